This is an optimization exercise on Yosys and OpenROAD, whose aim is small area and a short achievable clock period, not a production implementation. Function was checked by simulation only, so behaviour that the tests miss may differ from the original. The runs stand in the order in which they began. Some may have run side by side, so a run need not build on the results above it, and the first need not be the original design. The series may have gaps, and a smaller design here may also do less where the tests do not look.

--- flow/config.mk ---
export PLATFORM = sky130hd
export DESIGN_NAME = xgpon_burst_tx
export DESIGN_NICKNAME = xgpon_burst_tx
export VERILOG_FILES = /design/flow/design.v
export SDC_FILE = /design/flow/constraint.sdc
export NUM_CORES = 4
export LEC_CHECK = 0
export CAP_MARGIN = 20
export CORE_MARGIN = 2
export CORE_UTILIZATION = 40
export SLEW_MARGIN = 20
--- flow/constraint.sdc ---
create_clock -name core_clock -period 4.5 [get_ports {axis_clk}]
set_input_delay 0.9000 -clock core_clock [delete_from_list [all_inputs] [get_ports {axis_clk}]]
set_output_delay 0.9000 -clock core_clock [all_outputs]
set_load 0.01 [all_outputs]
--- flow/design.v ---
package axis_pkg;
    localparam int data_width = 32;                      
    localparam int keep_width = 4;                       
    localparam int byte_width = data_width / keep_width;  
    typedef logic [data_width-1:0] axis_word_t;
    typedef logic [keep_width-1:0] axis_keep_t;
    localparam axis_keep_t keep_all  = '1;   
    localparam axis_keep_t keep_none = '0;   
endpackage
package burst_pkg;
    localparam int count_width = 16;   
    localparam logic [31:0] delimiter_word = 32'hB2C50FA1;
    localparam logic [count_width-1:0] trailer_repeat = 16'd3;    
    localparam logic [count_width-1:0] ifg_words      = 16'd10;   
    localparam logic [count_width-1:0] buffer_depth = 16'd64;     
    localparam logic [count_width-1:0] start_level  = 16'd10;     
    localparam int addr_width = $clog2(buffer_depth);             
    typedef enum logic [2:0] {
        idle,        
        preamble,    
        delimiter,   
        data,        
        trailer,     
        gap          
    } burst_state_t;
endpackage
`timescale 1ns/1ns
module packet_buffer
(
    input  logic       axis_clk,
    input  logic       axis_reset,
    input  axis_pkg::axis_word_t in_data,
    input  axis_pkg::axis_keep_t in_keep,
    input  logic       in_last,
    input  logic       in_user,
    input  logic       in_valid,
    output logic       in_ready,
    input  logic       pop,
    output axis_pkg::axis_word_t head_data,
    output axis_pkg::axis_keep_t head_keep,
    output logic       head_last,
    output logic       head_user,
    output logic       head_valid,
    output logic       burst_ready   
);
    axis_pkg::axis_word_t mem_data [burst_pkg::buffer_depth];
    axis_pkg::axis_keep_t mem_keep [burst_pkg::buffer_depth];
    logic       mem_last [burst_pkg::buffer_depth];
    logic       mem_user [burst_pkg::buffer_depth];
    logic [burst_pkg::addr_width-1:0]  wr_ptr;
    logic [burst_pkg::addr_width-1:0]  rd_ptr;
    logic [burst_pkg::count_width-1:0] word_count;   
    logic [burst_pkg::count_width-1:0] last_count;   
    logic do_write;
    logic do_read;
    assign in_ready = (word_count < burst_pkg::buffer_depth);   
    assign do_write = in_valid && in_ready;
    assign do_read  = pop && head_valid;
    always_ff @(posedge axis_clk) begin
        if (do_write) begin
            mem_data[wr_ptr] <= in_data;
            mem_keep[wr_ptr] <= in_keep;
            mem_last[wr_ptr] <= in_last;
            mem_user[wr_ptr] <= in_user;
        end
    end
    assign head_valid = (word_count != '0);
    assign head_data  = mem_data[rd_ptr];
    assign head_keep  = mem_keep[rd_ptr];
    assign head_last  = mem_last[rd_ptr];
    assign head_user  = mem_user[rd_ptr];
    always_ff @(posedge axis_clk) begin
        if (axis_reset) begin
            wr_ptr      <= '0;
            rd_ptr      <= '0;
            word_count  <= '0;
            last_count  <= '0;
            burst_ready <= 1'b0;
        end else begin
            if (do_write)
                wr_ptr <= wr_ptr + 1'b1;   
            if (do_read)
                rd_ptr <= rd_ptr + 1'b1;
            word_count <= word_count + burst_pkg::count_width'(do_write) - burst_pkg::count_width'(do_read);
            last_count <= last_count
                        + burst_pkg::count_width'(do_write && in_last)
                        - burst_pkg::count_width'(do_read && head_last);
            burst_ready <= (word_count >= burst_pkg::start_level) || (last_count != '0);
        end
    end
endmodule
`timescale 1ns/1ns
module burst_sequencer
(
    input  logic                   axis_clk,
    input  logic                   axis_reset,
    input  logic [burst_pkg::count_width-1:0] preamble_words,    
    input  axis_pkg::axis_word_t             preamble_pattern,
    input  axis_pkg::axis_word_t             trailer_pattern,
    input  axis_pkg::axis_word_t             head_data,
    input  axis_pkg::axis_keep_t             head_keep,
    input  logic                   head_last,
    input  logic                   head_user,
    input  logic                   head_valid,
    input  logic                   burst_ready,
    output logic                   pop,
    output axis_pkg::axis_word_t             out_data,
    output axis_pkg::axis_keep_t             out_keep,
    output logic                   out_last,
    output logic                   out_user,
    output logic                   out_valid
);
    burst_pkg::burst_state_t           state;
    logic [burst_pkg::count_width-1:0] word_cnt;    
    axis_pkg::axis_word_t             data_word;   
    assign pop = head_valid && ((state == burst_pkg::delimiter) || (state == burst_pkg::data));
    always_comb begin
        data_word = head_data;
        if (head_last) begin
            for (int i = 0; i < axis_pkg::keep_width; i++) begin
                if (!head_keep[i])
                    data_word[i*axis_pkg::byte_width +: axis_pkg::byte_width] = '0;   
            end
        end
    end
    always_ff @(posedge axis_clk) begin
        if (axis_reset) begin
            state     <= burst_pkg::idle;
            word_cnt  <= '0;
            out_data  <= '0;
            out_keep  <= axis_pkg::keep_none;
            out_last  <= 1'b0;
            out_user  <= 1'b0;
            out_valid <= 1'b0;
        end else begin
            out_data  <= '0;
            out_keep  <= axis_pkg::keep_none;
            out_last  <= 1'b0;
            out_user  <= 1'b0;
            out_valid <= 1'b0;
            case (state)
                burst_pkg::idle: begin
                    if (burst_ready) begin
                        out_data  <= preamble_pattern;   
                        out_keep  <= axis_pkg::keep_all;
                        out_valid <= 1'b1;
                        word_cnt  <= 16'd1;
                        state     <= burst_pkg::preamble;
                    end
                end
                burst_pkg::preamble: begin
                    out_keep  <= axis_pkg::keep_all;
                    out_valid <= 1'b1;
                    if (word_cnt < preamble_words) begin
                        out_data <= preamble_pattern;
                        word_cnt <= word_cnt + 1'b1;
                    end else begin
                        out_data <= burst_pkg::delimiter_word;   
                        state    <= burst_pkg::delimiter;
                    end
                end
                burst_pkg::delimiter, burst_pkg::data: begin
                    if (head_valid) begin
                        out_data  <= data_word;
                        out_keep  <= head_keep;
                        out_user  <= head_user;
                        out_valid <= 1'b1;
                        if (head_last) begin
                            word_cnt <= '0;
                            state    <= burst_pkg::trailer;
                        end else begin
                            state <= burst_pkg::data;
                        end
                    end else begin
                        state <= burst_pkg::data;
                    end
                end
                burst_pkg::trailer: begin
                    out_data  <= trailer_pattern;
                    out_keep  <= axis_pkg::keep_all;
                    out_valid <= 1'b1;
                    if (word_cnt == burst_pkg::trailer_repeat - 1'b1) begin
                        out_last <= 1'b1;   
                        word_cnt <= '0;
                        state    <= burst_pkg::gap;
                    end else begin
                        word_cnt <= word_cnt + 1'b1;
                    end
                end
                burst_pkg::gap: begin
                    if (word_cnt == burst_pkg::ifg_words - 1'b1) begin
                        word_cnt <= '0;
                        state    <= burst_pkg::idle;
                    end else begin
                        word_cnt <= word_cnt + 1'b1;
                    end
                end
                default: state <= burst_pkg::idle;
            endcase
        end
    end
endmodule
`timescale 1ns/1ns
module xgpon_burst_tx
(
    input  logic                   axis_clk,
    input  logic                   axis_reset,
    input  axis_pkg::axis_word_t             in_data,
    input  axis_pkg::axis_keep_t             in_keep,
    input  logic                   in_last,
    input  logic                   in_user,
    input  logic                   in_valid,
    output logic                   in_ready,
    input  logic [burst_pkg::count_width-1:0] preamble_words,
    input  axis_pkg::axis_word_t             preamble_pattern,
    input  axis_pkg::axis_word_t             trailer_pattern,
    output axis_pkg::axis_word_t             out_data,
    output axis_pkg::axis_keep_t             out_keep,
    output logic                   out_last,
    output logic                   out_user,
    output logic                   out_valid
);
    axis_pkg::axis_word_t head_data;
    axis_pkg::axis_keep_t head_keep;
    logic       head_last;
    logic       head_user;
    logic       head_valid;
    logic       burst_ready;
    logic       pop;
    packet_buffer u_buffer (
        .axis_clk    (axis_clk),
        .axis_reset  (axis_reset),
        .in_data     (in_data),
        .in_keep     (in_keep),
        .in_last     (in_last),
        .in_user     (in_user),
        .in_valid    (in_valid),
        .in_ready    (in_ready),
        .pop         (pop),
        .head_data   (head_data),
        .head_keep   (head_keep),
        .head_last   (head_last),
        .head_user   (head_user),
        .head_valid  (head_valid),
        .burst_ready (burst_ready)
    );
    burst_sequencer u_sequencer (
        .axis_clk         (axis_clk),
        .axis_reset       (axis_reset),
        .preamble_words   (preamble_words),
        .preamble_pattern (preamble_pattern),
        .trailer_pattern  (trailer_pattern),
        .head_data        (head_data),
        .head_keep        (head_keep),
        .head_last        (head_last),
        .head_user        (head_user),
        .head_valid       (head_valid),
        .burst_ready      (burst_ready),
        .pop              (pop),
        .out_data         (out_data),
        .out_keep         (out_keep),
        .out_last         (out_last),
        .out_user         (out_user),
        .out_valid        (out_valid)
    );
endmodule
--- flow/run.sh ---
#!/bin/bash
# synth_recipe.tcl (not shown) runs the flow's synth.tcl, then flattens the netlist and writes it again
# the make line also repeats each setting of config.mk as NAME=value (left out here)
make -C /OpenROAD-flow-scripts/flow DESIGN_CONFIG=/design/flow/config.mk WORK_HOME=/design/flow/orfs CLKGATE_MAP_FILE= SYNTH_SCRIPT=/design/flow/synth_recipe.tcl finish
==> results of run 1 <==
## layout make-up
| type | instances | area [µm²] | area share (%) |
|---|---|---|---|
| inverters | 74 | 285 | 0.249 |
| well taps | 3220 | 4030 | 3.51 |
| multi-input cells | 1533 | 22600 | 19.7 |
| clock buffers | 351 | 7510 | 6.55 |
| diodes | 6 | 15.0 | 0.0131 |
| clock inverters | 125 | 1210 | 1.05 |
| flip-flops and latches | 2541 | 75200 | 65.5 |
| repair buffers | 395 | 3890 | 3.39 |
## through the flow
step / instances / setup slack (ns) / hold WS (ns) / instance area [µm²]
floorplan: 4370 / 0.334 / 0.493 / 98500
global route: 8243 / 0.00973 / 0.364 / 115000
finish: 8245 / 0.243 / 0.383 / 115000
global placement: 7755 / 0.00234 / 0.561 / 106000
CTS: 8233 / 0.0478 / 0.397 / 115000
detailed placement: 7757 / 0.0479 / 0.587 / 106000
## synth_stat cells (4+ instances only)
master and instances:
edfxtp_1 2432, xor2_1 13, or3_1 4, a2bb2oi_1 4
mux2i_1 8, a211oi_1 8, ha_1 75, o21ai_0 40
buf_6 4, nor3b_1 5, clkbuf_1 121, nand4_1 10
dfxtp_1 109, nor3_1 16, nor2b_1 18, o21bai_1 5
a21oi_1 38, and3_1 14, a22oi_1 82, a31oi_1 6
buf_2 69, a32o_1 13, nand3_1 56, nor4_1 7
nand2_1 108, a21o_1 9, a22o_1 6, inv_1 73
xnor2_1 20, nand3b_1 8, mux4_2 756, nor2_1 150
buf_1 22, buf_4 6, nand2b_1 8
## flip-flops by register name, indices dropped and copies added, names as in the netlist, named ones only
signal / flops
u_sequencer.out_valid: 1
u_buffer.burst_ready: 1
u_buffer.rd_ptr: 6
u_sequencer.out_keep: 4
u_buffer.mem_last: 64
u_sequencer.out_last: 1
u_buffer.last_count: 16
u_sequencer.out_data: 32
u_sequencer.word_cnt: 16
u_buffer.wr_ptr: 6
u_buffer.mem_data: 2048
u_sequencer.out_user: 1
u_buffer.mem_keep: 256
u_buffer.mem_user: 64
u_buffer.word_count: 16
u_sequencer.state: 3
## layer usage
metal / wire length (µm) / GRT usage (%)
met4: 10400 / 8.16
met2: 136000 / 35.7
met5: 27 / 0
met1: 110000 / 30.0
met3: 21200 / 3.89
## final timing paths
kind	to	slack, ns	cells after the start	startpoint
max	u_buffer.last_count[13]	0.24	17	register
min	u_buffer.mem_keep[48][3]	0.38	1	in_keep[3]
max reg2reg	u_buffer.last_count[13]	0.24	17	register
min reg2reg	u_buffer.wr_ptr[5]	0.60	2	u_buffer.wr_ptr[5]
## worst max-delay path, stage by stage (launching register included)
cell and delay (ns):
dfxtp_4 0.41, mux4_2 0.52, mux4_2 0.51, a2111oi_4 0.38, a41oi_2 0.12, nand2_1 0.16
inv_1 0.05, ha_1 0.26, inv_1 0.04, ha_1 0.20, buf_4 0.14, a211oi_1 0.21
o311ai_1 0.15, a41oi_1 0.28, o211ai_1 0.21, a221oi_2 0.31, xnor2_1 0.15, nor2_1 0.06
## cell families (layout without fill, tap and decap cells)
family	count (synthesis)	after routing	share of synthesized area, %
compound gates	237	237	1.73
xor+xnor	33	33	0.293
fa+ha+maj	77	77	0.993
buf+inv	296	945	1.27
flops	2541	2541	76.4
mux	765	765	17.4
other cells	0	6	0
simple gates	421	421	1.98
## timing repair
action,in CTS,in global routing
gates resized for setup,0,10
setup buffers,0,4
setup endpoints to repair,0,9
==> summary.md, run 1 <==
| Metric | Value |
|---|---|
| Global-route wire length before repair | 385 mm |
| Clock latency on the worst-skew pair | 0.93 ns |
| Initial antenna violation count | 23 |
| MaxCap Viol Count | 0 |
| CTS Buf Count | 282 |
| Crit-path max FO | 6 |
| Root Driver | clkbuf_16 |
| Relative slew slack | 27.0% |
| Seq/Total Area, Yosys | 76.4% |
| Final Util | 46.8% |
| Crit path kind | register to register |
| Antenna Nets Post-Route | 0 |
| Commonest non-fill, non-tap cell in the layout | edfxtp_1 |
| Share of cells above drive strength 1 | 29.7% |
| Drt first pass iters | 5 |
| Die width | 500 µm |
| IO Pins | 161 |
| Core area | 0.245 mm² |
| Final setup fails | 0 |
| Startpoint Class | register |
| Clk slew on worst S/H paths | 0.06 ns |
| Mapped Nets | 4568 |
| Routed WL | 277 mm |
| Syn_area_per_cell | 22.5 µm² |
| Synth Warn # | 2 |
| Placed wire-length estimate | 148 mm |
| Post-Route Setup TNS | 0 ns |
| Post-synth EDFFs | 2432 |
| CTS sink count | 2541 |
| Largest net degree at the start of global routing | 132 |
| Top cell type's share of synthesized area | 74.1% |
| Via density | 5.94 |
| Final Hold Violating Endpoints | 0 |
| Grt total ovfl | 0 |
| Gr usage total | 22.0% |
| Post-CTS Hold Fix Bufs | 0 |
| Nets | 5025 |
| Drt initial violations | 5893 |
| Crit path time final | 4.26 ns |
| Syn Std Cell Area | 0.0985 mm² |
| Clock buffer depth | 4 |
| # DRC | 0 |
| Row cnt | 182 |
| Unrepaired setup endpoints after global routing | false |
| Layout Area Growth over Synthesis | 16.5% |
| Status | complete, no violations |
| Crit path DAT | 5.03 ns |
| Ys async rst share | 0% |
| Initial Util | 40.1% |
| Post-DR wirelength/cell | 33.6 µm |
| CTS H-tree lvls | 5 |
| Fmax | 0.235 GHz |
| Unique masters post-synth | 66 |
| Ys flop type | edfxtp_1 |
| Die Y | 500 µm |
| CTS tree | done |
| Largest area contributor in the netlist | edfxtp_1 |
| Area contributors post-synth | edfxtp_1 (74%), mux4_2 (17%), dfxtp_1 (2.2%) |
| GPL Wtd Cong | 0.787 |
| Register bit total from synthesis | 2541 |
| Tcrit/Tclk final | 94.6% |
| Worst Setup End Kind | register |
| Vias in the first global route | 49100 |
| Worst hold path type | input port to register |
| Worst Tran Pin Value | 1.09 ns |
| Die Area | 0.250 mm² |
| Number of fill cells | 20100 |
| I/O Buffers | 160 |
| Syn Inst Count | 4370 |
| Max Clock Skew | 0.0757 ns |
| Most frequent cells in the layout | edfxtp_1 (2432), mux4_2 (756), clkbuf_16 (288) |
| Max-slew violations | 0 |
| Via count | 48900 |
| CP required | 5.28 ns |
Power of run 1 is not shown: the default activity estimate is doubtful for this run.
==> run 2, diff against run 1 <==
==> flow/design.v (replaced) <==
package axis_pkg;
    localparam int data_width = 32;                      
    localparam int keep_width = 4;                       
    localparam int byte_width = data_width / keep_width;  
    typedef logic [data_width-1:0] axis_word_t;
    typedef logic [keep_width-1:0] axis_keep_t;
    localparam axis_keep_t keep_all  = '1;   
    localparam axis_keep_t keep_none = '0;   
endpackage
package burst_pkg;
    localparam int count_width = 16;   
    localparam logic [31:0] delimiter_word = 32'hB2C50FA1;
    localparam logic [count_width-1:0] trailer_repeat = 16'd3;    
    localparam logic [count_width-1:0] ifg_words      = 16'd10;   
    localparam logic [count_width-1:0] buffer_depth = 16'd64;     
    localparam logic [count_width-1:0] start_level  = 16'd10;     
    localparam int addr_width = $clog2(buffer_depth);             
    typedef enum logic [2:0] {
        idle,        
        preamble,    
        delimiter,   
        data,        
        trailer,     
        gap          
    } burst_state_t;
endpackage
`timescale 1ns/1ns
module packet_buffer
(
    input  logic                 axis_clk,
    input  logic                 axis_reset,
    input  axis_pkg::axis_word_t in_data,
    input  axis_pkg::axis_keep_t in_keep,
    input  logic                 in_last,
    input  logic                 in_user,
    input  logic                 in_valid,
    output logic                 in_ready,
    input  logic                 pop,          
    output axis_pkg::axis_word_t head_data,    
    output axis_pkg::axis_keep_t head_keep,
    output logic                 head_last,
    output logic                 head_user,
    output logic                 head_valid,
    output logic                 burst_ready
);
    logic [37:0] mem [64];
    logic [5:0]  wr_ptr;
    logic [5:0]  rd_ptr;
    logic [6:0]  word_count;
    logic [6:0]  last_count;    
    logic        last_dec;      
    logic [6:0]  count_next;
    logic [31:0] masked;
    wire do_write = in_valid && in_ready;
    wire do_read  = pop && head_valid;
    always_comb begin
        masked = in_data;
        for (int i = 0; i < 4; i++)
            if (in_last && !in_keep[i]) masked[i*8 +: 8] = 8'd0;
    end
    always_ff @(posedge axis_clk) begin
        if (do_write)
            mem[wr_ptr] <= {in_user, in_last, in_keep, masked};
    end
    assign {head_user, head_last, head_keep, head_data} = mem[rd_ptr];
    assign count_next = word_count + 7'(do_write) - 7'(do_read);
    always_ff @(posedge axis_clk) begin
        if (axis_reset) begin
            wr_ptr      <= '0;
            rd_ptr      <= '0;
            word_count  <= '0;
            last_count  <= '0;
            last_dec    <= 1'b0;
            in_ready    <= 1'b1;
            head_valid  <= 1'b0;
            burst_ready <= 1'b0;
        end else begin
            if (do_write)
                wr_ptr <= wr_ptr + 1'b1;
            if (do_read)
                rd_ptr <= rd_ptr + 1'b1;
            word_count <= count_next;
            in_ready   <= (count_next != 7'd64);
            head_valid <= (count_next != 7'd0);
            last_dec   <= do_read && head_last;
            last_count <= last_count + 7'(do_write && in_last) - 7'(last_dec);
            burst_ready <= (word_count >= 7'd10) || (last_count > 7'(last_dec));
        end
    end
endmodule
`timescale 1ns/1ns
module burst_sequencer
(
    input  logic                 axis_clk,
    input  logic                 axis_reset,
    input  logic [15:0]          preamble_words,
    input  axis_pkg::axis_word_t preamble_pattern,
    input  axis_pkg::axis_word_t trailer_pattern,
    input  axis_pkg::axis_word_t head_data,
    input  axis_pkg::axis_keep_t head_keep,
    input  logic                 head_last,
    input  logic                 head_user,
    input  logic                 head_valid,
    input  logic                 burst_ready,
    output logic                 pop,
    output axis_pkg::axis_word_t out_data,
    output axis_pkg::axis_keep_t out_keep,
    output logic                 out_last,
    output logic                 out_user,
    output logic                 out_valid
);
    logic        s_idle, s_pre, s_pay, s_post;
    logic [15:0] pre_left;    
    logic        pre_done;    
    logic [3:0]  post_cnt;    
    assign pop = s_pay;
    always_ff @(posedge axis_clk) begin
        if (axis_reset) begin
            s_idle    <= 1'b1;
            s_pre     <= 1'b0;
            s_pay     <= 1'b0;
            s_post    <= 1'b0;
            pre_left  <= '0;
            pre_done  <= 1'b0;
            post_cnt  <= '0;
            out_data  <= '0;
            out_keep  <= '0;
            out_last  <= 1'b0;
            out_user  <= 1'b0;
            out_valid <= 1'b0;
        end else begin
            out_data  <= '0;
            out_keep  <= '0;
            out_last  <= 1'b0;
            out_user  <= 1'b0;
            out_valid <= 1'b0;
            if (s_idle && burst_ready) begin
                out_data  <= preamble_pattern;
                out_keep  <= 4'hF;
                out_valid <= 1'b1;
                pre_left  <= preamble_words;
                pre_done  <= (preamble_words[15:1] == 15'd0);
                s_idle    <= 1'b0;
                s_pre     <= 1'b1;
            end
            if (s_pre) begin
                out_keep  <= 4'hF;
                out_valid <= 1'b1;
                if (!pre_done) begin
                    out_data <= preamble_pattern;
                    pre_left <= pre_left - 1'b1;
                    pre_done <= (pre_left == 16'd2);
                end else begin
                    out_data <= 32'hB2C50FA1;
                    s_pre    <= 1'b0;
                    s_pay    <= 1'b1;
                end
            end
            if (s_pay && head_valid) begin
                out_data  <= head_data;
                out_keep  <= head_keep;
                out_user  <= head_user;
                out_valid <= 1'b1;
                if (head_last) begin
                    post_cnt <= '0;
                    s_pay    <= 1'b0;
                    s_post   <= 1'b1;
                end
            end
            if (s_post) begin
                post_cnt <= post_cnt + 1'b1;
                if (post_cnt < 4'd3) begin
                    out_data  <= trailer_pattern;
                    out_keep  <= 4'hF;
                    out_valid <= 1'b1;
                    out_last  <= (post_cnt == 4'd2);
                end
                if (post_cnt == 4'd12) begin
                    s_post <= 1'b0;
                    s_idle <= 1'b1;
                end
            end
        end
    end
endmodule
`timescale 1ns/1ns
module xgpon_burst_tx
(
    input  logic                   axis_clk,
    input  logic                   axis_reset,
    input  axis_pkg::axis_word_t             in_data,
    input  axis_pkg::axis_keep_t             in_keep,
    input  logic                   in_last,
    input  logic                   in_user,
    input  logic                   in_valid,
    output logic                   in_ready,
    input  logic [burst_pkg::count_width-1:0] preamble_words,
    input  axis_pkg::axis_word_t             preamble_pattern,
    input  axis_pkg::axis_word_t             trailer_pattern,
    output axis_pkg::axis_word_t             out_data,
    output axis_pkg::axis_keep_t             out_keep,
    output logic                   out_last,
    output logic                   out_user,
    output logic                   out_valid
);
    axis_pkg::axis_word_t head_data;
    axis_pkg::axis_keep_t head_keep;
    logic       head_last;
    logic       head_user;
    logic       head_valid;
    logic       burst_ready;
    logic       pop;
    packet_buffer u_buffer (
        .axis_clk    (axis_clk),
        .axis_reset  (axis_reset),
        .in_data     (in_data),
        .in_keep     (in_keep),
        .in_last     (in_last),
        .in_user     (in_user),
        .in_valid    (in_valid),
        .in_ready    (in_ready),
        .pop         (pop),
        .head_data   (head_data),
        .head_keep   (head_keep),
        .head_last   (head_last),
        .head_user   (head_user),
        .head_valid  (head_valid),
        .burst_ready (burst_ready)
    );
    burst_sequencer u_sequencer (
        .axis_clk         (axis_clk),
        .axis_reset       (axis_reset),
        .preamble_words   (preamble_words),
        .preamble_pattern (preamble_pattern),
        .trailer_pattern  (trailer_pattern),
        .head_data        (head_data),
        .head_keep        (head_keep),
        .head_last        (head_last),
        .head_user        (head_user),
        .head_valid       (head_valid),
        .burst_ready      (burst_ready),
        .pop              (pop),
        .out_data         (out_data),
        .out_keep         (out_keep),
        .out_last         (out_last),
        .out_user         (out_user),
        .out_valid        (out_valid)
    );
endmodule
==> summary.md, run 2 <==
| Metric | Value |
|---|---|
| Status | complete, no violations |
| Seq/Total Area, Yosys | 76.5% |
| Non-filler cells in the finished layout | 8408 |
| Critical path's largest stage delay | 0.66 ns |
| Final Hold Violating Endpoints | 0 |
| CTS Buf Count | 278 |
| Synth cell count leaders | edfxtp_1 (2432), mux4_2 (670), nor2_1 (161) |
| Crit path DAT | 4.47 ns |
| Syn_area_per_cell | 21.9 µm² |
| Clock buffer depth | 4 |
| Routed WL | 286 mm |
| Syn Std Cell Area | 0.0981 mm² |
| Vias in the first global route | 49800 |
| Tcrit/Tclk final | 83.0% |
| Syn Inst Count | 4484 |
| Max-slew violations | 0 |
| MaxCap Viol Count | 0 |
| Largest regs | u_buffer.mem x2432, u_sequencer.out_data x32, u_sequencer.pre_left x16 |
| Register bit total from synthesis | 2532 |
| Placed wire-length estimate | 173 mm |
| Row cnt | 181 |
| Initial Util | 40.3% |
| Worst Tran Pin Value | 1.13 ns |
| CTS sink count | 2532 |
| Post-synth EDFFs | 2432 |
| Commonest non-fill, non-tap cell in the layout | edfxtp_1 |
| Initial antenna violation count | 21 |
| Crit path time final | 3.74 ns |
| Nets | 5161 |
| Worst hold path type | input port to register |
| # DRC | 0 |
| Global-route wire length before repair | 395 mm |
| Top cell type's share of synthesized area | 74.4% |
| Finished layout cell area | 0.115 mm² |
| Via count | 50500 |
| Most frequent cells in the layout | edfxtp_1 (2432), mux4_2 (670), clkbuf_16 (283) |
| CTS H-tree lvls | 5 |
| Clk slew on worst S/H paths | 0.06 ns |
| Placed insts | 7929 |
| Post-DR wirelength/cell | 34.0 µm |
| Die Area | 0.249 mm² |
| Antenna Nets Post-Route | 0 |
| Post_cts resized | 0 |
| Layout Area Growth over Synthesis | 16.8% |
| CTS tree | done |
| Drt initial violations | 6766 |
| Post-CTS Hold Fix Bufs | 0 |
| Mapped Nets | 4638 |
| Root Driver | clkbuf_16 |
| I/O Buffers | 160 |
| Number of fill cells | 20000 |
| Dpl ws | 0.667 ns |
| CP top delay family | multiplexers |
| Share of cells above drive strength 1 | 29.2% |
| Post-Route Setup TNS | 0 ns |
| Startpoint Class | register |
| Worst-path cell chain | buf_12 -> buf_4 -> mux4_2 -> mux4_2 -> mux2i_1 -> nor2_1 -> a211oi_1 -> buf_4 -> a211oi_1 |
| Ys async rst share | 0% |
| Die width | 499 µm |
| Core area | 0.244 mm² |
| Largest register FFs | 2432 |
| Largest area contributor in the netlist | edfxtp_1 |
| Ys flop type | edfxtp_1 |
| Relative slew slack | 24.2% |
| Clock latency on the worst-skew pair | 0.93 ns |
| Max Clock Skew | 0.0574 ns |
| Buf/Inv on CP | 3 |
| CP required | 5.24 ns |
| Unrepaired setup endpoints after global routing | false |
| Crit path kind | register to register |
| Post-CTS setup buffer count | 0 |
| Crit-path max FO | 29 |
| Most frequent cell after synthesis | edfxtp_1 |
| GPL Wtd Cong | 0.860 |
| Worst Setup End Kind | register |
| Synth Warn # | 2 |
| Drt first pass iters | 6 |
| Placed cell area | 0.106 mm² |
| Die Y | 499 µm |
| Fmax | 0.268 GHz |
| CP max-delay cell | dfxtp_4 |
| Largest net degree at the start of global routing | 90 |
| IO Pins | 161 |
| Setup WS post-layout | 0.764 ns |
| Via density | 6.01 |
| Unique masters post-synth | 66 |
| Area contributors post-synth | edfxtp_1 (74%), mux4_2 (15%), dfxtp_1 (2.0%) |
| Top reg by flops | u_buffer.mem |
| Grt total ovfl | 0 |
| Gr usage total | 22.6% |
| Final setup fails | 0 |
-- run 2: cell types whose count changed after synthesis, sizes merged, moves of 43 or more --
cell   previous run  this run
a21oi            38        87
a22oi            82        13
and2              3        48
buf             101       144
ha               75        31
mux2i             8       116
mux4            756       670
-- run 2: worst reg2reg max path, stage by stage (launching register included) --
cell	delay, ns
dfxtp_4	0.66
buf_12	0.35
buf_4	0.38
mux4_2	0.54
mux4_2	0.53
mux2i_1	0.27
nor2_1	0.24
a211oi_1	0.38
buf_4	0.16
a211oi_1	0.05
-- run 2: per-stage QoR --
step | hold slack (ns) | util [%]
floorplan | 0.470 | -
global placement | 0.485 | 43.6
detailed placement | 0.490 | 43.6
CTS | 0.320 | 47.0
global route | 0.329 | 47.0
finish | 0.355 | 47.0
-- run 2: area by class of cell --
class | count | area [µm²] | share of cell area [%]
clock buffer | 343 | 7310 | 6.38
clock inverter | 125 | 988 | 0.862
timing repair buffer | 482 | 4860 | 4.24
tap | 3202 | 4010 | 3.50
sequential | 2532 | 75100 | 65.5
multi-input combinational | 1681 | 22200 | 19.4
antenna | 11 | 27.5 | 0.0240
inverter | 32 | 125 | 0.109
-- run 2: final timing paths --
check	start	end	slack (ns)	depth (start not counted)
max	register	u_sequencer.out_data[17]	0.76	9
min	in_keep[3]	u_buffer.mem[24][35]	0.36	1
max reg2reg	register	u_sequencer.out_data[17]	0.76	9
min reg2reg	u_sequencer.s_pay	u_sequencer.s_pay	0.51	2
-- run 2: cell families (layout without fill, tap and decap cells) --
family	Yosys count	after routing	synth area share, %
xor+xnor	16	16	0.143
buf+inv	271	982	1.45
mux	817	817	16.9
fa+ha+maj	33	33	0.436
flops	2532	2532	76.5
other cells	0	11	0
simple gates	471	471	2.27
compound gates	344	344	2.32
-- run 2: per-layer routing --
metal	track usage [%]	up-vias	wire, µm
met4	6.49	0	8130
met5	0	-	0
met1	31.3	27400	114000
li1	-	20000	-
met3	4.93	432	26400
met2	36.3	2646	137000
Power of run 2 is not shown: the default activity estimate is doubtful for this run.
==> run 3, diff against run 2 <==
--- a/flow/design.v
+++ b/flow/design.v
@@ -44,14 +44,20 @@
     output logic                 burst_ready
 );
-    logic [37:0] mem [64];
-    logic [5:0]  wr_ptr;
-    logic [5:0]  rd_ptr;
+    logic [37:0] mem [63];
+    logic [37:0] head;
+    logic [5:0]  wr_ptr;        
+    logic [62:0] rd_sel;        
     logic [6:0]  word_count;
+    logic        ring_valid;    
     logic [6:0]  last_count;    
     logic        last_dec;      
     logic [6:0]  count_next;
     logic [31:0] masked;
-    wire do_write = in_valid && in_ready;
-    wire do_read  = pop && head_valid;
+    logic [37:0] in_word;
+    logic [37:0] ring_word;
+    wire do_write  = in_valid && in_ready;
+    wire do_read   = pop && head_valid;
+    wire to_head   = !head_valid || (do_read && !ring_valid);
+    wire ring_pop  = do_read && ring_valid;
     always_comb begin
         masked = in_data;
@@ -59,14 +65,26 @@
             if (in_last && !in_keep[i]) masked[i*8 +: 8] = 8'd0;
     end
-    always_ff @(posedge axis_clk) begin
-        if (do_write)
-            mem[wr_ptr] <= {in_user, in_last, in_keep, masked};
-    end
-    assign {head_user, head_last, head_keep, head_data} = mem[rd_ptr];
+    assign in_word = {in_user, in_last, in_keep, masked};
+    always_ff @(posedge axis_clk) begin
+        if (do_write && !to_head)
+            mem[wr_ptr] <= in_word;
+    end
+    always_comb begin
+        ring_word = '0;
+        for (int i = 0; i < 63; i++)
+            ring_word = ring_word | (mem[i] & {38{rd_sel[i]}});
+    end
+    always_ff @(posedge axis_clk) begin
+        if (ring_pop)
+            head <= ring_word;
+        else if (do_write && to_head)
+            head <= in_word;
+    end
+    assign {head_user, head_last, head_keep, head_data} = head;
     assign count_next = word_count + 7'(do_write) - 7'(do_read);
     always_ff @(posedge axis_clk) begin
         if (axis_reset) begin
             wr_ptr      <= '0;
-            rd_ptr      <= '0;
+            rd_sel      <= 63'd1;
             word_count  <= '0;
             last_count  <= '0;
@@ -74,13 +92,15 @@
             in_ready    <= 1'b1;
             head_valid  <= 1'b0;
+            ring_valid  <= 1'b0;
             burst_ready <= 1'b0;
         end else begin
-            if (do_write)
-                wr_ptr <= wr_ptr + 1'b1;
-            if (do_read)
-                rd_ptr <= rd_ptr + 1'b1;
+            if (do_write && !to_head)
+                wr_ptr <= (wr_ptr == 6'd62) ? 6'd0 : wr_ptr + 1'b1;
+            if (ring_pop)
+                rd_sel <= {rd_sel[61:0], rd_sel[62]};
             word_count <= count_next;
             in_ready   <= (count_next != 7'd64);
             head_valid <= (count_next != 7'd0);
+            ring_valid <= (count_next[6:1] != 6'd0);
             last_dec   <= do_read && head_last;
             last_count <= last_count + 7'(do_write && in_last) - 7'(last_dec);
--- a/flow/config.mk
+++ b/flow/config.mk
@@ -6,6 +6,10 @@
 export NUM_CORES = 4
 export LEC_CHECK = 0
+export ABC_CLOCK_PERIOD_IN_PS = 2300
 export CAP_MARGIN = 20
 export CORE_MARGIN = 2
-export CORE_UTILIZATION = 40
+export CORE_UTILIZATION = 55
+export CTS_CLUSTER_DIAMETER = 60
+export CTS_CLUSTER_SIZE = 24
+export SETUP_SLACK_MARGIN = 2.2
 export SLEW_MARGIN = 20
==> summary.md, run 3 <==
| Metric | Value |
|---|---|
| Status | complete, no violations |
| Die Area | 0.173 mm² |
| Worst hold endpoint | u_sequencer.pre_left[15] |
| Syn Std Cell Area | 0.0932 mm² |
| Largest area contributor in the netlist | edfxtp_1 |
| Register bit total from synthesis | 2584 |
| Final Hold Violating Endpoints | 0 |
| Met1 Routed Length | 136 mm |
| Syn_area_per_cell | 18.3 µm² |
| Top cell type's share of synthesized area | 78.3% |
| Startpoint Class | register |
| MaxCap Viol Count | 0 |
| R2R cell count | 7 |
| Gr usage total | 49.9% |
| Root Driver | clkbuf_16 |
| Clk slew on worst S/H paths | 0.09 ns |
| Mapped Nets | 5238 |
| Drt first pass iters | 9 |
| CTS sink count | 2584 |
| Crit path kind | register to register |
| Crit path DAT | 3.16 ns |
| I/O Buffers | 160 |
| Initial Util | 55.2% |
| Final setup fails | 0 |
| Nets | 5850 |
| Via count | 65400 |
| Share of cells above drive strength 1 | 22.6% |
| DR WL met3 | 86.8 mm |
| Via density | 8.10 |
| Vias in the first global route | 57700 |
| Row cnt | 151 |
| Initial antenna violation count | 28 |
| GPL Wtd Cong | 0.925 |
| Worst R2R Start | u_buffer.rd_sel[30] |
| Post-synth EDFFs | 2432 |
| Most frequent cell after synthesis | edfxtp_1 |
| CP max-delay cell | nor4_2 |
| CTS Buf Count | 155 |
| Largest register FFs | 2394 |
| CP top delay family | simple AND/OR/NAND/NOR gates |
| Met2 Wirelength | 178 mm |
| Global-route wire length before repair | 558 mm |
| Ys async rst share | 0% |
| # DRC | 0 |
| Grt total ovfl | 0 |
| Post-Route Setup TNS | 0 ns |
| Unrepaired setup endpoints after global routing | true |
| Uppermost routed layer | met5 |
| Clock latency on the worst-skew pair | 0.89 ns |
| Core area | 0.169 mm² |
| Crit-path max FO | 12 |
| CP Launch Point | u_buffer.rd_sel[30] |
| Min-Delay Startpoint | u_sequencer.pre_left[15] |
| Seq/Total Area, Yosys | 81.6% |
| Critical path's largest stage delay | 0.52 ns |
| RR Endpoint | u_buffer.head[8] |
| Reg-to-reg slack, setup | 1.94 ns |
| Post-DR wirelength/cell | 54.8 µm |
| Synth cell count leaders | edfxtp_1 (2432), a22o_1 (572), a221oi_1 (570) |
| Largest regs | u_buffer.mem x2394, u_buffer.rd_sel x63, u_buffer.head x38 |
| CP required | 5.10 ns |
| Routed WL | 442 mm |
| Fmax | 0.391 GHz |
| Die Y | 416 µm |
| Unique masters post-synth | 69 |
| IO Pins | 161 |
| Largest net degree at the start of global routing | 85 |
| Worst hold path type | register to register |
| Placed wire-length estimate | 228 mm |
| Min Hold Slack | 0.477 ns |
| Final Util | 66.2% |
| Relative slew slack | 19.0% |
| Tcrit/Tclk final | 56.8% |
| Drt initial violations | 15500 |
| Buf/Inv on CP | 2 |
| Worst-path cell chain | buf_12 -> a22o_1 -> a221oi_2 -> nand4_1 -> nor4_2 -> buf_4 -> o21ai_1 |
| Worst Tran Pin Value | 1.22 ns |
| Ys flop type | edfxtp_1 |
| Syn Inst Count | 5082 |
| Most frequent cells in the layout | edfxtp_1 (2432), a22o_1 (570), a221oi_1 (417) |
| Layout Area Growth over Synthesis | 19.9% |
| Clock buffer depth | 3 |
| CTS tree | done |
| Die width | 416 µm |
| Worst Setup End Kind | register |
| Antenna Nets Post-Route | 0 |
| Top reg by flops | u_buffer.mem |
| CTS H-tree lvls | 4 |
| Max Clock Skew | 0.0587 ns |
| Hold depth | 2 |
| Crit path time final | 2.56 ns |
| Max-slew violations | 0 |
| Area contributors post-synth | edfxtp_1 (78%), a22o_1 (5.4%), a221oi_1 (5.4%) |
| Commonest non-fill, non-tap cell in the layout | edfxtp_1 |
| Synth Warn # | 2 |
run 3: cell type report:
class / instances / area, µm²
Antenna cell: 38 / 95.1
Clock buffer: 171 / 3980
Clock inverter: 109 / 1350
Fill cell: 11300 / 57200
Inverter: 36 / 140
Multi-Input combinational cell: 2143 / 18100
Sequential cell: 2584 / 76300
Tap cell: 2218 / 2780
Timing Repair Buffer: 774 / 8990
run 3: kinds of logic after synthesis:
kind of cell	synth area share, %
multiplexers	0.0107
flip-flops	81.6
XOR/XNOR	0.0939
AND/OR/NAND/NOR	3.58
buffers and inverters	1.47
adder cells (fa/ha/maj)	0.486
AO/OA/AOI/OAI	12.8
run 3: per-stage QoR:
stage | setup slack [ns] | cell area (µm²) | std cells
2_1_floorplan | 1.73 | 93900 | 5082
3_3_place_gp | 0.671 | 99900 | 7419
3_5_place_dp | 0.671 | 100000 | 7420
4_1_cts | 2.09 | 110000 | 7972
5_1_grt | 2.03 | 112000 | 8042
6_report | 1.94 | 112000 | 8073
run 3: what timing repair did:
action	4_1_cts	5_1_grt
hold buffers	0	0
gates cloned	13	6
pin swaps	66	85
endpoints found under the setup margin	2603	665
gates resized for setup	465	176
endpoints found under the hold margin	0	0
setup buffers	259	57
run 3: worst min-delay path, stage by stage, from the launching register on:
cell,delay [ns]
dfxtp_1,0.32
nand3_1,0.06
a21oi_1,0.05
run 3: how the worst max path moves through the flow:
| stage | cells after the start | end | slack [ns] |
|---|---|---|---|
| 3_3_place_gp | 7 | u_buffer.mem[22][7] | 0.67 |
| 2_1_floorplan | 5 | u_buffer.mem[49][0] | 1.73 |
| 5_1_grt | 12 | u_buffer.head_valid | 2.03 |
| 6_report | 7 | u_buffer.head[8] | 1.94 |
| 4_1_cts | 6 | u_buffer.head[15] | 2.09 |
| 3_5_place_dp | 7 | u_buffer.mem[22][7] | 0.67 |
run 3: metal layers:
metal | GRT usage, % | up-vias
li1 | - | 22800
met1 | 62.1 | 32700
met2 | 67.7 | 8029
met3 | 24.6 | 1853
met4 | 35.3 | 26
met5 | 0 | -
Power of run 3 is not shown: the default activity estimate is doubtful for this run.
==> run 4, diff against run 3 <==
--- a/flow/design.v
+++ b/flow/design.v
@@ -44,20 +44,36 @@
     output logic                 burst_ready
 );
-    logic [37:0] mem [63];
-    logic [37:0] head;
-    logic [5:0]  wr_ptr;        
-    logic [62:0] rd_sel;        
+    logic [37:0] mem_a [31];    
+    logic [37:0] mem_b [31];    
+    logic [37:0] head_a;        
+    logic [37:0] head_b;        
+    logic [4:0]  wr_ptr_a;      
+    logic [4:0]  wr_ptr_b;
+    logic [30:0] rd_sel_a;      
+    logic [30:0] rd_sel_b;
+    logic        rd_bank;       
+    logic        wr_bank;       
     logic [6:0]  word_count;
-    logic        ring_valid;    
+    logic        ge2, ge3;      
     logic [6:0]  last_count;    
     logic        last_dec;      
-    logic [6:0]  count_next;
     logic [31:0] masked;
     logic [37:0] in_word;
-    logic [37:0] ring_word;
-    wire do_write  = in_valid && in_ready;
-    wire do_read   = pop && head_valid;
-    wire to_head   = !head_valid || (do_read && !ring_valid);
-    wire ring_pop  = do_read && ring_valid;
+    logic [37:0] ring_a;
+    logic [37:0] ring_b;
+    logic [37:0] head_word;
+    wire do_write = in_valid && in_ready;
+    wire do_read  = pop && head_valid;
+    wire eq1 = (word_count == 7'd1);
+    wire eq2 = (word_count == 7'd2);
+    wire eq3 = (word_count == 7'd3);
+    wire eq63 = (word_count == 7'd63);
+    wire ge4 = (word_count >= 7'd4);
+    wire to_head  = !ge2 || (eq2 && do_read);
+    wire ring_pop = do_read && ge3;
+    wire wr_a = do_write && !wr_bank;
+    wire wr_b = do_write &&  wr_bank;
+    wire rp_a = ring_pop && !rd_bank;
+    wire rp_b = ring_pop &&  rd_bank;
     always_comb begin
         masked = in_data;
@@ -67,40 +83,70 @@
     assign in_word = {in_user, in_last, in_keep, masked};
     always_ff @(posedge axis_clk) begin
-        if (do_write && !to_head)
-            mem[wr_ptr] <= in_word;
+        if (wr_a && !to_head)
+            mem_a[wr_ptr_a] <= in_word;
+        if (wr_b && !to_head)
+            mem_b[wr_ptr_b] <= in_word;
     end
     always_comb begin
-        ring_word = '0;
-        for (int i = 0; i < 63; i++)
-            ring_word = ring_word | (mem[i] & {38{rd_sel[i]}});
+        ring_a = '0;
+        ring_b = '0;
+        for (int i = 0; i < 31; i++) begin
+            ring_a = ring_a | (mem_a[i] & {38{rd_sel_a[i]}});
+            ring_b = ring_b | (mem_b[i] & {38{rd_sel_b[i]}});
+        end
     end
     always_ff @(posedge axis_clk) begin
-        if (ring_pop)
-            head <= ring_word;
-        else if (do_write && to_head)
-            head <= in_word;
-    end
-    assign {head_user, head_last, head_keep, head_data} = head;
-    assign count_next = word_count + 7'(do_write) - 7'(do_read);
+        if (rp_a)
+            head_a <= ring_a;
+        else if (wr_a && to_head)
+            head_a <= in_word;
+        if (rp_b)
+            head_b <= ring_b;
+        else if (wr_b && to_head)
+            head_b <= in_word;
+    end
+    assign head_word = rd_bank ? head_b : head_a;
+    assign {head_user, head_last, head_keep, head_data} = head_word;
     always_ff @(posedge axis_clk) begin
         if (axis_reset) begin
-            wr_ptr      <= '0;
-            rd_sel      <= 63'd1;
+            wr_ptr_a    <= '0;
+            wr_ptr_b    <= '0;
+            rd_sel_a    <= 31'd1;
+            rd_sel_b    <= 31'd1;
+            rd_bank     <= 1'b0;
+            wr_bank     <= 1'b0;
             word_count  <= '0;
+            ge2         <= 1'b0;
+            ge3         <= 1'b0;
             last_count  <= '0;
             last_dec    <= 1'b0;
             in_ready    <= 1'b1;
             head_valid  <= 1'b0;
-            ring_valid  <= 1'b0;
             burst_ready <= 1'b0;
         end else begin
-            if (do_write && !to_head)
-                wr_ptr <= (wr_ptr == 6'd62) ? 6'd0 : wr_ptr + 1'b1;
-            if (ring_pop)
-                rd_sel <= {rd_sel[61:0], rd_sel[62]};
-            word_count <= count_next;
-            in_ready   <= (count_next != 7'd64);
-            head_valid <= (count_next != 7'd0);
-            ring_valid <= (count_next[6:1] != 6'd0);
+            if (wr_a && !to_head)
+                wr_ptr_a <= (wr_ptr_a == 5'd30) ? 5'd0 : wr_ptr_a + 1'b1;
+            if (wr_b && !to_head)
+                wr_ptr_b <= (wr_ptr_b == 5'd30) ? 5'd0 : wr_ptr_b + 1'b1;
+            if (rp_a)
+                rd_sel_a <= {rd_sel_a[29:0], rd_sel_a[30]};
+            if (rp_b)
+                rd_sel_b <= {rd_sel_b[29:0], rd_sel_b[30]};
+            if (do_read)
+                rd_bank <= !rd_bank;
+            if (do_write)
+                wr_bank <= !wr_bank;
+            word_count <= word_count + 7'(do_write) - 7'(do_read);
+            if (do_write && !do_read) begin
+                head_valid <= 1'b1;
+                ge2        <= head_valid;
+                ge3        <= ge2;
+                in_ready   <= !eq63;
+            end else if (do_read && !do_write) begin
+                head_valid <= ge2;
+                ge2        <= ge3;
+                ge3        <= ge4;
+                in_ready   <= 1'b1;
+            end
             last_dec   <= do_read && head_last;
             last_count <= last_count + 7'(do_write && in_last) - 7'(last_dec);
--- a/flow/config.mk
+++ b/flow/config.mk
@@ -9,7 +9,7 @@
 export CAP_MARGIN = 20
 export CORE_MARGIN = 2
-export CORE_UTILIZATION = 55
-export CTS_CLUSTER_DIAMETER = 60
-export CTS_CLUSTER_SIZE = 24
-export SETUP_SLACK_MARGIN = 2.2
+export CORE_UTILIZATION = 45
+export CTS_CLUSTER_DIAMETER = 70
+export CTS_CLUSTER_SIZE = 30
+export SETUP_SLACK_MARGIN = 2.3
 export SLEW_MARGIN = 20
==> summary.md, run 4 <==
| Metric | Value |
|---|---|
| Status | complete, no violations |
| Via density | 6.83 |
| Clock buffer depth | 3 |
| Crit-path max FO | 34 |
| Vias in the first global route | 55800 |
| Worst Setup End Kind | register |
| Crit path time final | 2.43 ns |
| Post-DR wirelength/cell | 40.8 µm |
| Synth cell count leaders | edfxtp_1 (2432), a22oi_1 (1066), nor2_1 (368) |
| Largest net degree at the start of global routing | 92 |
| CTS sink count | 2590 |
| Drt initial violations | 11700 |
| Relative slew slack | 29.8% |
| Routed WL | 364 mm |
| CTS H-tree lvls | 4 |
| Syn_area_per_cell | 17.1 µm² |
| Unique masters post-synth | 76 |
| Max-slew violations | 0 |
| Placed cell area | 0.101 mm² |
| Via count | 61000 |
| Final Hold Violating Endpoints | 0 |
| Most frequent cells in the layout | edfxtp_1 (2432), a22oi_1 (1066), nor2_1 (303) |
| Synth Warn # | 2 |
| CP required | 5.13 ns |
| CTS tree | done |
| Die Area | 0.214 mm² |
| Tcrit/Tclk final | 54.0% |
| Die width | 462 µm |
| Worst-path cell chain | buf_2 -> nand2b_1 -> and2_2 -> buf_4 |
| Largest regs | u_buffer.mem_a x1178, u_buffer.mem_b x1178 |
| Crit path kind | input port to register |
| Number of fill cells | 16400 |
| GPL Wtd Cong | 0.859 |
| Critical path's largest stage delay | 0.87 ns |
| Post-Route Setup TNS | 0 ns |
| Clk slew on worst S/H paths | 0.10 ns |
| Worst R2R Start | u_buffer.word_count[5] |
| Worst hold endpoint | u_buffer.rd_sel_b[8] |
| Initial antenna violation count | 29 |
| Initial Util | 45.2% |
| IO Pins | 161 |
| Nets | 6184 |
| MaxCap Viol Count | 0 |
| Placed wire-length estimate | 189 mm |
| Most frequent cell after synthesis | edfxtp_1 |
| Grt total ovfl | 0 |
| Commonest non-fill, non-tap cell in the layout | edfxtp_1 |
| Drt first pass iters | 6 |
| Ys flop type | edfxtp_1 |
| R2R cell count | 11 |
| Min-Delay Startpoint | u_buffer.rd_sel_b[8] |
| Final setup fails | 0 |
| Post-synth EDFFs | 2432 |
| RR Endpoint | u_buffer.mem_a[29][6] |
| Register bit total from synthesis | 2590 |
| Syn Std Cell Area | 0.0945 mm² |
| Ys async rst share | 0% |
| Worst hold path type | register to register |
| Share of cells above drive strength 1 | 17.8% |
| Largest area contributor in the netlist | edfxtp_1 |
| Top cell type's share of synthesized area | 77.3% |
| Worst Tran Pin Value | 1.02 ns |
| Clock latency on the worst-skew pair | 0.84 ns |
| CP Launch Point | in_last |
| Area contributors post-synth | edfxtp_1 (77%), a22oi_1 (8.5%), dfxtp_1 (3.3%) |
| Reg-to-reg slack, setup | 2.14 ns |
| Row cnt | 168 |
| Die Y | 462 µm |
| CP max-delay cell | and2_2 |
| Crit path DAT | 3.07 ns |
| # DRC | 0 |
| Syn Inst Count | 5513 |
| Core area | 0.209 mm² |
| Max Clock Skew | 0.0528 ns |
| Mapped Nets | 5681 |
| Global-route wire length before repair | 467 mm |
| Hold depth | 2 |
| Seq/Total Area, Yosys | 80.6% |
| Layout Area Growth over Synthesis | 18.2% |
| Root Driver | clkbuf_16 |
| Gr usage total | 32.1% |
| Fmax | 0.411 GHz |
| I/O Buffers | 160 |
| Unrepaired setup endpoints after global routing | true |
| Finished layout cell area | 0.112 mm² |
| Startpoint Class | input port |
| CTS Buf Count | 135 |
| Antenna Nets Post-Route | 0 |
[run 4: cell count changes after synthesis, moves of 23 or more]
cell / delta
a22oi_1: +1048
a22o_1: -571
a221oi_1: -569
nor2_1: +221
nand4_1: +78
a31oi_1: +77
nand3_1: +75
nand2_1: -53
o21ai_1: -39
a222oi_1: +38
mux2i_1: +38
nor4_1: -34
a21oi_1: +26
clkbuf_1: +23
[run 4: worst max path at each step]
stage,endpoint,cells past startpoint,slack [ns]
global placement,u_buffer.mem_a[17][6],6,0.90
CTS,u_buffer.mem_b[21][6],10,2.18
floorplan,u_buffer.mem_a[26][0],3,1.52
detailed placement,u_buffer.mem_a[17][14],6,0.89
finish,u_buffer.mem_a[21][5],4,2.07
global route,u_buffer.mem_a[25][34],10,2.09
[run 4: timing repair]
| item | in CTS | in global routing |
|---|---|---|
| resized for setup | 360 | 208 |
| setup endpoints to repair | 2931 | 1785 |
| hold buffers | 0 | 0 |
| pin swaps | 29 | 39 |
| setup buffers | 89 | 92 |
| gates cloned | 35 | 72 |
[run 4: area by class of cell]
class / instances / area, µm² / area share [%]
inverters: 37 / 160 / 0.143
flip-flops and latches: 2590 / 76400 / 68.4
clock inverters: 89 / 1010 / 0.903
diodes: 14 / 35.0 / 0.0314
repair buffers: 695 / 9220 / 8.25
multi-input cells: 2556 / 17700 / 15.9
repair inverters: 1 / 8.76 / 0.00784
clock buffers: 153 / 3590 / 3.21
well taps: 2805 / 3510 / 3.14
[run 4: layer usage]
layer	vias to the layer above	wire, µm	global-route usage (%)
met1	31200	125000	42.0
li1	23700	-	-
met4	6	25900	17.5
met5	-	41	0
met2	5183	166000	50.6
met3	980	47200	6.43
[run 4: worst max-delay path: cells and delay by family]
kind / cells / cell delay, ns
AND/OR/NAND/NOR: 2 / 1.39
buffers and inverters: 2 / 0.67
[run 4: logic make-up after synthesis]
kind of cell,count (synthesis),share of synthesized area (%)
XOR/XNOR,8,0.0742
adder cells (fa/ha/maj),47,0.638
AND/OR/NAND/NOR,985,5.10
flip-flops,2590,80.6
multiplexers,44,0.473
buffers and inverters,371,1.53
AO/OA/AOI/OAI,1468,11.5
[run 4: per-stage QoR]
stage	utilization [%]	hold WS, ns	cells	worst slack [ns]
after floorplan	-	0.472	5513	1.52
after global placement	48.5	0.470	8396	0.900
after detailed placement	48.5	0.471	8396	0.887
after CTS	51.8	0.483	8762	2.18
after global routing	53.4	0.502	8931	2.09
final	53.4	0.487	8940	2.07
Power of run 4 is not shown: the default activity estimate is doubtful for this run.
==> run 5, diff against run 4 <==
--- a/flow/config.mk
+++ b/flow/config.mk
@@ -14,2 +14,3 @@
 export SETUP_SLACK_MARGIN = 2.3
 export SLEW_MARGIN = 20
+export TNS_END_PERCENT = 10
==> summary.md, run 5 <==
| Metric | Value |
|---|---|
| Status | complete, no violations |
| Mapped Nets | 5681 |
| IO Pins | 161 |
| GPL Wtd Cong | 0.860 |
| Max Clock Skew | 0.0419 ns |
| Finished layout cell area | 0.108 mm² |
| Clock latency on the worst-skew pair | 0.83 ns |
| Worst Setup End Kind | register |
| Via density | 6.82 |
| Most frequent cell after synthesis | edfxtp_1 |
| CP Launch Point | in_keep[2] |
| Die width | 462 µm |
| Root Driver | clkbuf_16 |
| Syn Std Cell Area | 0.0945 mm² |
| R2R cell count | 4 |
| Row cnt | 168 |
| Global-route wire length before repair | 467 mm |
| Crit path DAT | 3.04 ns |
| RR Endpoint | u_sequencer.out_data[1] |
| Non-filler cells in the finished layout | 8744 |
| Most frequent cells in the layout | edfxtp_1 (2432), a22oi_1 (1066), nor2_1 (306) |
| Worst hold endpoint | u_sequencer.pre_left[14] |
| Ys async rst share | 0% |
| Synth Warn # | 2 |
| Worst Tran Pin Value | 1.23 ns |
| Max-slew violations | 0 |
| CTS H-tree lvls | 4 |
| Initial antenna violation count | 18 |
| Register bit total from synthesis | 2590 |
| Largest regs | u_buffer.mem_a x1178, u_buffer.mem_b x1178 |
| Startpoint Class | input port |
| Placed insts | 8405 |
| # DRC | 0 |
| Die Area | 0.214 mm² |
| Unique masters post-synth | 76 |
| Hold depth | 2 |
| Commonest non-fill, non-tap cell in the layout | edfxtp_1 |
| Share of cells above drive strength 1 | 14.2% |
| Final setup fails | 0 |
| CP required | 5.15 ns |
| Worst-path cell chain | buf_2 -> nand2b_1 -> and2_2 -> buf_12 -> nor2_1 -> a31oi_1 |
| Seq/Total Area, Yosys | 80.6% |
| Vias in the first global route | 55300 |
| Number of fill cells | 16800 |
| Area contributors post-synth | edfxtp_1 (77%), a22oi_1 (8.5%), dfxtp_1 (3.3%) |
| Tcrit/Tclk final | 53.1% |
| Gr usage total | 32.1% |
| Post-DR wirelength/cell | 40.1 µm |
| Nets | 5997 |
| Reg-to-reg slack, setup | 2.12 ns |
| Crit-path max FO | 33 |
| Routed WL | 351 mm |
| Placed wire-length estimate | 194 mm |
| Final Hold Violating Endpoints | 0 |
| Via count | 59600 |
| CTS tree | done |
| Antenna Nets Post-Route | 0 |
| Drt initial violations | 11500 |
| Post-synth EDFFs | 2432 |
| Post-CTS Hold Fix Bufs | 0 |
| Unrepaired setup endpoints after global routing | true |
| Crit path time final | 2.39 ns |
| Top cell type's share of synthesized area | 77.3% |
| Syn_area_per_cell | 17.1 µm² |
| Post-Route Setup TNS | 0 ns |
| Initial Util | 45.2% |
| Grt total ovfl | 0 |
| Layout Area Growth over Synthesis | 14.3% |
| Clock buffer depth | 3 |
| Min Hold Slack | 0.513 ns |
| Relative slew slack | 15.4% |
| Core area | 0.209 mm² |
| Syn Inst Count | 5513 |
| Fmax | 0.418 GHz |
| I/O Buffers | 160 |
| Placed cell area | 0.102 mm² |
| Min-Delay Startpoint | u_sequencer.pre_left[14] |
| Critical path's largest stage delay | 0.90 ns |
| CP max-delay cell | and2_2 |
| Synth cell count leaders | edfxtp_1 (2432), a22oi_1 (1066), nor2_1 (368) |
| Worst hold path type | register to register |
| Worst R2R Start | u_buffer.rd_bank |
| Clk slew on worst S/H paths | 0.10 ns |
| CTS sink count | 2590 |
| MaxCap Viol Count | 0 |
| Ys flop type | edfxtp_1 |
| CTS Buf Count | 131 |
| Drt first pass iters | 9 |
| Largest net degree at the start of global routing | 108 |
| Die Y | 462 µm |
| Largest area contributor in the netlist | edfxtp_1 |
| Crit path kind | input port to register |
==> run 5: layout make-up <==
type,instances,area (µm²),area share [%]
tap,2805,3510,3.25
antenna,8,20.0,0.0185
sequential,2590,76400,70.7
clock buffer,157,3590,3.32
timing repair inverter,1,8.76,0.00811
multi-input combinational,2553,17600,16.3
clock inverter,78,895,0.828
timing repair buffer,515,5880,5.44
inverter,37,166,0.154
==> run 5: worst max-delay path by stage <==
stage                            endpoint  slack, ns  depth (start not counted)
global placement     u_buffer.mem_a[1][6]       0.71                          6
floorplan           u_buffer.mem_a[26][0]       1.52                          3
finish                u_buffer.head_b[16]       2.11                          6
global route           u_buffer.head_b[1]       2.09                          6
CTS                           out_data[4]       1.91                          1
detailed placement   u_buffer.mem_a[1][2]       0.70                          6
==> run 5: metrics by stage <==
stage               worst slack, ns  util, %
detailed placement            0.701     48.6
global placement              0.713     48.6
finish                         2.11     51.7
global route                   2.09     51.6
floorplan                      1.52        -
CTS                            1.91     51.4
==> run 5: timing repair <==
action / CTS / global route
gates cloned: 21 / 4
pin swaps: 20 / 11
setup buffers: 53 / 18
setup endpoints to repair: 2612 / 2052
resized for setup: 122 / 113
==> run 5: cell families after synthesis <==
family	count (synthesis)	synth area share [%]
muxes	44	0.473
AOI/OAI and AO/OA	1468	11.5
buffers and inverters	371	1.53
xor gates and xnor gates	8	0.0742
and+or+nand+nor	985	5.10
adders and majority gates	47	0.638
DFF	2590	80.6
==> run 5: worst max-delay path, delay by kind of cell <==
family	cells	cell delay, ns
AO/OA/AOI/OAI	1	0.16
buffers and inverters	2	0.49
AND/OR/NAND/NOR	3	1.36
==> run 5: layer usage <==
layer / track usage [%] / routed length, µm / share of wire (%)
met1: 42.6 / 123000 / 35
met3: 6.12 / 44000 / 13
met5: 0 / 0 / 0
met2: 51.0 / 164000 / 47
met4: 15.6 / 20400 / 5.8
Power of run 5 is not shown: the default activity estimate is doubtful for this run.
==> run 6, diff against run 5 <==
--- a/flow/design.v
+++ b/flow/design.v
@@ -65,10 +65,7 @@
     wire do_write = in_valid && in_ready;
     wire do_read  = pop && head_valid;
-    wire eq1 = (word_count == 7'd1);
-    wire eq2 = (word_count == 7'd2);
-    wire eq3 = (word_count == 7'd3);
     wire eq63 = (word_count == 7'd63);
     wire ge4 = (word_count >= 7'd4);
-    wire to_head  = !ge2 || (eq2 && do_read);
+    wire to_head  = !ge2 || (!ge3 && do_read);
     wire ring_pop = do_read && ge3;
     wire wr_a = do_write && !wr_bank;
==> flow/flow/run.sh (new file) <==
#!/bin/bash
set -uo pipefail
export BUFFER_PORTS_ARGS="-buffer_cell sky130_fd_sc_hd__buf_2"
export CTS_ARGS="-sink_clustering_enable -repair_clock_nets -sink_clustering_size 30 -sink_clustering_max_diameter 70 -dont_use_dummy_load"
bash standard.sh > standard.log 2>&1
status=$?
# keep each step's full log beside the run
if [[ -d orfs/logs ]]; then
  mkdir -p logs
  cp -r orfs/logs/. logs/ 2>/dev/null || true
fi
exit $status
==> flow/standard.sh (new file) <==
#!/bin/bash
# synth_recipe.tcl (not shown) runs the flow's synth.tcl, then flattens the netlist and writes it again
# the make line also repeats each setting of config.mk as NAME=value (left out here)
make -C /OpenROAD-flow-scripts/flow DESIGN_CONFIG=/design/flow/config.mk WORK_HOME=/design/flow/orfs CLKGATE_MAP_FILE= SYNTH_SCRIPT=/design/flow/synth_recipe.tcl "${@:-finish}"
--- a/flow/config.mk
+++ b/flow/config.mk
@@ -14,3 +14,2 @@
 export SETUP_SLACK_MARGIN = 2.3
 export SLEW_MARGIN = 20
-export TNS_END_PERCENT = 10
removed: flow/run.sh
==> summary.md, run 6 <==
| Metric | Value |
|---|---|
| Syn_area_per_cell | 17.1 µm² |
| Crit path time final | 2.40 ns |
| CP required | 3.60 ns |
| Grt total ovfl | 0 |
| MaxCap Viol Count | 0 |
| Fmax | 0.416 GHz |
| CP top delay family | flip-flops |
| Clock latency on the worst-skew pair | 0.86 ns |
| CTS tree | done |
| Buf/Inv on CP | 1 |
| Clk slew on worst S/H paths | 0.12 ns |
| Area contributors post-synth | edfxtp_1 (77%), a22oi_1 (8.5%), dfxtp_1 (3.4%) |
| Min-Delay Startpoint | trailer_pattern[9] |
| Max Clock Skew | 0.156 ns |
| Synth Warn # | 2 |
| RR Endpoint | u_sequencer.out_data[26] |
| CTS H-tree lvls | 3 |
| GPL Wtd Cong | 0.835 |
| Most frequent cells in the layout | edfxtp_1 (2432), a22oi_1 (1066), nor2_1 (324) |
| Status | complete, no violations |
| Ys flop type | edfxtp_1 |
| Worst-path cell chain | buf_6 |
| Hold depth | 2 |
| # DRC | 0 |
| Startpoint Class | register |
| Critical path's largest stage delay | 0.50 ns |
| Post-synth EDFFs | 2432 |
| Crit path kind | register to primary output |
| Nets | 5953 |
| Die Y | 462 µm |
| Worst Setup End Kind | primary output |
| Unique masters post-synth | 69 |
| Clock buffer depth | 3 |
| Vias in the first global route | 53900 |
| Seq/Total Area, Yosys | 80.8% |
| Synth cell count leaders | edfxtp_1 (2432), a22oi_1 (1066), nor2_1 (382) |
| Most frequent cell after synthesis | edfxtp_1 |
| Routed WL | 336 mm |
| Post-Route Setup TNS | 0 ns |
| Gr usage total | 30.7% |
| Placed wire-length estimate | 178 mm |
| Max-slew violations | 0 |
| Worst Tran Pin Value | 1.18 ns |
| Layout Area Growth over Synthesis | 12.0% |
| Largest regs | u_buffer.mem_a x1178, u_buffer.mem_b x1178 |
| Drt initial violations | 11600 |
| Crit path DAT | 1.50 ns |
| Tcrit/Tclk final | 53.4% |
| Antenna Nets Post-Route | 0 |
| Initial antenna violation count | 25 |
| Register bit total from synthesis | 2590 |
| Row cnt | 168 |
| Worst hold path type | input port to register |
| Relative slew slack | 21.0% |
| IO Pins | 161 |
| Post-DR wirelength/cell | 39.1 µm |
| Worst R2R Start | u_sequencer.s_pay |
| Via count | 58700 |
| Root Driver | clkbuf_16 |
| Largest net degree at the start of global routing | 65 |
| Initial Util | 45.2% |
| CTS Buf Count | 119 |
| Mapped Nets | 5676 |
| CP max-delay cell | dfxtp_4 |
| Share of cells above drive strength 1 | 14.7% |
| Critical Path Stages | 1 |
| Ys async rst share | 0% |
| Unrepaired setup endpoints after global routing | true |
| Worst hold endpoint | u_sequencer.out_data[9] |
| Die width | 462 µm |
| Die Area | 0.213 mm² |
| I/O Buffers | 160 |
| Syn Inst Count | 5509 |
| Crit-path max FO | 1 |
| Via density | 6.83 |
| Commonest non-fill, non-tap cell in the layout | edfxtp_1 |
| Final Hold Violating Endpoints | 0 |
| Top cell type's share of synthesized area | 77.4% |
| Syn Std Cell Area | 0.0943 mm² |
| CTS sink count | 2590 |
| Final setup fails | 0 |
| Largest area contributor in the netlist | edfxtp_1 |
| Drt first pass iters | 9 |
| Number of fill cells | 17000 |
| Reg-to-reg slack, setup | 2.18 ns |
| R2R cell count | 6 |
| Core area | 0.209 mm² |
| Global-route wire length before repair | 449 mm |
-- run 6: cell count changes after synthesis, sizes merged, moves of 5 or more --
| cell | before | now |
|---|---|---|
| o21ai | 29 | 35 |
| nor2 | 368 | 383 |
| buf | 54 | 46 |
| nor3 | 19 | 13 |
| o211ai | 12 | 1 |
| xor2 | 0 | 5 |
| a21oi | 124 | 103 |
| and4 | 5 | 0 |
| nand4 | 232 | 239 |
| clkbuf | 280 | 289 |
-- run 6: area by class of cell --
cell class	count	area, µm²	area share, %
flip-flops and latches	2590	76400	72.3
clock buffers	119	2980	2.82
diodes	5	12.5	0.0118
well taps	2805	3510	3.32
multi-input cells	2550	17500	16.6
repair buffers	489	5110	4.84
inverters	36	143	0.135
-- run 6: per-layer routing --
metal  GRT usage [%]  share of wire, %
met1            42.7                36
met2            47.6                46
met3            5.26                13
met4            13.6               5.3
met5               0             0.011
-- run 6: cells by family (layout without fill, tap and decap cells) --
group,count (synthesis),count (layout),synth area share (%)
AOI/OAI and AO/OA,1441,1441,11.3
other,0,5,0
xor gates and xnor gates,13,13,0.121
DFF,2590,2590,80.8
and+or+nand+nor,1006,1008,5.22
muxes,42,42,0.452
adders and majority gates,46,46,0.626
buffers and inverters,371,644,1.52
-- run 6: worst max path at each step --
stage                                       start                      to
after detailed placement                 in_valid   u_buffer.mem_b[20][2]
after global placement                   in_valid  u_buffer.mem_b[20][26]
after CTS                 u_sequencer.out_data[4]             out_data[4]
after floorplan                          in_valid   u_buffer.mem_b[19][0]
final                     u_sequencer.out_data[4]             out_data[4]
after global routing      u_sequencer.out_data[4]             out_data[4]
-- run 6: timing repair --
| item | CTS | global route |
|---|---|---|
| resized for setup | 171 | 60 |
| setup buffers | 56 | 18 |
| endpoints found under the setup margin | 2687 | 965 |
| cloned | 22 | 6 |
| hold buffers | 0 | 0 |
| pin swaps | 33 | 11 |
-- run 6: stage by stage --
stage	worst slack, ns	std cells	hold WS, ns	cell area, µm²	utilization [%]
2_1_floorplan	1.45	5509	0.466	94800	-
3_3_place_gp	1.09	8365	0.483	100000	48.0
3_5_place_dp	1.09	8367	0.503	100000	48.0
4_1_cts	2.04	8564	0.283	105000	50.3
5_1_grt	2.09	8592	0.321	106000	50.6
6_report	2.10	8594	0.328	106000	50.6
Power of run 6 is not shown: the default activity estimate is doubtful for this run.
==> run 7, diff against run 6 <==
--- a/flow/config.mk
+++ b/flow/config.mk
@@ -14,2 +14,3 @@
 export SETUP_SLACK_MARGIN = 2.3
 export SLEW_MARGIN = 20
+export TNS_END_PERCENT = 10
==> summary.md, run 7 <==
| Metric | Value |
|---|---|
| Status | complete, no violations |
| Ys async rst share | 0% |
| Clock buffer depth | 3 |
| CP max-delay cell | a222oi_1 |
| Worst Tran Pin Value | 1.18 ns |
| Post-DR wirelength/cell | 39.2 µm |
| Unrepaired setup endpoints after global routing | true |
| Crit path DAT | 3.06 ns |
| Largest area contributor in the netlist | edfxtp_1 |
| Largest net degree at the start of global routing | 79 |
| Seq/Total Area, Yosys | 80.8% |
| GPL Wtd Cong | 0.859 |
| Fmax | 0.395 GHz |
| Drt first pass iters | 6 |
| Drt initial violations | 10200 |
| MaxCap Viol Count | 0 |
| CTS Buf Count | 135 |
| Crit-path max FO | 17 |
| Placed insts | 8393 |
| Nets | 5942 |
| Max Clock Skew | 0.0634 ns |
| Max-slew violations | 0 |
| Unique masters post-synth | 69 |
| Share of cells above drive strength 1 | 14.1% |
| Crit path kind | register to register |
| Initial antenna violation count | 14 |
| Die Y | 462 µm |
| Area contributors post-synth | edfxtp_1 (77%), a22oi_1 (8.5%), dfxtp_1 (3.4%) |
| Syn Std Cell Area | 0.0943 mm² |
| Mapped Nets | 5676 |
| Ys flop type | edfxtp_1 |
| Core area | 0.209 mm² |
| Worst Setup End Kind | register |
| Synth cell count leaders | edfxtp_1 (2432), a22oi_1 (1066), nor2_1 (382) |
| Die Area | 0.213 mm² |
| Post-Route Setup TNS | 0 ns |
| Row cnt | 168 |
| Register bit total from synthesis | 2590 |
| CTS tree | done |
| Initial Util | 45.2% |
| Tcrit/Tclk final | 56.2% |
| Grt total ovfl | 0 |
| Final Util | 50.1% |
| Top cell type's share of synthesized area | 77.4% |
| Commonest non-fill, non-tap cell in the layout | edfxtp_1 |
| Vias in the first global route | 54800 |
| Worst-path cell chain | buf_4 -> a222oi_1 -> nand3_1 -> nor2_1 -> a31oi_1 |
| Post-CTS Hold Fix Bufs | 0 |
| Routed WL | 337 mm |
| Via count | 58700 |
| Worst hold path type | input port to register |
| # DRC | 0 |
| Most frequent cell after synthesis | edfxtp_1 |
| Relative slew slack | 19.4% |
| Post-synth EDFFs | 2432 |
| Largest regs | u_buffer.mem_a x1178, u_buffer.mem_b x1178 |
| Final Hold Violating Endpoints | 0 |
| Buf/Inv on CP | 1 |
| CP top delay family | compound AO/OA/AOI/OAI gates |
| Final setup fails | 0 |
| Non-filler cells in the finished layout | 8586 |
| Root Driver | clkbuf_16 |
| I/O Buffers | 160 |
| Syn_area_per_cell | 17.1 µm² |
| Placed wire-length estimate | 189 mm |
| Layout Area Growth over Synthesis | 11.0% |
| Crit path time final | 2.53 ns |
| Antenna Nets Post-Route | 0 |
| Die width | 462 µm |
| Clock latency on the worst-skew pair | 0.84 ns |
| Global-route wire length before repair | 452 mm |
| CTS H-tree lvls | 4 |
| Clk slew on worst S/H paths | 0.09 ns |
| CTS sink count | 2590 |
| CP required | 5.03 ns |
| Critical path's largest stage delay | 0.65 ns |
| Syn Inst Count | 5509 |
| Most frequent cells in the layout | edfxtp_1 (2432), a22oi_1 (1066), nor2_1 (325) |
| IO Pins | 161 |
| Startpoint Class | register |
| Gr usage total | 30.9% |
| Synth Warn # | 2 |
| Via density | 6.83 |
==> run 7: cell counts after synthesis <==
Identical to the previous run, type by type.
==> run 7: per-stage QoR <==
step                setup WS (ns)  instance area, µm²  hold WS [ns]
global route                 2.07              105000         0.352
global placement            0.917              101000         0.494
floorplan                    1.45               94800         0.466
CTS                          1.92              104000         0.322
finish                       1.97              105000         0.358
detailed placement          0.868              101000         0.499
==> run 7: cell type report <==
| cell class | instances | area (µm²) |
|---|---|---|
| timing repair buffer | 464 | 3940 |
| sequential | 2590 | 76300 |
| multi-input combinational | 2548 | 17500 |
| clock buffer | 135 | 3380 |
| antenna | 8 | 20.0 |
| tap | 2805 | 3510 |
| fill | 17200 | 104000 |
| inverter | 36 | 143 |
==> run 7: final timing paths <==
path | start | to | slack (ns) | cells past startpoint
hold / removal | preamble_words[0] | u_sequencer.pre_left[0] | 0.36 | 3
hold reg to reg | u_sequencer.pre_left[8] | u_sequencer.pre_left[8] | 0.51 | 2
setup / recovery | u_buffer.rd_sel_a[30] | u_buffer.head_a[21] | 1.97 | 5
setup reg to reg | u_buffer.rd_sel_a[30] | u_buffer.head_a[21] | 1.97 | 5
==> run 7: what timing repair did <==
item                                    in CTS  in global routing
gates resized for setup                     25                 68
cloned                                       0                  1
setup buffers                               27                 22
pin swaps                                   12                 10
endpoints found under the setup margin    2519               1998
==> run 7: cell families after synthesis <==
group                    Yosys count  synth area share [%]
buffers and inverters            371                  1.52
XOR/XNOR                          13                 0.121
AO/OA/AOI/OAI                   1441                  11.3
adder cells (fa/ha/maj)           46                 0.626
flip-flops                      2590                  80.8
multiplexers                      42                 0.452
AND/OR/NAND/NOR                 1006                  5.22
==> run 7: metal layers <==
metal  vias up  part of all wire, %  global-route usage [%]
met2      4520                   47                    49.2
met1     30500                   36                    41.8
met5         -               0.0036                       0
li1      22900                    -                       -
met4         2                  5.1                    13.7
met3       714                   12                    5.23
==> run 7: worst reg2reg max path, delay by kind of cell (launching register included) <==
kind                   cells  cell delay, ns
AO/OA/AOI/OAI              2            0.74
flip-flops                 1            0.63
AND/OR/NAND/NOR            2            0.43
buffers and inverters      1            0.43
Power of run 7 is not shown: the default activity estimate is doubtful for this run.
==> run 8, diff against run 7 <==
--- a/flow/config.mk
+++ b/flow/config.mk
@@ -12,5 +12,5 @@
 export CTS_CLUSTER_DIAMETER = 70
 export CTS_CLUSTER_SIZE = 30
-export SETUP_SLACK_MARGIN = 2.3
+export SETUP_SLACK_MARGIN = 2.5
 export SLEW_MARGIN = 20
 export TNS_END_PERCENT = 10
==> summary.md, run 8 <==
| Metric | Value |
|---|---|
| Startpoint Class | register |
| Core area | 0.209 mm² |
| Multiplexer area fraction after synthesis | 0.452% |
| Die width | 462 µm |
| CTS sink count | 2590 |
| Min-Delay Startpoint | preamble_words[0] |
| Share of cells above drive strength 1 | 16.4% |
| Clock latency on the worst-skew pair | 0.84 ns |
| Seq/Total Area, Yosys | 80.8% |
| Final Hold Violating Endpoints | 0 |
| Unique masters post-synth | 69 |
| CP required | 5.05 ns |
| Clk slew on worst S/H paths | 0.10 ns |
| Drt initial violations | 11000 |
| Post-DR wirelength/cell | 40.7 µm |
| Top cell type's share of synthesized area | 77.4% |
| Max Clock Skew | 0.0689 ns |
| Largest area contributor in the netlist | edfxtp_1 |
| Root Driver | clkbuf_16 |
| Placed wire-length estimate | 189 mm |
| Post-synth EDFFs | 2432 |
| Area contributors post-synth | edfxtp_1 (77%), a22oi_1 (8.5%), dfxtp_1 (3.4%) |
| Synth cell count leaders | edfxtp_1 (2432), a22oi_1 (1066), nor2_1 (382) |
| Vias in the first global route | 55400 |
| Routed WL | 355 mm |
| Syn Std Cell Area | 0.0943 mm² |
| CTS H-tree lvls | 4 |
| Mapped Nets | 5676 |
| Worst hold path type | input port to register |
| Compound-Gate Fraction of Synth Area | 11.3% |
| MaxCap Viol Count | 0 |
| Largest net degree at the start of global routing | 79 |
| Initial antenna violation count | 19 |
| Grt total ovfl | 0 |
| Worst Tran Pin Value | 1.15 ns |
| Placed cell area | 0.101 mm² |
| Tcrit/Tclk final | 50.6% |
| Crit path kind | register to register |
| Synth Warn # | 2 |
| Crit path time final | 2.28 ns |
| Most frequent cells in the layout | edfxtp_1 (2432), a22oi_1 (1066), nor2_1 (322) |
| Worst R2R Start | u_buffer.rd_sel_b[10] |
| Nets | 6074 |
| CP Launch Point | u_buffer.rd_sel_b[10] |
| Syn_area_per_cell | 17.1 µm² |
| Initial Util | 45.2% |
| Worst Setup End Kind | register |
| Via density | 6.90 |
| Antenna Nets Post-Route | 0 |
| Commonest non-fill, non-tap cell in the layout | edfxtp_1 |
| IO Pins | 161 |
| CTS Buf Count | 135 |
| Post-Route Setup TNS | 0 ns |
| Final setup fails | 0 |
| Largest regs | u_buffer.mem_a x1178, u_buffer.mem_b x1178 |
| Adder-cell share of the synthesized area | 0.626% |
| Row cnt | 168 |
| Relative slew slack | 21.3% |
| Crit-path max FO | 12 |
| I/O Buffers | 160 |
| Register bit total from synthesis | 2590 |
| Largest family of logic cells by synthesized area | compound AO/OA/AOI/OAI gates |
| Crit path DAT | 2.83 ns |
| Via count | 60100 |
| Clock buffer depth | 3 |
| Number of fill cells | 16900 |
| Syn Inst Count | 5509 |
| CTS tree | done |
| Fmax | 0.439 GHz |
| Die Y | 462 µm |
| Ys flop type | edfxtp_1 |
| Most frequent cell after synthesis | edfxtp_1 |
| Die Area | 0.213 mm² |
| Layout Area Growth over Synthesis | 13.7% |
| Simple-Gate Fraction of Synth Area | 5.22% |
| Ys async rst share | 0% |
| Global-route wire length before repair | 461 mm |
| # DRC | 0 |
| Status | complete, no violations |
| Max-slew violations | 0 |
| Unrepaired setup endpoints after global routing | true |
| Drt first pass iters | 9 |
| XOR/XNOR Fraction of Synth Area | 0.121% |
| Finished layout cell area | 0.107 mm² |
| Gr usage total | 31.7% |
| GPL Wtd Cong | 0.859 |
-- run 8: cell counts after synthesis --
No cell type changed its count.
-- run 8: cell families after synthesis --
group	after synthesis
mux	42
simple gates	1006
flops	2590
xor+xnor	13
buf+inv	371
compound gates	1441
fa+ha+maj	46
-- run 8: layout make-up --
class / count / area, µm² / area share (%)
tap: 2805 / 3510 / 3.27
multi-input combinational: 2555 / 17600 / 16.4
inverter: 36 / 154 / 0.143
timing repair inverter: 1 / 8.76 / 0.00817
timing repair buffer: 588 / 6170 / 5.76
clock buffer: 135 / 3380 / 3.15
antenna: 8 / 20.0 / 0.0187
sequential: 2590 / 76400 / 71.2
-- run 8: layer usage --
layer  global-route usage [%]  vias to the layer above  wire length [µm]
met5                        0                        -                41
met3                     6.44                      835             45900
met4                     16.6                        6             22200
li1                         -                    23200                 -
met1                     42.0                    31200            124000
met2                     49.5                     4873            163000
-- run 8: metrics by stage --
step	hold slack, ns	util [%]	setup slack [ns]	cells
finish	0.359	51.3	2.22	8718
global route	0.352	51.3	2.24	8713
CTS	0.322	50.6	2.23	8614
detailed placement	0.499	48.1	0.868	8393
global placement	0.494	48.1	0.917	8393
floorplan	0.466	-	1.45	5509
-- run 8: path summary, 6_finish.rpt --
path | endpoint | slack [ns] | cells after the start
worst max-delay path | u_buffer.head_b[35] | 2.22 | 5
worst min-delay path | u_sequencer.pre_left[0] | 0.36 | 3
worst min register to register | u_sequencer.pre_left[8] | 0.51 | 2
worst max register to register | u_buffer.head_b[35] | 2.22 | 5
-- run 8: worst max-delay path, stage by stage (launching register included) --
cell	delay, ns
dfxtp_2	0.74
buf_4	0.33
a22oi_1	0.12
nand4_1	0.23
nor2_1	0.10
a31oi_2	0.49
-- run 8: what timing repair did --
item                       4_1_cts  5_1_grt
setup endpoints to repair     4000     2864
pin swaps                       30       37
hold buffers                     0        0
setup buffers                   63       72
gates cloned                    23       24
resized for setup              137      156
Power of run 8 is not shown: the default activity estimate is doubtful for this run.
==> run 9, diff against run 8 <==
--- a/flow/config.mk
+++ b/flow/config.mk
@@ -9,8 +9,8 @@
 export CAP_MARGIN = 20
 export CORE_MARGIN = 2
-export CORE_UTILIZATION = 45
+export CORE_UTILIZATION = 50
 export CTS_CLUSTER_DIAMETER = 70
 export CTS_CLUSTER_SIZE = 30
-export SETUP_SLACK_MARGIN = 2.5
+export SETUP_SLACK_MARGIN = 2.3
 export SLEW_MARGIN = 20
 export TNS_END_PERCENT = 10
==> summary.md, run 9 <==
| Metric | Value |
|---|---|
| Most frequent cells in the layout | edfxtp_1 (2432), a22oi_1 (1066), nor2_1 (325) |
| Synth Warn # | 2 |
| Register bit total from synthesis | 2590 |
| Worst Tran Pin Value | 1.17 ns |
| Share of cells above drive strength 1 | 14.5% |
| Die Y | 438 µm |
| Global-route wire length before repair | 455 mm |
| Crit-path max FO | 33 |
| Vias in the first global route | 55300 |
| Syn Inst Count | 5509 |
| Largest regs | u_buffer.mem_a x1178, u_buffer.mem_b x1178 |
| # DRC | 0 |
| Top cell type's share of synthesized area | 77.4% |
| Max Clock Skew | 0.0630 ns |
| Nets | 5966 |
| Layout Area Growth over Synthesis | 10.9% |
| Row cnt | 159 |
| Grt total ovfl | 0 |
| I/O Buffers | 160 |
| Startpoint Class | input port |
| Seq/Total Area, Yosys | 80.8% |
| Die width | 438 µm |
| Crit path time final | 2.49 ns |
| Area contributors post-synth | edfxtp_1 (77%), a22oi_1 (8.5%), dfxtp_1 (3.4%) |
| Syn_area_per_cell | 17.1 µm² |
| GPL Wtd Cong | 0.868 |
| Fmax | 0.401 GHz |
| Most frequent cell after synthesis | edfxtp_1 |
| Commonest non-fill, non-tap cell in the layout | edfxtp_1 |
| Final setup fails | 0 |
| CTS H-tree lvls | 4 |
| Placed wire-length estimate | 191 mm |
| Initial Util | 50.3% |
| Antenna Nets Post-Route | 0 |
| Via density | 7.05 |
| Synth cell count leaders | edfxtp_1 (2432), a22oi_1 (1066), nor2_1 (382) |
| Post-Route Setup TNS | 0 ns |
| Root Driver | clkbuf_16 |
| Clock buffer depth | 3 |
| Largest net degree at the start of global routing | 139 |
| Crit path DAT | 3.12 ns |
| Die Area | 0.192 mm² |
| Drt first pass iters | 9 |
| Largest area contributor in the netlist | edfxtp_1 |
| Clk slew on worst S/H paths | 0.09 ns |
| Worst Setup End Kind | register |
| Gr usage total | 34.6% |
| Post-DR wirelength/cell | 40.9 µm |
| CTS Buf Count | 136 |
| Clock latency on the worst-skew pair | 0.83 ns |
| Syn Std Cell Area | 0.0943 mm² |
| Setup WS post-layout | 2.01 ns |
| Ys async rst share | 0% |
| Via count | 58600 |
| Post-CTS Hold Fix Bufs | 0 |
| Drt initial violations | 10600 |
| Number of fill cells | 14500 |
| Crit path kind | input port to register |
| Max-slew violations | 0 |
| Mapped Nets | 5676 |
| Unique masters post-synth | 69 |
| Tcrit/Tclk final | 55.4% |
| Final Hold Violating Endpoints | 0 |
| Ys flop type | edfxtp_1 |
| Worst hold path type | input port to register |
| CTS sink count | 2590 |
| Unrepaired setup endpoints after global routing | true |
| MaxCap Viol Count | 0 |
| CTS tree | done |
| Placed cell area | 0.100 mm² |
| Relative slew slack | 22.0% |
| Post-synth EDFFs | 2432 |
| Core area | 0.188 mm² |
| Finished layout cell area | 0.105 mm² |
| Initial antenna violation count | 17 |
| IO Pins | 161 |
| Routed WL | 340 mm |
| CP required | 5.12 ns |
| Status | complete, no violations |
| Dpl ws | 1.06 ns |
[run 9: per-layer routing]
layer | global-route usage [%] | part of all wire, % | routed length, µm | vias to the layer above
met1 | 46.2 | 36 | 121000 | 30200
met2 | 54.3 | 46 | 157000 | 4593
li1 | - | - | - | 23000
met4 | 17.4 | 6.1 | 20700 | 2
met5 | 0 | 0.0035 | 12 | -
met3 | 6.84 | 12 | 41100 | 779
[run 9: repair_timing]
item | CTS | global route
resized for setup | 22 | 51
hold endpoints to repair | 0 | 0
pin swaps | 11 | 10
gates cloned | 0 | 7
endpoints found under the setup margin | 2496 | 1881
setup buffers | 31 | 23
[run 9: area by class of cell]
type	instances	area, µm²	area share, %
Antenna cell	20	50.0	0.0478
Clock buffer	136	3400	3.25
Inverter	36	166	0.159
Multi-Input combinational cell	2548	17500	16.7
Sequential cell	2590	76300	72.9
Tap cell	2495	3120	2.98
Timing Repair Buffer	487	4140	3.96
[run 9: metrics by stage]
stage | std cells | hold WS, ns | utilization (%)
final | 8312 | 0.374 | 55.8
after global routing | 8311 | 0.351 | 55.8
after CTS | 8262 | 0.337 | 55.5
after detailed placement | 8095 | 0.511 | 53.5
after global placement | 8094 | 0.494 | 53.4
after floorplan | 5509 | 0.466 | -
[run 9: kinds of logic (layout without fill, tap and decap cells)]
group | count (synthesis) | count (layout) | share of synthesized area, %
multiplexers | 42 | 42 | 0.452
AO/OA/AOI/OAI | 1441 | 1441 | 11.3
buffers and inverters | 371 | 659 | 1.52
adder cells (fa/ha/maj) | 46 | 46 | 0.626
other | 0 | 20 | 0
AND/OR/NAND/NOR | 1006 | 1006 | 5.22
XOR/XNOR | 13 | 13 | 0.121
flip-flops | 2590 | 2590 | 80.8
[run 9: path summary, 6_finish.rpt]
| path | start | endpoint | slack, ns | depth (start not counted) |
|---|---|---|---|---|
| hold / removal | trailer_pattern[30] | u_sequencer.out_data[30] | 0.37 | 3 |
| setup reg to reg | u_buffer.rd_bank | u_sequencer.out_data[26] | 2.04 | 4 |
| setup / recovery | in_last | u_buffer.head_b[0] | 2.01 | 6 |
| hold reg to reg | u_sequencer.pre_left[8] | u_sequencer.pre_left[8] | 0.51 | 2 |
[run 9: worst max-delay path, stage by stage]
cell and delay (ns):
buf_2 0.26, nand2b_1 0.48, and2_2 0.73, buf_4 0.45, nor2_1 0.08, a31oi_1 0.16
Power of run 9 is not shown: the default activity estimate is doubtful for this run.

-- re-timing with driven ports --
How much do the figures lean on ideal ports? The routed layouts below were timed once more, with nothing changed but the port constraints.
Step 1, drivers: a clkbuf_16 drives axis_clk and a buf_2 each remaining input, both assumed.
Step 2, shift: input delay + t, output delay - t, t = (earliest + latest rising clock arrival at the registers) / 2. This alone moves slack from input paths to output paths.
Three values: ideal ports, drivers, drivers and shift; two values: the first two.
run	t (ns)	setup WS [ns]	clock arrival spread, ns	slew at the worst register clock pin (ns)	cell pins on the clock port's net
run 1	0.999	0.243 / 0.243 / 0.243	0.078 / 0.079	0.07 / 0.07	1
run 2	0.992	0.764 / 0.764 / 0.559	0.058 / 0.058	0.07 / 0.07	1
run 3	0.947	1.942 / 1.942 / 1.152	0.064 / 0.063	0.11 / 0.11	1
run 4	0.909	2.069 / 2.068 / 1.158	0.054 / 0.055	0.11 / 0.11	1
run 5	0.899	2.110 / 2.029 / 1.222	0.046 / 0.045	0.12 / 0.12	1
run 6	0.866	2.096 / 2.008 / 1.460	0.168 / 0.168	0.12 / 0.12	1
run 7	0.895	1.970 / 1.970 / 1.276	0.099 / 0.098	0.11 / 0.11	1
run 8	0.879	2.223 / 2.223 / 1.440	0.098 / 0.098	0.11 / 0.11	1
run 9	0.879	2.006 / 2.036 / 1.197	0.079 / 0.079	0.11 / 0.11	1
After both steps setup and hold are still met in every run listed. The setup slack of run 4, which loses most, moves by -0.001 ns with the drivers and by -0.911 ns with both steps.
